Background: an optimization exercise with open tools, aiming at a short achievable clock period and few clock cycles. Do not read the settings as production practice. Where RTL was checked, it was by simulation tests only, not by an equivalence proof against the original. Runs are listed by start time; runs that overlapped did not see each other's results, and the first one shown may already differ from the original design. The series may have gaps, and a smaller design here may also do less where the tests do not look. The RTL of run 2 was laid out without a check of its function.

`design/flow/run.sh`:
```
#!/bin/bash
# synth_recipe.tcl (not shown) runs the flow's synth.tcl, then flattens the netlist and writes it again
# the make line also repeats each setting of config.mk as NAME=value (left out here)
make -C /OpenROAD-flow-scripts/flow DESIGN_CONFIG=/design/flow/config.mk WORK_HOME=/design/flow/orfs CLKGATE_MAP_FILE= SYNTH_SCRIPT=/design/flow/synth_recipe.tcl finish
```
`design/flow/config.mk`:
```
export PLATFORM = sky130hd
export DESIGN_NAME = viper_cpu
export DESIGN_NICKNAME = viper_cpu
export VERILOG_FILES = /design/flow/design.v
export SDC_FILE = /design/flow/constraint.sdc
export NUM_CORES = 4
export LEC_CHECK = 0
export CAP_MARGIN = 20
export CORE_MARGIN = 2
export CORE_UTILIZATION = 40
export SLEW_MARGIN = 20
```
`design/flow/constraint.sdc`:
```
create_clock -name core_clock -period 6.5 [get_ports {clock}]
set_input_delay 1.3000 -clock core_clock [delete_from_list [all_inputs] [get_ports {clock}]]
set_output_delay 1.3000 -clock core_clock [all_outputs]
set_load 0.01 [all_outputs]
```
`design/flow/design.v`:
```
`default_nettype none
package viper_pkg;
	typedef logic [32-1:0] word_t;
	typedef logic [20-1:0] addr_t;
	typedef logic [2-1:0] reg_sel_t;
	typedef enum logic [1:0] {
		st_fetch   = 2'd0,
		st_decode  = 2'd1,
		st_access  = 2'd2,
		st_execute = 2'd3
	} seq_state_t;
	typedef enum logic [2-1:0] {
		mode_imm    = 2'd0,
		mode_direct = 2'd1,
		mode_index1 = 2'd2,
		mode_index2 = 2'd3
	} operand_mode_t;
	typedef enum logic [4-1:0] {
		op_neg    = 4'd0,
		op_push   = 4'd1,
		op_load_a = 4'd2,
		op_load_b = 4'd3,
		op_add_a  = 4'd4,
		op_add_b  = 4'd5,
		op_sub_a  = 4'd6,
		op_sub_b  = 4'd7,
		op_add_c  = 4'd8,
		op_sub_c  = 4'd9,
		op_add_d  = 4'd10,
		op_sub_d  = 4'd11,
		op_shift  = 4'd12,
		op_nop_a  = 4'd13,
		op_nop_b  = 4'd14,
		op_nop_c  = 4'd15
	} func_op_t;
	typedef enum logic [3-1:0] {
		dest_r0          = 3'd0,
		dest_r1          = 3'd1,
		dest_r2          = 3'd2,
		dest_r3          = 3'd3,
		dest_pc_if_set   = 3'd4,
		dest_pc_if_clear = 3'd5,
		dest_none        = 3'd6,
		dest_store       = 3'd7
	} dest_t;
endpackage
`default_nettype wire
`timescale 1ns/100ps
`default_nettype none
module instr_decoder (
	input  viper_pkg::word_t     instr,
	output viper_pkg::reg_sel_t       src_sel,
	output viper_pkg::operand_mode_t  mode,
	output viper_pkg::dest_t          dest,
	output logic           is_compare,
	output viper_pkg::func_op_t       func,
	output viper_pkg::addr_t          tail,
	output logic           needs_read,
	output logic           is_store
);
	assign src_sel = viper_pkg::reg_sel_t'(instr[29 +: 2]);
	assign mode = viper_pkg::operand_mode_t'(instr[27 +: 2]);
	assign dest = viper_pkg::dest_t'(instr[24 +: 3]);
	assign is_compare = instr[23];
	assign func = viper_pkg::func_op_t'(instr[19 +: 4]);
	assign tail = instr[20-1:0];
	assign is_store = !is_compare && (dest == viper_pkg::dest_store);
	assign needs_read = (mode != viper_pkg::mode_imm) && !is_store;
endmodule
`default_nettype wire
`timescale 1ns/100ps
`default_nettype none
module register_file (
	input  logic     clock,
	input  logic     reset,
	input  logic     exec,
	input  viper_pkg::reg_sel_t src_sel,
	output viper_pkg::word_t         src_value,
	output viper_pkg::word_t         pc,
	output viper_pkg::word_t         index1,
	output viper_pkg::word_t         index2,
	input  logic     wr_en,
	input  viper_pkg::reg_sel_t wr_sel,
	input  viper_pkg::word_t    wr_value,
	input  logic     push,
	input  viper_pkg::word_t    push_target
);
	viper_pkg::word_t reg0;
	viper_pkg::word_t reg1;
	viper_pkg::word_t reg2;
	viper_pkg::word_t reg3;
	viper_pkg::word_t pc_next;
	assign pc_next = viper_pkg::word_t'(reg3[29-1:0]) + viper_pkg::word_t'(8);
	assign pc = reg3;
	assign index1 = reg1;
	assign index2 = reg2;
	always_comb begin
		case (src_sel)
			2'd0: src_value = reg0;
			2'd1: src_value = reg1;
			2'd2: src_value = reg2;
			default: src_value = pc_next;
		endcase
	end
	always_ff @(posedge clock or posedge reset) begin
		if (reset) begin
			reg0 <= '0;
			reg1 <= '0;
			reg2 <= '0;
			reg3 <= '0;
		end else if (exec) begin
			reg3 <= pc_next;
			if (push) begin
				reg2 <= pc_next;
				reg3 <= push_target;
			end else if (wr_en) begin
				case (wr_sel)
					2'd0: reg0 <= wr_value;
					2'd1: reg1 <= wr_value;
					2'd2: reg2 <= wr_value;
					default: reg3 <= wr_value;
				endcase
			end
		end
	end
endmodule
`default_nettype wire
`timescale 1ns/100ps
`default_nettype none
module exec_unit (
	input  logic     clock,
	input  logic     reset,
	input  logic     exec,
	input  logic     is_compare,
	input  viper_pkg::func_op_t func,
	input  viper_pkg::dest_t    dest,
	input  viper_pkg::word_t    src_value,
	input  viper_pkg::word_t    operand,
	output logic          wr_en,
	output viper_pkg::reg_sel_t      wr_sel,
	output viper_pkg::word_t         wr_value,
	output logic          push,
	output logic          flag
);
	logic [2:0] cmp_code;
	logic       cmp_or;
	logic       cmp_valid;
	logic       less;
	logic       greater;
	logic       equal;
	logic       relation;
	logic       writes_reg;
	logic       dest_ok;
	viper_pkg::word_t      sum;
	viper_pkg::word_t      diff;
	assign cmp_code = func[2:0];
	assign cmp_or = func[3];
	assign cmp_valid = (cmp_code < 3'd6);
	assign less = $signed(src_value) < $signed(operand);
	assign greater = $signed(src_value) > $signed(operand);
	assign equal = (src_value == operand);
	always_comb begin
		case (cmp_code)
			3'd0: relation = less;
			3'd1: relation = !less;
			3'd2: relation = equal;
			3'd3: relation = !equal;
			3'd4: relation = !greater;
			default: relation = greater;
		endcase
	end
	always_ff @(posedge clock or posedge reset) begin
		if (reset) begin
			flag <= 1'b0;
		end else if (exec && is_compare && cmp_valid) begin
			flag <= relation || (cmp_or && flag);
		end
	end
	assign sum = src_value + operand;
	assign diff = src_value - operand;
	always_comb begin
		case (func)
			viper_pkg::op_neg: wr_value = '0 - operand;
			viper_pkg::op_add_a, viper_pkg::op_add_b, viper_pkg::op_add_c, viper_pkg::op_add_d:
				wr_value = viper_pkg::word_t'(sum[30-1:0]);
			viper_pkg::op_sub_a, viper_pkg::op_sub_b, viper_pkg::op_sub_c, viper_pkg::op_sub_d:
				wr_value = viper_pkg::word_t'(diff[30-1:0]);
			default: wr_value = operand;
		endcase
	end
	assign writes_reg = !is_compare && !(func == viper_pkg::op_push || func == viper_pkg::op_shift ||
		func == viper_pkg::op_nop_a || func == viper_pkg::op_nop_b || func == viper_pkg::op_nop_c);
	always_comb begin
		case (dest)
			viper_pkg::dest_r0, viper_pkg::dest_r1, viper_pkg::dest_r2, viper_pkg::dest_r3: dest_ok = 1'b1;
			viper_pkg::dest_pc_if_set: dest_ok = flag;
			viper_pkg::dest_pc_if_clear: dest_ok = !flag;
			default: dest_ok = 1'b0;
		endcase
	end
	assign wr_sel = dest[2] ? viper_pkg::reg_sel_t'(2'd3) : viper_pkg::reg_sel_t'(dest[1:0]);
	assign wr_en = writes_reg && dest_ok;
	assign push = !is_compare && (func == viper_pkg::op_push) && (dest != viper_pkg::dest_store);
endmodule
`default_nettype wire
`timescale 1ns/100ps
`default_nettype none
module bus_sequencer (
	input  logic          clock,
	input  logic          reset,
	input  viper_pkg::word_t         datai,
	input  viper_pkg::word_t         pc,
	input  viper_pkg::word_t         index1,
	input  viper_pkg::word_t         index2,
	input  viper_pkg::word_t         src_value,
	input  viper_pkg::addr_t         tail,
	input  viper_pkg::operand_mode_t mode,
	input  logic          needs_read,
	input  logic          is_store,
	output viper_pkg::word_t              instr,
	output viper_pkg::word_t              operand,
	output logic               exec,
	output viper_pkg::addr_t              addr,
	output logic               rd,
	output logic               wr,
	output viper_pkg::word_t              datao
);
	viper_pkg::seq_state_t state;
	viper_pkg::addr_t      eff_addr;
	always_comb begin
		case (mode)
			viper_pkg::mode_index1: eff_addr = tail + index1[20-1:0];
			viper_pkg::mode_index2: eff_addr = tail + index2[20-1:0];
			default: eff_addr = tail;
		endcase
	end
	always_ff @(posedge clock or posedge reset) begin
		if (reset) begin
			state <= viper_pkg::st_fetch;
			addr <= '0;
			rd <= 1'b0;
			wr <= 1'b0;
			datao <= '0;
		end else begin
			rd <= 1'b0;
			wr <= 1'b0;
			case (state)
				viper_pkg::st_fetch: begin
					addr <= pc[20-1:0];
					rd <= 1'b1;
					state <= viper_pkg::st_decode;
				end
				viper_pkg::st_decode: begin
					state <= viper_pkg::st_access;
				end
				viper_pkg::st_access: begin
					addr <= eff_addr;
					rd <= needs_read;
					wr <= is_store;
					if (is_store) begin
						datao <= src_value;
					end
					state <= viper_pkg::st_execute;
				end
				default: begin
					state <= viper_pkg::st_fetch;
				end
			endcase
		end
	end
	always_ff @(posedge clock) begin
		if (state == viper_pkg::st_decode) begin
			instr <= datai;
		end
	end
	assign operand = needs_read ? datai : viper_pkg::word_t'(tail);
	assign exec = (state == viper_pkg::st_execute);
endmodule
`default_nettype wire
`timescale 1ns/100ps
`default_nettype none
module viper_cpu (
	input  logic  clock,
	input  logic  reset,
	input  viper_pkg::word_t datai,
	output viper_pkg::addr_t      addr,
	output logic       rd,
	output logic       wr,
	output viper_pkg::word_t      datao
);
	viper_pkg::word_t         instr;
	viper_pkg::word_t         operand;
	logic          exec;
	viper_pkg::word_t         pc;
	viper_pkg::word_t         index1;
	viper_pkg::word_t         index2;
	viper_pkg::word_t         src_value;
	viper_pkg::reg_sel_t      src_sel;
	viper_pkg::operand_mode_t mode;
	viper_pkg::dest_t         dest;
	logic          is_compare;
	viper_pkg::func_op_t      func;
	viper_pkg::addr_t         tail;
	logic          needs_read;
	logic          is_store;
	logic          wr_en;
	viper_pkg::reg_sel_t      wr_sel;
	viper_pkg::word_t         wr_value;
	logic          push;
	bus_sequencer bus_sequencer_inst (
		.clock(clock), .reset(reset), .datai(datai), .pc(pc),
		.index1(index1), .index2(index2), .src_value(src_value), .tail(tail),
		.mode(mode), .needs_read(needs_read), .is_store(is_store),
		.instr(instr), .operand(operand), .exec(exec),
		.addr(addr), .rd(rd), .wr(wr), .datao(datao)
	);
	instr_decoder instr_decoder_inst (
		.instr(instr), .src_sel(src_sel), .mode(mode), .dest(dest),
		.is_compare(is_compare), .func(func), .tail(tail),
		.needs_read(needs_read), .is_store(is_store)
	);
	register_file register_file_inst (
		.clock(clock), .reset(reset), .exec(exec), .src_sel(src_sel),
		.src_value(src_value), .pc(pc), .index1(index1), .index2(index2),
		.wr_en(wr_en), .wr_sel(wr_sel), .wr_value(wr_value),
		.push(push), .push_target(operand)
	);
	exec_unit exec_unit_inst (
		.clock(clock), .reset(reset), .exec(exec), .is_compare(is_compare),
		.func(func), .dest(dest), .src_value(src_value), .operand(operand),
		.wr_en(wr_en), .wr_sel(wr_sel), .wr_value(wr_value), .push(push),
		.flag()
	);
endmodule
`default_nettype wire
```
==> results of run 1 <==
[sequential cells by signal, summed over array words and instances, names as in the netlist]
signal and cells:
bus_sequencer_inst.rd 1, register_file_inst.reg3 29, register_file_inst.reg0 32, bus_sequencer_inst.wr 1, bus_sequencer_inst.instr 31, bus_sequencer_inst.state 2, register_file_inst.reg2 32, exec_unit_inst.flag 1
bus_sequencer_inst.addr 20, bus_sequencer_inst.datao 32, register_file_inst.reg1 32
[stage by stage]
stage	area (sq um)	util [%]
2_1_floorplan	15180	-
3_3_place_gp	16850	44.94
3_5_place_dp	16850	44.96
4_1_cts	17660	47.12
5_1_grt	17670	47.14
6_report	17670	47.14
[final timing paths]
check	to	slack (ns)	from	cells past startpoint
max	register_file_inst.reg2[27]$_DFFE_PP0P_	0.81	bus_sequencer_inst.instr[28]$_DFFE_PP_	17
min	register_file_inst.reg1[20]$_DFFE_PP0P_	0.49	register_file_inst.reg1[20]$_DFFE_PP0P_	2
max reg2reg	register_file_inst.reg2[27]$_DFFE_PP0P_	0.81	bus_sequencer_inst.instr[28]$_DFFE_PP_	17
min reg2reg	register_file_inst.reg1[20]$_DFFE_PP0P_	0.49	register_file_inst.reg1[20]$_DFFE_PP0P_	2
max in group asynchronous	bus_sequencer_inst.datao[31]$_DFFE_PP0P_	3.98	reset	3
min in group asynchronous	bus_sequencer_inst.addr[13]$_DFFE_PP0P_	1.21	reset	2
[final cells by class]
class | count | area [sq um] | area share [%]
repair buffers | 142 | 1284 | 7.264
well taps | 511 | 639.4 | 3.618
clock buffers | 33 | 698.2 | 3.951
multi-input cells | 1286 | 9266 | 52.44
inverters | 48 | 187.7 | 1.062
clock inverters | 15 | 111.4 | 0.6301
flip-flops and latches | 213 | 5485 | 31.04
[routing by layer]
| metal | vias to the layer above | GRT usage [%] | share of wire (%) |
|---|---|---|---|
| met5 | - | 0 | 0 |
| met4 | 0 | 9.978 | 3.8 |
| met3 | 104 | 3.340 | 6.4 |
| met2 | 510 | 41.21 | 46 |
| met1 | 6448 | 34.73 | 44 |
| li1 | 6146 | - | - |
[layout by cell type, fill, tap and decap left out, drive strengths merged, types with 12 or more instances in the layout]
cell type and n:
nand2 127, o22ai 27, nand3 32, ha 87
nand4 18, a211oi 29, nor3 28, clkdlybuf4s50 87
clkbuf 33, a31oi 13, buf 55, mux2i 54
xnor2 54, mux2 76, edfxtp 31, a21o 28
or3 12, xor2 70, a21oi 170, o21ai 88
nor2b 24, mux4 30, nor2 175, inv 49
dfrtp 182
[cells by family after synthesis]
logic type / count (synthesis) / synth area share [%]
AND/OR/NAND/NOR: 479 / 14.74
AO/OA/AOI/OAI: 433 / 17.53
flip-flops: 213 / 36.13
multiplexers: 160 / 13.65
buffers and inverters: 130 / 3.296
XOR/XNOR: 124 / 7.153
adder cells (fa/ha/maj): 90 / 7.500
[tightest hold or removal path, cell delays in order (launching register included)]
cell and delay (ns):
sky130_fd_sc_hd__dfrtp_1 0.34, sky130_fd_sc_hd__nand2_1 0.05, sky130_fd_sc_hd__o21ai_0 0.06
==> impl_results.html, run 1 <==
<table>
<tr><th>Metric</th><th>Value</th></tr>
<tr><th colspan="2">Placement</th></tr>
<tr><td>Worst setup slack after placement</td><td>0.3199 ns</td></tr>
<tr><td>Placed Instances</td><td>2200</td></tr>
<tr><td>PortBufs</td><td>87</td></tr>
<tr><td>DPL Wire Length</td><td>36.18 mm</td></tr>
<tr><td>Weighted congestion at the end of routability-driven global placement</td><td>0.9376</td></tr>
<tr><th colspan="2">Timing</th></tr>
<tr><td>Number of setup violations in the final report</td><td>0</td></tr>
<tr><td>Final clock skew</td><td>0.02097 ns</td></tr>
<tr><td>Setup_tns</td><td>0 ns</td></tr>
<tr><td>Share of the clock period used by the worst path</td><td>87.47%</td></tr>
<tr><td>Unrepaired setup endpoints after global routing</td><td>false</td></tr>
<tr><td>Crit path setup slack, layout</td><td>0.8146 ns</td></tr>
<tr><td>Max Clk Rate</td><td>0.1759 GHz</td></tr>
<tr><td>Hold_ws</td><td>0.4854 ns</td></tr>
<tr><td>Worst-case headroom to the max-slew limit</td><td>22.98%</td></tr>
<tr><td>Min Tclk post-route</td><td>5.685 ns</td></tr>
<tr><td>Actual slew at the worst max-slew pin</td><td>1.152 ns</td></tr>
<tr><td>Max Transition Viols Final</td><td>0</td></tr>
<tr><td>Number of endpoints with negative hold slack in the final report</td><td>0</td></tr>
<tr><th colspan="2">Logic synthesis</th></tr>
<tr><td>Area contributors post-synth</td><td>sky130_fd_sc_hd__dfrtp_1 30%, sky130_fd_sc_hd__ha_1 7.2%, sky130_fd_sc_hd__edfxtp_1 6.1%</td></tr>
<tr><td>Share of Yosys cell area claimed by the top area cell type</td><td>30.00%</td></tr>
<tr><td>Count of different cell masters after synthesis</td><td>71</td></tr>
<tr><td>Synthesized cell area</td><td>0.01518 sq mm</td></tr>
<tr><td>Count of flip-flops with a built-in enable after synthesis</td><td>31</td></tr>
<tr><td>Fraction of registers with async set/reset</td><td>85.45%</td></tr>
<tr><td>Mean instance size in the synthesized netlist</td><td>9.320 sq um</td></tr>
<tr><td>Leading post-synthesis cells by instance count</td><td>182 x sky130_fd_sc_hd__dfrtp_1, 175 x sky130_fd_sc_hd__nor2_1, 169 x sky130_fd_sc_hd__a21oi_1</td></tr>
<tr><td>Share of synthesized area occupied by flip-flops and latches</td><td>36.13%</td></tr>
<tr><td>Post-synth top flop</td><td>sky130_fd_sc_hd__dfrtp_1</td></tr>
<tr><td>Number of warnings printed during yosys synthesis</td><td>3</td></tr>
<tr><td>Largest area contributor in the synthesized netlist</td><td>sky130_fd_sc_hd__dfrtp_1</td></tr>
<tr><td>Seq cells post-synth</td><td>213</td></tr>
<tr><td>Number of instances in the synthesized netlist</td><td>1629</td></tr>
<tr><td>Dominant cell by count in the synthesized netlist</td><td>sky130_fd_sc_hd__dfrtp_1</td></tr>
<tr><th colspan="2">Setup path</th></tr>
<tr><td>Gate family responsible for the most delay along the worst path</td><td>compound AO/OA/AOI/OAI gates</td></tr>
<tr><td>Slowest library cell on the worst path</td><td>sky130_fd_sc_hd__nor2_1</td></tr>
<tr><td>Worst-path maximum fanout</td><td>11</td></tr>
<tr><td>Crit-path cells</td><td>buf_4 &gt; nor2_1 &gt; nor2_2 &gt; a21oi_2 &gt; nor2b_1 &gt; a21oi_1 &gt; xor2_1 &gt; ha_1 &gt; or4_1 &gt; o2111a_1 &gt; o31ai_2 &gt; o211ai_1 &gt; a21oi_1 &gt; xnor2_1 &gt; a21oi_1 &gt; a21oi_1 &gt; mux2_2</td></tr>
<tr><td>Category of the critical setup timing path</td><td>flip-flop to flip-flop</td></tr>
<tr><td>Crit-path max cell delay</td><td>0.71 ns</td></tr>
<tr><td>Data required time of the critical path</td><td>6.93 ns</td></tr>
<tr><td>Buf/Inv on CP</td><td>1</td></tr>
<tr><td>Crit path capture type</td><td>flip-flop</td></tr>
<tr><td>CP Data Arrival Time</td><td>6.12 ns</td></tr>
<tr><td>Worst setup SP type</td><td>flip-flop</td></tr>
<tr><td>Most numerous cell on the critical path</td><td>sky130_fd_sc_hd__a21oi_1</td></tr>
<tr><th colspan="2">Clock network</th></tr>
<tr><td>Post-CTS Repair Setup Buffers</td><td>0</td></tr>
<tr><td>Clock tree root driver cell</td><td>sky130_fd_sc_hd__clkbuf_16</td></tr>
<tr><td>Clock transition time at the flip-flop clock pins of the worst setup and hold paths</td><td>0.06 ns</td></tr>
<tr><td>Clock latency on the worst-skew pair</td><td>0.56 ns</td></tr>
<tr><td>TritonCTS clock tree</td><td>built</td></tr>
<tr><td>Total CTS buffers</td><td>26</td></tr>
<tr><td>Deepest level of the CTS H-tree</td><td>1</td></tr>
<tr><td>Number of buffers inserted by hold repair at cts</td><td>0</td></tr>
<tr><td>Number of buffers on the longest clock path</td><td>3</td></tr>
<tr><td>Post-cts gate resize count</td><td>0</td></tr>
<tr><td>Clock sink total</td><td>213</td></tr>
<tr><th colspan="2">Cells and area</th></tr>
<tr><td>Number of inserted diodes</td><td>0</td></tr>
<tr><td>Share of layout cells above drive strength 1</td><td>13.13%</td></tr>
<tr><td>Layout filler cell count</td><td>3610</td></tr>
<tr><td>Area overhead of the layout relative to synthesis</td><td>16.40%</td></tr>
<tr><td>Net total in the final layout</td><td>1840</td></tr>
<tr><td>Finished Layout Cells</td><td>2248</td></tr>
<tr><th colspan="2">Floorplan</th></tr>
<tr><td>Initial Utilization</td><td>40.50%</td></tr>
<tr><td>Rows</td><td>71</td></tr>
<tr><td>Core Region</td><td>0.03749 sq mm</td></tr>
<tr><td>Overall die width</td><td>198.8 um</td></tr>
<tr><td>Die Span Y</td><td>198.8 um</td></tr>
<tr><td>Number of top-level design ports</td><td>88</td></tr>
<tr><td>Full die area</td><td>0.03953 sq mm</td></tr>
<tr><th colspan="2">Global routing</th></tr>
<tr><td>Pin count of the biggest net entering global routing</td><td>71</td></tr>
<tr><td>Antenna violations before repair</td><td>0</td></tr>
<tr><td>Global-route usage over all layers</td><td>25.49%</td></tr>
<tr><td>Total gr overflow</td><td>0</td></tr>
<tr><td>Vias in the first global route</td><td>12930</td></tr>
<tr><td>First-pass GRT wire length</td><td>76.73 mm</td></tr>
<tr><th colspan="2">Hold path</th></tr>
<tr><td>Classification of the worst-slack hold path</td><td>flip-flop to flip-flop</td></tr>
<tr><th colspan="2">Status</th></tr>
<tr><td>Run status</td><td>finished clean</td></tr>
<tr><th colspan="2">Route</th></tr>
<tr><td>Total via count in the routed design</td><td>13210</td></tr>
<tr><td>Routed wire per std cell</td><td>22.20 um</td></tr>
<tr><td>Post-detailed-route DRC marker count</td><td>0</td></tr>
<tr><td>Starting DRC count in detailed routing</td><td>1041</td></tr>
<tr><td>Antenna Violating Nets Remaining</td><td>0</td></tr>
<tr><td>Total iterations of the first detailed-routing run</td><td>5</td></tr>
<tr><td>Final wirelength</td><td>49.90 mm</td></tr>
<tr><td>Vias per std cell</td><td>5.875</td></tr>
<tr><th colspan="2">Flow run</th></tr>
<tr><td>Max capacitance violation total</td><td>0</td></tr>
</table>
Testbench counts, summed over its fixed seeds: cycles 131,652.
Power of run 1 is not shown: the default activity estimate is doubtful for this run.
==> run 2: changes to the inputs <==
==> design/flow/design.v (replaced) <==
`default_nettype none
package viper_pkg;
	typedef logic [32-1:0] word_t;
	typedef logic [20-1:0] addr_t;
	typedef logic [2-1:0] reg_sel_t;
	typedef enum logic [1:0] {
		st_fetch   = 2'd0,
		st_decode  = 2'd1,
		st_access  = 2'd2,
		st_execute = 2'd3
	} seq_state_t;
	typedef enum logic [2-1:0] {
		mode_imm    = 2'd0,
		mode_direct = 2'd1,
		mode_index1 = 2'd2,
		mode_index2 = 2'd3
	} operand_mode_t;
	typedef enum logic [4-1:0] {
		op_neg    = 4'd0,
		op_push   = 4'd1,
		op_load_a = 4'd2,
		op_load_b = 4'd3,
		op_add_a  = 4'd4,
		op_add_b  = 4'd5,
		op_sub_a  = 4'd6,
		op_sub_b  = 4'd7,
		op_add_c  = 4'd8,
		op_sub_c  = 4'd9,
		op_add_d  = 4'd10,
		op_sub_d  = 4'd11,
		op_shift  = 4'd12,
		op_nop_a  = 4'd13,
		op_nop_b  = 4'd14,
		op_nop_c  = 4'd15
	} func_op_t;
	typedef enum logic [3-1:0] {
		dest_r0          = 3'd0,
		dest_r1          = 3'd1,
		dest_r2          = 3'd2,
		dest_r3          = 3'd3,
		dest_pc_if_set   = 3'd4,
		dest_pc_if_clear = 3'd5,
		dest_none        = 3'd6,
		dest_store       = 3'd7
	} dest_t;
endpackage
`default_nettype wire
`timescale 1ns/100ps
`default_nettype none
module ks_add #(
	parameter int W = 32
) (
	input  logic [W-1:0] a,
	input  logic [W-1:0] b,
	input  logic         cin,
	output logic [W-1:0] s,
	output logic         cout
);
	localparam int L = $clog2(W);
	logic [(L+1)*W-1:0] g;
	logic [(L+1)*W-1:0] p;
	logic [W-1:0] p0;
	assign p0 = a ^ b;
	assign g[W-1:1] = a[W-1:1] & b[W-1:1];
	assign g[0] = (a[0] & b[0]) | (p0[0] & cin);
	assign p[W-1:0] = p0;
	genvar k, i;
	generate
		for (k = 0; k < L; k++) begin : lvl
			for (i = 0; i < W; i++) begin : bitn
				if (i >= (1 << k)) begin : comb
					assign g[(k+1)*W+i] = g[k*W+i] | (p[k*W+i] & g[k*W+i-(1<<k)]);
					assign p[(k+1)*W+i] = p[k*W+i] & p[k*W+i-(1<<k)];
				end else begin : pass
					assign g[(k+1)*W+i] = g[k*W+i];
					assign p[(k+1)*W+i] = p[k*W+i];
				end
			end
		end
	endgenerate
	assign s = p0 ^ {g[L*W +: W-1], cin};
	assign cout = g[L*W+W-1];
endmodule
`default_nettype wire
`timescale 1ns/100ps
`default_nettype none
module viper_cpu (
	input  logic  clock,
	input  logic  reset,
	input  viper_pkg::word_t datai,
	output viper_pkg::addr_t      addr,
	output logic       rd,
	output logic       wr,
	output viper_pkg::word_t      datao
);
	logic [31:0] r0, r1, r2;
	logic        flag;
	logic        iv;           
	logic [30:0] ir;           
	logic [28:0] pc;           
	logic [29:0] padv;         
	logic [19:0] padv2;        
	logic [19:0] ea;           
	logic        ea_stale;     
	logic [19:0] jt;           
	logic [19:0] jt8;          
	logic [2:0]  jcy;          
	logic        tk1, tk0;     
	logic        fast;         
	logic        memop;        
	logic [1:0]  d_src, d_mode;
	logic [2:0]  d_dest;
	logic        d_cmp;
	logic [3:0]  d_fn;
	logic [19:0] d_tail;
	logic        is_store, needs_read, is_push, arith, is_abs;
	logic        wr_r0, wr_r1, wr_r2, taken, slow;
	logic        xact, xbus;
	assign d_src = ir[30:29];
	assign d_mode = ir[28:27];
	assign d_dest = ir[26:24];
	assign d_cmp = ir[23];
	assign d_fn = ir[22:19];
	assign d_tail = ir[19:0];
	assign is_store = !d_cmp && (d_dest == 3'd7);
	assign needs_read = (d_mode != 2'd0) && !is_store;
	assign is_push = !d_cmp && (d_fn == 4'd1) && !is_store;
	assign arith = !d_cmp && !is_store && (d_fn != 4'd1) && (d_fn < 4'd12);
	assign is_abs = (d_fn == 4'd1) || (d_fn == 4'd2) || (d_fn == 4'd3);
	assign wr_r0 = arith && (d_dest == 3'd0);
	assign wr_r1 = arith && (d_dest == 3'd1);
	assign wr_r2 = arith && (d_dest == 3'd2);
	assign taken = flag ? tk1 : tk0;
	assign slow = taken && !fast;
	assign xact = iv && !ea_stale;
	assign xbus = xact && memop;
	logic [31:0] s_val, o_val, sum, diff, neg, result;
	logic        lt, eq, relation, flag_nx;
	always_comb begin
		case (d_src)
			2'd0: s_val = r0;
			2'd1: s_val = r1;
			2'd2: s_val = r2;
			default: s_val = {2'b00, padv};
		endcase
	end
	assign o_val = needs_read ? datai : {12'h000, d_tail};
	ks_add #(.W(32)) u_sum (.a(s_val), .b(o_val), .cin(1'b0), .s(sum), .cout());
	ks_add #(.W(32)) u_diff (.a(s_val), .b(~o_val), .cin(1'b1), .s(diff), .cout());
	ks_add #(.W(32)) u_neg (.a(32'd0), .b(~o_val), .cin(1'b1), .s(neg), .cout());
	always_comb begin
		case (d_fn)
			4'd0: result = neg;
			4'd4, 4'd5, 4'd8, 4'd10: result = {2'b00, sum[29:0]};
			4'd6, 4'd7, 4'd9, 4'd11: result = {2'b00, diff[29:0]};
			default: result = o_val;
		endcase
	end
	assign lt = (s_val[31] && !o_val[31]) || (!(s_val[31] ^ o_val[31]) && diff[31]);
	assign eq = (s_val == o_val);
	always_comb begin
		case (d_fn[2:0])
			3'd0: relation = lt;
			3'd1: relation = !lt;
			3'd2: relation = eq;
			3'd3: relation = !eq;
			3'd4: relation = lt || eq;
			default: relation = !lt && !eq;
		endcase
	end
	assign flag_nx = (xact && d_cmp && (d_fn[2:0] < 3'd6)) ? (relation || (d_fn[3] && flag)) : flag;
	logic [19:0] npc;
	logic [8:0]  npch, pch_rel;
	logic [19:0] faddr, fa8, fa16, pc8;
	logic [28:0] npc_full;
	logic [29:0] n_padv;
	logic        chit_now, bus_fetch, cache_fetch, load_ir, adv;
	assign pch_rel = pc[28:20] + {{6{jcy[2]}}, jcy};
	assign npc = fast ? jt : padv[19:0];
	assign npch = fast ? (is_abs ? 9'd0 : pch_rel) : padv[28:20];
	assign faddr = iv ? npc : pc[19:0];
	assign npc_full = iv ? {npch, npc} : pc;
	ks_add #(.W(17)) u_pc8 (.a(pc[19:3]), .b(17'd1), .cin(1'b0), .s(pc8[19:3]), .cout());
	assign pc8[2:0] = pc[2:0];
	assign fa8 = iv ? (fast ? jt8 : padv2) : pc8;
	ks_add #(.W(17)) u_fa16 (.a(fa8[19:3]), .b(17'd1), .cin(1'b0), .s(fa16[19:3]), .cout());
	assign fa16[2:0] = fa8[2:0];
	ks_add #(.W(26)) u_padv (.a(npc_full[28:3]), .b(26'd1), .cin(1'b0), .s(n_padv[28:3]),
		.cout(n_padv[29]));
	assign n_padv[2:0] = npc_full[2:0];
	assign chit_now = 1'b0;
	assign bus_fetch = !iv || (xact && !memop && !slow);
	assign cache_fetch = xact && memop && !slow;
	assign load_ir = bus_fetch || (cache_fetch && chit_now);
	assign adv = !(iv && ea_stale);
	logic [30:0] nw;
	logic [1:0]  n_src, n_mode;
	logic [2:0]  n_dest;
	logic        n_cmp;
	logic [3:0]  n_fn;
	logic [19:0] n_tail;
	logic        n_store, n_push, n_arith, n_abs, n_add, n_sub, n_jf;
	logic        n_tk1, n_tk0;
	logic [21:0] n_t22, n_rel, n_rel8;
	logic [19:0] n_tail8, n_jt, n_jt8, n_ea1, n_ea2, n_ea;
	logic [2:0]  n_cy;
	logic        n_stale;
	assign nw = datai[30:0];
	assign n_src = nw[30:29];
	assign n_mode = nw[28:27];
	assign n_dest = nw[26:24];
	assign n_cmp = nw[23];
	assign n_fn = nw[22:19];
	assign n_tail = nw[19:0];
	assign n_store = !n_cmp && (n_dest == 3'd7);
	assign n_push = !n_cmp && (n_fn == 4'd1) && !n_store;
	assign n_arith = !n_cmp && !n_store && (n_fn != 4'd1) && (n_fn < 4'd12);
	assign n_abs = (n_fn == 4'd1) || (n_fn == 4'd2) || (n_fn == 4'd3);
	assign n_add = (n_fn == 4'd4) || (n_fn == 4'd5) || (n_fn == 4'd8) || (n_fn == 4'd10);
	assign n_sub = (n_fn == 4'd6) || (n_fn == 4'd7) || (n_fn == 4'd9) || (n_fn == 4'd11);
	assign n_tk1 = n_push || (n_arith && ((n_dest == 3'd3) || (n_dest == 3'd4)));
	assign n_tk0 = n_push || (n_arith && ((n_dest == 3'd3) || (n_dest == 3'd5)));
	assign n_jf = (n_mode == 2'd0) && (n_abs || ((n_src == 2'd3) && (n_add || n_sub)));
	assign n_t22 = n_sub ? ~{2'b00, n_tail} : {2'b00, n_tail};
	ks_add #(.W(22)) u_rel (.a({2'b00, fa8}), .b(n_t22), .cin(n_sub), .s(n_rel), .cout());
	ks_add #(.W(22)) u_rel8 (.a({2'b00, fa16}), .b(n_t22), .cin(n_sub), .s(n_rel8), .cout());
	ks_add #(.W(17)) u_tail8 (.a(n_tail[19:3]), .b(17'd1), .cin(1'b0), .s(n_tail8[19:3]), .cout());
	assign n_tail8[2:0] = n_tail[2:0];
	assign n_cy = {n_rel[21], n_rel[21:20]} + {2'b00, &faddr[19:3]};
	assign n_jt = n_abs ? n_tail : n_rel[19:0];
	assign n_jt8 = n_abs ? n_tail8 : n_rel8[19:0];
	ks_add #(.W(20)) u_ea1 (.a(n_tail), .b(r1[19:0]), .cin(1'b0), .s(n_ea1), .cout());
	ks_add #(.W(20)) u_ea2 (.a(n_tail), .b(r2[19:0]), .cin(1'b0), .s(n_ea2), .cout());
	assign n_ea = (n_mode == 2'd2) ? n_ea1 : (n_mode == 2'd3) ? n_ea2 : n_tail;
	assign n_stale = xact && (((n_mode == 2'd2) && wr_r1) ||
		((n_mode == 2'd3) && (wr_r2 || is_push)));
	logic [19:0]   ea_re;
	ks_add #(.W(20)) u_ea_re (.a(d_tail), .b(d_mode[0] ? r2[19:0] : r1[19:0]), .cin(1'b0),
		.s(ea_re), .cout());
	assign addr = xbus ? ea : faddr;
	assign wr = xbus && is_store;
	assign rd = !wr;
	assign datao = s_val;
	always_ff @(posedge clock or posedge reset) begin
		if (reset) begin
			r0 <= '0;
			r1 <= '0;
			r2 <= '0;
			flag <= 1'b0;
			iv <= 1'b0;
			pc <= '0;
			ea_stale <= 1'b0;
			fast <= 1'b0;
		end else begin
			flag <= flag_nx;
			if (xact) begin
				if (wr_r0)
					r0 <= result;
				if (wr_r1)
					r1 <= result;
				if (is_push)
					r2 <= {2'b00, padv};
				else if (wr_r2)
					r2 <= result;
			end
			if (adv) begin
				iv <= load_ir;
				ea_stale <= load_ir && n_stale;
				fast <= load_ir && n_jf && (flag_nx ? n_tk1 : n_tk0);
				if (iv)
					pc <= slow ? (is_push ? o_val[28:0] : result[28:0]) : {npch, npc};
			end else begin
				ea_stale <= 1'b0;
			end
		end
	end
	always_ff @(posedge clock) begin
		if (!adv) begin
			ea <= (d_mode[1]) ? ea_re : d_tail;
		end else begin
			ir <= nw;
			jt <= n_jt;
			jt8 <= n_jt8;
			jcy <= n_cy;
			tk1 <= n_tk1;
			tk0 <= n_tk0;
			memop <= n_store || (n_mode != 2'd0);
			ea <= n_ea;
			padv <= n_padv;
			padv2 <= fa16;
		end
	end
endmodule
`default_nettype wire
--- a/design/flow/config.mk
+++ b/design/flow/config.mk
@@ -6,6 +6,8 @@
 export NUM_CORES = 4
 export LEC_CHECK = 0
+export ABC_CLOCK_PERIOD_IN_PS = 2500
 export CAP_MARGIN = 20
 export CORE_MARGIN = 2
 export CORE_UTILIZATION = 40
+export SETUP_SLACK_MARGIN = 2.5
 export SLEW_MARGIN = 20
==> run 2 against run 1 <==
  * Still clean
  * Clock skew decreased by 0.0060 ns
  * Count of clock-buffer cells in the layout grew 11
  * Flip-flop and latch count up 60
  * Wire length grew 80%
  * Critical path depth grew 7
  * First-iteration DRC count grew 110%
  * Synthesized cell count up 75%
  * Largest cell class unchanged
  * Setup slack improved by 0.69 ns
  * Die area is 57% higher
==> impl_results.html, run 2 <==
<table>
<tr><th>Metric</th><th>Value</th></tr>
<tr><th colspan="2">Logic synthesis</th></tr>
<tr><td>Seq cells post-synth</td><td>273 (+28%)</td></tr>
<tr><td>Count of flip-flops with a built-in enable after synthesis</td><td>124 (+300%)</td></tr>
<tr><td>Leading post-synthesis cells by instance count</td><td>336 x sky130_fd_sc_hd__nand2_1, 254 x sky130_fd_sc_hd__nor2_1, 251 x sky130_fd_sc_hd__a21oi_1</td></tr>
<tr><td>Number of warnings printed during yosys synthesis</td><td>1 (-2)</td></tr>
<tr><td>Share of Yosys cell area claimed by the top area cell type</td><td>15.48% (-15 points)</td></tr>
<tr><td>Mean instance size in the synthesized netlist</td><td>8.423 sq um (-9.6%)</td></tr>
<tr><td>Area contributors post-synth</td><td>sky130_fd_sc_hd__edfxtp_1 15%, sky130_fd_sc_hd__dfrtp_1 13%, sky130_fd_sc_hd__ha_1 8.8%</td></tr>
<tr><td>Fraction of registers with async set/reset</td><td>47.25% (-38 points)</td></tr>
<tr><td>Dominant cell by count in the synthesized netlist</td><td>sky130_fd_sc_hd__nand2_1</td></tr>
<tr><td>Share of synthesized area occupied by flip-flops and latches</td><td>30.56% (-5.6 points)</td></tr>
<tr><td>Post-synth top flop</td><td>sky130_fd_sc_hd__dfrtp_1</td></tr>
<tr><td>Count of different cell masters after synthesis</td><td>98 (+38%)</td></tr>
<tr><td>Synthesized cell area</td><td>0.02406 sq mm (+58%)</td></tr>
<tr><td>Number of instances in the synthesized netlist</td><td>2856 (+75%)</td></tr>
<tr><td>Largest area contributor in the synthesized netlist</td><td>sky130_fd_sc_hd__edfxtp_1</td></tr>
<tr><th colspan="2">Clock network</th></tr>
<tr><td>Deepest level of the CTS H-tree</td><td>1 (unchanged)</td></tr>
<tr><td>Clock sink total</td><td>273 (+28%)</td></tr>
<tr><td>Number of buffers on the longest clock path</td><td>3 (unchanged)</td></tr>
<tr><td>Clock latency on the worst-skew pair</td><td>0.59 ns (+0.03 ns)</td></tr>
<tr><td>Clock transition time at the flip-flop clock pins of the worst setup and hold paths</td><td>0.06 ns (about the same)</td></tr>
<tr><td>TritonCTS clock tree</td><td>built</td></tr>
<tr><td>Total CTS buffers</td><td>31 (+19%)</td></tr>
<tr><td>Number of buffers inserted by hold repair at cts</td><td>0 (unchanged)</td></tr>
<tr><td>Clock tree root driver cell</td><td>sky130_fd_sc_hd__clkbuf_16</td></tr>
<tr><th colspan="2">Route</th></tr>
<tr><td>Routed wire per std cell</td><td>23.30 um (+5.0%)</td></tr>
<tr><td>Antenna Violating Nets Remaining</td><td>0 (unchanged)</td></tr>
<tr><td>Post-detailed-route DRC marker count</td><td>0 (unchanged)</td></tr>
<tr><td>Starting DRC count in detailed routing</td><td>2145 (+110%)</td></tr>
<tr><td>Total iterations of the first detailed-routing run</td><td>8 (+3)</td></tr>
<tr><td>Vias per std cell</td><td>6.094 (+3.7%)</td></tr>
<tr><td>Final wirelength</td><td>89.64 mm (+80%)</td></tr>
<tr><td>Total via count in the routed design</td><td>23440 (+77%)</td></tr>
<tr><th colspan="2">Timing</th></tr>
<tr><td>Number of endpoints with negative hold slack in the final report</td><td>0 (unchanged)</td></tr>
<tr><td>Max Transition Viols Final</td><td>0 (unchanged)</td></tr>
<tr><td>Unrepaired setup endpoints after global routing</td><td>true</td></tr>
<tr><td>Min Tclk post-route</td><td>4.994 ns (-0.6913 ns)</td></tr>
<tr><td>Final clock skew</td><td>0.01500 ns (-0.005969 ns)</td></tr>
<tr><td>Share of the clock period used by the worst path</td><td>76.83% (-11 points)</td></tr>
<tr><td>Actual slew at the worst max-slew pin</td><td>1.083 ns (-0.06968 ns)</td></tr>
<tr><td>Number of setup violations in the final report</td><td>0 (unchanged)</td></tr>
<tr><td>Setup_tns</td><td>0 ns (unchanged)</td></tr>
<tr><td>Max Clk Rate</td><td>0.2002 GHz (+14%)</td></tr>
<tr><td>Worst-case headroom to the max-slew limit</td><td>27.05% (+4.1 points)</td></tr>
<tr><td>Hold_ws</td><td>0.4805 ns (-0.004927 ns)</td></tr>
<tr><th colspan="2">Hold path</th></tr>
<tr><td>Classification of the worst-slack hold path</td><td>flip-flop to flip-flop</td></tr>
<tr><th colspan="2">Cells and area</th></tr>
<tr><td>Number of inserted diodes</td><td>0 (unchanged)</td></tr>
<tr><td>Most common library cell in the layout ignoring fill and taps</td><td>sky130_fd_sc_hd__nand2_1</td></tr>
<tr><td>Utilization after layout</td><td>50.38% (+3.2 points)</td></tr>
<tr><td>Top Registers</td><td>r0 x32, r1 x32, r2 x32</td></tr>
<tr><td>Area of the multi-input gates</td><td>0.01712 sq mm (+85%)</td></tr>
<tr><td>Finished Layout Cells</td><td>3847 (+71%)</td></tr>
<tr><td>Area overhead of the layout relative to synthesis</td><td>24.08%</td></tr>
<tr><td>Top library cells by usage in the layout, fill and taps aside</td><td>330 x sky130_fd_sc_hd__nand2_1, 240 x sky130_fd_sc_hd__nor2_1, 214 x sky130_fd_sc_hd__a21oi_1, 173 x sky130_fd_sc_hd__buf_4, 168 x sky130_fd_sc_hd__o21ai_0</td></tr>
<tr><td>Net total in the final layout</td><td>3260 (+77%)</td></tr>
<tr><td>Layout filler cell count</td><td>5454 (+51%)</td></tr>
<tr><td>Combined flip-flop and latch cell area</td><td>0.007357 sq mm (+34%)</td></tr>
<tr><td>Share of layout cells above drive strength 1</td><td>19.88% (+6.8 points)</td></tr>
<tr><th colspan="2">Setup path</th></tr>
<tr><td>Buf/Inv on CP</td><td>3 (+2)</td></tr>
<tr><td>Slowest library cell on the worst path</td><td>sky130_fd_sc_hd__or4_4</td></tr>
<tr><td>Category of the critical setup timing path</td><td>flip-flop to flip-flop</td></tr>
<tr><td>Gate family responsible for the most delay along the worst path</td><td>compound AO/OA/AOI/OAI gates</td></tr>
<tr><td>Crit-path max cell delay</td><td>0.55 ns (-0.16 ns)</td></tr>
<tr><td>Worst setup SP type</td><td>flip-flop</td></tr>
<tr><td>Worst-path maximum fanout</td><td>6 (-5)</td></tr>
<tr><td>Crit-path cells</td><td>or2_4 &gt; nand2_8 &gt; buf_12 &gt; buf_12 &gt; mux2i_4 &gt; ha_4 &gt; inv_1 &gt; a2111oi_4 &gt; o211ai_1 &gt; or4_4 &gt; a21boi_4 &gt; a22o_4 &gt; a211oi_4 &gt; nor2b_1 &gt; o21ai_2 &gt; a21oi_2 &gt; fa_2 &gt; nor2_2 &gt; a21oi_1 &gt; nor2_1 &gt; a221oi_1 &gt; o21ai_1 &gt; mux2i_1 &gt; o32ai_1</td></tr>
<tr><td>Crit path capture type</td><td>flip-flop</td></tr>
<tr><td>Data required time of the critical path</td><td>6.98 ns (+0.05 ns)</td></tr>
<tr><td>CP Data Arrival Time</td><td>5.48 ns (-0.64 ns)</td></tr>
<tr><td>Most numerous cell on the critical path</td><td>sky130_fd_sc_hd__buf_12</td></tr>
<tr><th colspan="2">Global routing</th></tr>
<tr><td>Antenna violations before repair</td><td>0 (unchanged)</td></tr>
<tr><td>Vias in the first global route</td><td>22630 (+75%)</td></tr>
<tr><td>First-pass GRT wire length</td><td>135.6 mm (+77%)</td></tr>
<tr><td>Global-route usage over all layers</td><td>27.77% (+2.3 points)</td></tr>
<tr><td>Total gr overflow</td><td>0 (unchanged)</td></tr>
<tr><td>Pin count of the biggest net entering global routing</td><td>130 (+83%)</td></tr>
<tr><th colspan="2">Floorplan</th></tr>
<tr><td>Number of top-level design ports</td><td>88 (unchanged)</td></tr>
<tr><td>Overall die width</td><td>249.2 um (+25%)</td></tr>
<tr><td>Full die area</td><td>0.06212 sq mm (+57%)</td></tr>
<tr><td>Die Span Y</td><td>249.2 um (+25%)</td></tr>
<tr><td>Core Region</td><td>0.05924 sq mm (+58%)</td></tr>
<tr><td>Rows</td><td>89 (+25%)</td></tr>
<tr><td>Initial Utilization</td><td>40.61% (+0.11 points)</td></tr>
<tr><th colspan="2">Placement</th></tr>
<tr><td>Weighted congestion at the end of routability-driven global placement</td><td>0.9623 (+2.6%)</td></tr>
<tr><td>DPL Wire Length</td><td>65.97 mm (+82%)</td></tr>
<tr><td>Placed Instances</td><td>3646 (+66%)</td></tr>
<tr><td>PortBufs</td><td>87 (unchanged)</td></tr>
<tr><th colspan="2">Flow run</th></tr>
<tr><td>Max capacitance violation total</td><td>0 (unchanged)</td></tr>
<tr><th colspan="2">Status</th></tr>
<tr><td>Run status</td><td>finished clean</td></tr>
</table>
## run 2: changes by cell type in the layout (fill, tap and decap cells not counted), sizes merged, moves of 40 or more
cell	before	now
dfrtp	182	129
buf	55	220
nor3	28	78
mux2	76	35
o21ai	88	238
a21oi	170	252
xnor2	54	116
nand2	127	336
ha	87	169
edfxtp	31	124
nor2	175	255
inv	49	112
mux2i	54	94
## run 2: layout make-up
class	instances	area share (%)
Timing Repair Buffer	308	9.641
Multi-Input combinational cell	2320	57.37
Sequential cell	273	24.65
Tap cell	773	3.240
Clock inverter	14	0.4611
Inverter	115	1.534
Clock buffer	44	3.106
## run 2: path summary, 6_finish.rpt
path                                      end  cells past startpoint               start  slack [ns]
max                          fast$_DFFE_PP0N_                     24    ir[28]$_DFFE_PN_        1.51
min                        r0[28]$_DFFE_PP0P_                      2  r0[28]$_DFFE_PP0P_        0.48
max reg2reg                  fast$_DFFE_PP0N_                     24    ir[28]$_DFFE_PN_        1.51
min reg2reg                r0[28]$_DFFE_PP0P_                      2  r0[28]$_DFFE_PP0P_        0.48
max in group asynchronous   r0[3]$_DFFE_PP0P_                      3               reset        4.62
min in group asynchronous  pc[20]$_DFFE_PP0P_                      3               reset        1.23
## run 2: worst min-delay path: stages (launching register included)
cell	delay (ns)
sky130_fd_sc_hd__dfrtp_1	0.34
sky130_fd_sc_hd__nand2_1	0.05
sky130_fd_sc_hd__o21ai_0	0.06
## run 2: what timing repair did
item                       4_1_cts  5_1_grt
gates cloned                     1        2
setup buffers                  107       32
pin swaps                       73       53
setup endpoints to repair      196      158
gates resized for setup        212      106
## run 2: cell families (layout without fill, tap and decap cells)
group                    count (synthesis)  in the layout  synth area share [%]
buffers and inverters                  263            481                 4.223
multiplexers                           159            159                 8.410
AO/OA/AOI/OAI                          838            838                 22.03
adder cells (fa/ha/maj)                177            177                 9.456
AND/OR/NAND/NOR                        959            959                 18.51
flip-flops                             273            273                 30.56
XOR/XNOR                               187            187                 6.808
## run 2: routing by layer
layer  share of wire, %  wire [um]  vias up  GRT usage, %
li1                   -          -    10820             -
met3                7.8       7026      156         2.759
met5                  0          0        -             0
met1                 44      39880    11460         39.93
met4                3.7       3274        0         9.174
met2                 44      39470     1008         43.66
## run 2: per-stage QoR
step	instance area (sq um)	setup WS, ns
3_3_place_gp	26380	0.3853
5_1_grt	29850	1.311
3_5_place_dp	26380	0.3230
6_report	29850	1.506
2_1_floorplan	24670	1.552
4_1_cts	29140	1.604
Power of run 2 is not shown: the default activity estimate is doubtful for this run.
==> run 3: changes to the inputs <==
==> design/flow/design.v (replaced) <==
`default_nettype none
package viper_pkg;
	typedef logic [32-1:0] word_t;
	typedef logic [20-1:0] addr_t;
	typedef logic [2-1:0] reg_sel_t;
	typedef enum logic [1:0] {
		st_fetch   = 2'd0,
		st_decode  = 2'd1,
		st_access  = 2'd2,
		st_execute = 2'd3
	} seq_state_t;
	typedef enum logic [2-1:0] {
		mode_imm    = 2'd0,
		mode_direct = 2'd1,
		mode_index1 = 2'd2,
		mode_index2 = 2'd3
	} operand_mode_t;
	typedef enum logic [4-1:0] {
		op_neg    = 4'd0,
		op_push   = 4'd1,
		op_load_a = 4'd2,
		op_load_b = 4'd3,
		op_add_a  = 4'd4,
		op_add_b  = 4'd5,
		op_sub_a  = 4'd6,
		op_sub_b  = 4'd7,
		op_add_c  = 4'd8,
		op_sub_c  = 4'd9,
		op_add_d  = 4'd10,
		op_sub_d  = 4'd11,
		op_shift  = 4'd12,
		op_nop_a  = 4'd13,
		op_nop_b  = 4'd14,
		op_nop_c  = 4'd15
	} func_op_t;
	typedef enum logic [3-1:0] {
		dest_r0          = 3'd0,
		dest_r1          = 3'd1,
		dest_r2          = 3'd2,
		dest_r3          = 3'd3,
		dest_pc_if_set   = 3'd4,
		dest_pc_if_clear = 3'd5,
		dest_none        = 3'd6,
		dest_store       = 3'd7
	} dest_t;
endpackage
`default_nettype wire
`timescale 1ns/100ps
`default_nettype none
module ks_add #(
	parameter int W = 32
) (
	input  logic [W-1:0] a,
	input  logic [W-1:0] b,
	input  logic         cin,
	output logic [W-1:0] s,
	output logic         cout
);
	localparam int L = (W > 16) ? 5 : (W > 8) ? 4 : (W > 4) ? 3 : 2;
	logic [(L+1)*W-1:0] g;
	logic [(L+1)*W-1:0] p;
	logic [W-1:0] p0;
	assign p0 = a ^ b;
	assign g[W-1:1] = a[W-1:1] & b[W-1:1];
	assign g[0] = (a[0] & b[0]) | (p0[0] & cin);
	assign p[W-1:0] = p0;
	genvar k, i;
	generate
		for (k = 0; k < L; k++) begin : lvl
			for (i = 0; i < W; i++) begin : bitn
				if (i >= (1 << k)) begin : comb
					assign g[(k+1)*W+i] = g[k*W+i] | (p[k*W+i] & g[k*W+i-(1<<k)]);
					assign p[(k+1)*W+i] = p[k*W+i] & p[k*W+i-(1<<k)];
				end else begin : pass
					assign g[(k+1)*W+i] = g[k*W+i];
					assign p[(k+1)*W+i] = p[k*W+i];
				end
			end
		end
	endgenerate
	assign s = p0 ^ {g[L*W +: W-1], cin};
	assign cout = g[L*W+W-1];
endmodule
`default_nettype wire
`default_nettype none
module ks_add0 #(
	parameter int W = 32
) (
	input  logic [W-1:0] a,
	input  logic [W-1:0] b,
	output logic [W-1:0] s
);
	localparam int L = (W > 16) ? 5 : (W > 8) ? 4 : (W > 4) ? 3 : 2;
	logic [(L+1)*W-1:0] g;
	logic [(L+1)*W-1:0] p;
	logic [W-1:0] p0;
	assign p0 = a ^ b;
	assign g[W-1:0] = a & b;
	assign p[W-1:0] = p0;
	genvar k, i;
	generate
		for (k = 0; k < L; k++) begin : lvl
			for (i = 0; i < W; i++) begin : bitn
				if (k == 0 && i == 1) begin : low
					assign g[W+1] = (a[1] & b[1]) | ((a[1] | b[1]) & a[0] & b[0]);
					assign p[W+1] = p[1] & p[0];
				end else if (i >= (1 << k)) begin : comb
					assign g[(k+1)*W+i] = g[k*W+i] | (p[k*W+i] & g[k*W+i-(1<<k)]);
					assign p[(k+1)*W+i] = p[k*W+i] & p[k*W+i-(1<<k)];
				end else begin : pass
					assign g[(k+1)*W+i] = g[k*W+i];
					assign p[(k+1)*W+i] = p[k*W+i];
				end
			end
		end
	endgenerate
	assign s = p0 ^ {g[L*W +: W-1], 1'b0};
endmodule
`default_nettype wire
`timescale 1ns/100ps
`default_nettype none
module viper_cpu (
	input  logic  clock,
	input  logic  reset,
	input  viper_pkg::word_t datai,
	output viper_pkg::addr_t      addr,
	output logic       rd,
	output logic       wr,
	output viper_pkg::word_t      datao
);
	localparam int IB = 5;
	localparam int NE = 1 << IB;
	localparam int TW = 20 - IB;
	localparam int WW = 31;
	logic [31:0] r0, r1, r2;
	logic        flag;
	logic        iv;           
	logic [30:0] ir;           
	logic [28:0] pc;           
	logic [28:0] st;           
	logic        sl;           
	logic [29:0] padv;         
	logic [19:0] padv2;        
	logic [19:0] ea;           
	logic        ea_stale;     
	logic [19:0] jt;           
	logic [1:0]  jcy;          
	logic        jwrap;        
	logic        tk1, tk0;     
	logic        fs1, fs0;     
	logic [IB-1:0] l_seq;      
	logic [WW-1:0] cw;         
	logic        chit_r;       
	logic        q_store, q_read, q_memop, q_push, q_abs, q_rel;
	logic        q_w0, q_w1, q_w2, q_cmpv, q_cmpor;
	logic        q_sneg, q_sadd, q_ssub;
	logic [3:0]  q_src;        
	logic [5:0]  q_rel_sel;    
	logic [NE*WW-1:0] c_w;
	logic [NE*TW-1:0] c_tag;
	logic [NE-1:0]    c_v;
	function automatic [IB-1:0] cidx(input [19:0] a);
		cidx = a[IB+2:3] ^ a[IB-1:0];
	endfunction
	logic [19:0] d_tail;
	logic        taken, fast, slow, xact, xbus;
	assign d_tail = ir[19:0];
	assign taken = flag ? tk1 : tk0;
	assign fast = flag ? fs1 : fs0;
	assign slow = taken && !fast;
	assign xact = iv && !ea_stale;
	assign xbus = xact && q_memop;
	logic [31:0] s_val, o_val, sum, diff, result;
	logic        lt, eq, relation, flag_nx;
	assign s_val = ({32{q_src[0]}} & r0) | ({32{q_src[1]}} & r1) | ({32{q_src[2]}} & r2) |
		({32{q_src[3]}} & {2'b00, padv});
	assign o_val = q_read ? datai : {12'h000, d_tail};
	logic [31:0] ndiff;
	ks_add0 #(.W(32)) u_sum (.a(s_val), .b(o_val), .s(sum));
	ks_add0 #(.W(32)) u_diff (.a(~s_val), .b(o_val), .s(ndiff));
	assign diff = ~ndiff;
	always_comb begin
		if (q_sneg)
			result = 32'd0 - o_val;
		else if (q_sadd)
			result = {2'b00, sum[29:0]};
		else if (q_ssub)
			result = {2'b00, diff[29:0]};
		else
			result = o_val;
	end
	assign lt = (s_val[31] && !o_val[31]) || (!(s_val[31] ^ o_val[31]) && diff[31]);
	assign eq = (s_val == o_val);
	assign relation = (q_rel_sel[0] && lt) || (q_rel_sel[1] && !lt) || (q_rel_sel[2] && eq) ||
		(q_rel_sel[3] && !eq) || (q_rel_sel[4] && (lt || eq)) || (q_rel_sel[5] && !lt && !eq);
	assign flag_nx = (xact && q_cmpv) ? (relation || (q_cmpor && flag)) : flag;
	logic [19:0] npc, jt8, pc8;
	logic [28:0] fpc;
	logic [8:0]  npch, pch_base, pch_jmp;
	logic [19:0] faddr, fa8, fa16;
	logic [28:0] npc_full;
	logic [29:0] n_padv;
	logic        chit_now, bus_fetch, cache_fetch, load_ir, adv;
	assign pch_base = q_src[3] ? pc[28:20] : r2[28:20];
	assign pch_jmp = q_abs ? 9'd0 : pch_base + {{7{jcy[1]}}, jcy} + {8'd0, jwrap};
	assign npc = fast ? jt : padv[19:0];
	assign npch = fast ? pch_jmp : padv[28:20];
	assign fpc = sl ? st : pc;
	assign faddr = iv ? npc : fpc[19:0];
	assign npc_full = iv ? {npch, npc} : fpc;
	assign jt8 = {jt[19:3] + 17'd1, jt[2:0]};
	assign fa8 = !iv ? pc8 : fast ? jt8 : padv2;
	assign fa16 = {fa8[19:3] + 17'd1, fa8[2:0]};
	assign n_padv = {1'b0, npc_full} + 30'd8;
	assign chit_now = chit_r && !(q_store && (ea == padv[19:0]));
	assign bus_fetch = !iv || (xact && !q_memop && !slow);
	assign cache_fetch = xact && q_memop && !slow;
	assign load_ir = bus_fetch || (cache_fetch && chit_now);
	assign adv = !(iv && ea_stale);
	logic [30:0] nw;
	logic [1:0]  n_src, n_mode;
	logic [2:0]  n_dest;
	logic        n_cmp;
	logic [3:0]  n_fn;
	logic [19:0] n_tail, n_ea1, n_ea2, n_ea;
	logic        n_store, n_push, n_arith, n_abs, n_add, n_sub, n_jf, n_rr_ok;
	logic        n_tk1, n_tk0, n_stale;
	logic [21:0] n_rel, rel_s, rel_j, rel_p, rel_r, sub_s, sub_j, sub_p;
	assign nw = bus_fetch ? datai[30:0] : cw;
	assign n_src = nw[30:29];
	assign n_mode = nw[28:27];
	assign n_dest = nw[26:24];
	assign n_cmp = nw[23];
	assign n_fn = nw[22:19];
	assign n_tail = nw[19:0];
	assign n_store = !n_cmp && (n_dest == 3'd7);
	assign n_push = !n_cmp && (n_fn == 4'd1) && !n_store;
	assign n_arith = !n_cmp && !n_store && (n_fn != 4'd1) && (n_fn < 4'd12);
	assign n_abs = (n_fn == 4'd1) || (n_fn == 4'd2) || (n_fn == 4'd3);
	assign n_add = (n_fn == 4'd4) || (n_fn == 4'd5) || (n_fn == 4'd8) || (n_fn == 4'd10);
	assign n_sub = (n_fn == 4'd6) || (n_fn == 4'd7) || (n_fn == 4'd9) || (n_fn == 4'd11);
	assign n_tk1 = n_push || (n_arith && ((n_dest == 3'd3) || (n_dest == 3'd4)));
	assign n_tk0 = n_push || (n_arith && ((n_dest == 3'd3) || (n_dest == 3'd5)));
	assign n_rr_ok = (n_src == 2'd2) && n_add && !(xact && (q_w2 || q_push));
	assign n_jf = (n_mode == 2'd0) && (n_abs || ((n_src == 2'd3) && (n_add || n_sub)) || n_rr_ok);
	assign pc8 = {fpc[19:3] + 17'd1, fpc[2:0]};
	logic [21:0] t_add, nsub_s, nsub_j, nsub_p;
	assign t_add = {2'b00, n_tail};
	ks_add0 #(.W(22)) u_rel_s (.a({2'b00, padv2}), .b(t_add), .s(rel_s));
	ks_add0 #(.W(22)) u_rel_j (.a({2'b00, jt8}), .b(t_add), .s(rel_j));
	ks_add0 #(.W(22)) u_rel_p (.a({2'b00, pc8}), .b(t_add), .s(rel_p));
	ks_add0 #(.W(22)) u_rel_r (.a({2'b00, r2[19:0]}), .b(t_add), .s(rel_r));
	ks_add0 #(.W(22)) u_sub_s (.a(~{2'b00, padv2}), .b(t_add), .s(nsub_s));
	ks_add0 #(.W(22)) u_sub_j (.a(~{2'b00, jt8}), .b(t_add), .s(nsub_j));
	ks_add0 #(.W(22)) u_sub_p (.a(~{2'b00, pc8}), .b(t_add), .s(nsub_p));
	assign sub_s = ~nsub_s;
	assign sub_j = ~nsub_j;
	assign sub_p = ~nsub_p;
	assign n_rel = (n_src != 2'd3) ? rel_r : !iv ? (n_sub ? sub_p : rel_p) :
		fast ? (n_sub ? sub_j : rel_j) : (n_sub ? sub_s : rel_s);
	ks_add0 #(.W(20)) u_ea1 (.a(n_tail), .b(r1[19:0]), .s(n_ea1));
	ks_add0 #(.W(20)) u_ea2 (.a(n_tail), .b(r2[19:0]), .s(n_ea2));
	assign n_ea = (n_mode == 2'd2) ? n_ea1 : (n_mode == 2'd3) ? n_ea2 : n_tail;
	assign n_stale = xact && (((n_mode == 2'd2) && q_w1) ||
		((n_mode == 2'd3) && (q_w2 || q_push)));
	logic [IB-1:0] fidx, sidx, lidx;
	logic [NE-1:0] loh, lhit;
	logic [WW-1:0] lw;
	logic [19:0]   ea_re;
	assign fidx = cidx(faddr);
	assign sidx = cidx(ea);
	assign lidx = !iv ? cidx(fa8) : fast ? cidx(jt8) : l_seq;
	always_comb begin
		lw = '0;
		for (int e = 0; e < NE; e++) begin
			loh[e] = (lidx == e);
			lhit[e] = c_v[e] && (c_tag[e*TW +: TW] == fa8[19:IB]);
			lw = lw | ({WW{loh[e]}} & c_w[e*WW +: WW]);
		end
	end
	ks_add0 #(.W(20)) u_ea_re (.a(d_tail), .b(ir[27] ? r2[19:0] : r1[19:0]), .s(ea_re));
	assign addr = xbus ? ea : faddr;
	assign wr = xbus && q_store;
	assign rd = !wr;
	assign datao = s_val;
	always_ff @(posedge clock or posedge reset) begin
		if (reset) begin
			r0 <= '0;
			r1 <= '0;
			r2 <= '0;
			flag <= 1'b0;
			iv <= 1'b0;
			pc <= '0;
			sl <= 1'b0;
			ea_stale <= 1'b0;
			fs1 <= 1'b0;
			fs0 <= 1'b0;
			c_v <= '0;
		end else begin
			flag <= flag_nx;
			if (xact) begin
				if (q_w0)
					r0 <= result;
				if (q_w1)
					r1 <= result;
				if (q_push)
					r2 <= {2'b00, padv};
				else if (q_w2)
					r2 <= result;
			end
			if (adv) begin
				iv <= load_ir;
				ea_stale <= load_ir && n_stale;
				fs1 <= load_ir && n_jf && n_tk1;
				fs0 <= load_ir && n_jf && n_tk0;
				pc <= npc_full;
				sl <= iv && slow;
			end else begin
				ea_stale <= 1'b0;
			end
			for (int e = 0; e < NE; e++) begin
				if (bus_fetch && (fidx == e))
					c_v[e] <= 1'b1;
				else if (xbus && q_store && (sidx == e) &&
						(c_tag[e*TW +: TW] == ea[19:IB]))
					c_v[e] <= 1'b0;
			end
		end
	end
	always_ff @(posedge clock) begin
		st <= q_push ? o_val[28:0] : result[28:0];
		if (!adv) begin
			ea <= ea_re;
		end else begin
			ir <= nw;
			jt <= n_abs ? n_tail : n_rel[19:0];
			jcy <= n_rel[21:20];
			jwrap <= (n_src == 2'd3) && (&faddr[19:3]);
			tk1 <= n_tk1;
			tk0 <= n_tk0;
			ea <= n_ea;
			padv <= n_padv;
			padv2 <= fa16;
			l_seq <= cidx(fa16);
			cw <= lw;
			chit_r <= |(loh & lhit) && !(xact && q_store && (ea == fa8));
			q_store <= n_store;
			q_read <= (n_mode != 2'd0) && !n_store;
			q_memop <= n_store || (n_mode != 2'd0);
			q_push <= n_push;
			q_abs <= n_abs;
			q_rel <= n_add || n_sub;
			q_w0 <= n_arith && (n_dest == 3'd0);
			q_w1 <= n_arith && (n_dest == 3'd1);
			q_w2 <= n_arith && (n_dest == 3'd2);
			q_cmpv <= n_cmp && (n_fn[2:0] < 3'd6);
			q_cmpor <= n_fn[3];
			q_sneg <= n_fn == 4'd0;
			q_sadd <= n_add;
			q_ssub <= n_sub;
			q_src <= 4'b0001 << n_src;
			q_rel_sel <= 6'b000001 << n_fn[2:0];
		end
		for (int e = 0; e < NE; e++) begin
			if (bus_fetch && (fidx == e)) begin
				c_w[e*WW +: WW] <= datai[30:0];
				c_tag[e*TW +: TW] <= faddr[19:IB];
			end
		end
	end
endmodule
`default_nettype wire
--- a/design/flow/config.mk
+++ b/design/flow/config.mk
@@ -6,8 +6,8 @@
 export NUM_CORES = 4
 export LEC_CHECK = 0
-export ABC_CLOCK_PERIOD_IN_PS = 2500
 export CAP_MARGIN = 20
 export CORE_MARGIN = 2
 export CORE_UTILIZATION = 40
-export SETUP_SLACK_MARGIN = 2.5
+export SETUP_SLACK_MARGIN = 2.0
 export SLEW_MARGIN = 20
+export SYNTH_HIERARCHICAL = 1
==> run 3 against run 2 <==
  * Still clean on timing, DRC and antenna
  * Synthesized cell count increased to 3.1 times the previous value
  * Wire length increased to 4.9 times the previous value
  * Maximum frequency increased by 2.5%
  * Area after synthesis increased to 4.2 times the previous value
  * Non-clock buffer count increased by 524
  * Critical path depth decreased by 9
  * Critical path type unchanged
==> impl_results.html, run 3 <==
<table>
<tr><th>Metric</th><th>Value</th></tr>
<tr><th colspan="2">Flow run</th></tr>
<tr><td>Max capacitance violation total</td><td>0 (unchanged)</td></tr>
<tr><th colspan="2">Cells and area</th></tr>
<tr><td>Layout filler cell count</td><td>22280 (+310%)</td></tr>
<tr><td>Top library cells by usage in the layout, fill and taps aside</td><td>1628 x sky130_fd_sc_hd__edfxtp_1, 753 x sky130_fd_sc_hd__xnor2_1, 736 x sky130_fd_sc_hd__nand2_1, 615 x sky130_fd_sc_hd__xor2_1, 587 x sky130_fd_sc_hd__buf_4</td></tr>
<tr><td>Area overhead of the layout relative to synthesis</td><td>21.12%</td></tr>
<tr><td>Combined flip-flop and latch cell area</td><td>0.05398 sq mm (+630%)</td></tr>
<tr><td>Net total in the final layout</td><td>9722 (+200%)</td></tr>
<tr><td>Number of flip-flops under the largest register name</td><td>992</td></tr>
<tr><td>Most common library cell in the layout ignoring fill and taps</td><td>sky130_fd_sc_hd__edfxtp_1</td></tr>
<tr><td>Top Registers</td><td>c_w x992, c_tag x480</td></tr>
<tr><td>Area of the multi-input gates</td><td>0.04848 sq mm (+180%)</td></tr>
<tr><td>Share of layout cells above drive strength 1</td><td>19.80% (-0.073 points)</td></tr>
<tr><td>Largest register by flop count</td><td>c_w</td></tr>
<tr><th colspan="2">Logic synthesis</th></tr>
<tr><td>Number of instances in the synthesized netlist</td><td>8787 (+210%)</td></tr>
<tr><td>Mean instance size in the synthesized netlist</td><td>11.47 sq um (+36%)</td></tr>
<tr><td>Synthesized cell area</td><td>0.1008 sq mm (+320%)</td></tr>
<tr><td>Number of warnings printed during yosys synthesis</td><td>7 (+6)</td></tr>
<tr><th colspan="2">Setup path</th></tr>
<tr><td>Data required time of the critical path</td><td>7.12 ns (+0.14 ns)</td></tr>
<tr><td>CP Data Arrival Time</td><td>5.49 ns (about the same)</td></tr>
<tr><td>Crit-path cells</td><td>nand3_1 &gt; or4_1 &gt; mux2i_2 &gt; or3_4 &gt; and2_1 &gt; buf_12 &gt; buf_12 &gt; xor2_1 &gt; nand4_1 &gt; o22ai_1 &gt; nor4_1 &gt; buf_4 &gt; o2111ai_1 &gt; o31a_1 &gt; buf_12</td></tr>
<tr><td>Slack of the worst reg-to-reg path</td><td>1.63 ns (+0.12 ns)</td></tr>
<tr><td>Crit-path max cell delay</td><td>0.68 ns (+0.13 ns)</td></tr>
<tr><td>Most numerous cell on the critical path</td><td>sky130_fd_sc_hd__buf_12</td></tr>
<tr><td>Worst-path maximum fanout</td><td>10 (+4)</td></tr>
<tr><td>Worst setup SP type</td><td>flip-flop</td></tr>
<tr><td>Category of the critical setup timing path</td><td>flip-flop to flip-flop</td></tr>
<tr><td>Slowest library cell on the worst path</td><td>sky130_fd_sc_hd__or4_1</td></tr>
<tr><td>Crit path capture type</td><td>flip-flop</td></tr>
<tr><th colspan="2">Route</th></tr>
<tr><td>Total via count in the routed design</td><td>82160 (+250%)</td></tr>
<tr><td>Final wirelength</td><td>436.4 mm (+390%)</td></tr>
<tr><td>Total iterations of the first detailed-routing run</td><td>10 (+2)</td></tr>
<tr><td>Routed wire per std cell</td><td>33.79 um (+45%)</td></tr>
<tr><td>Vias per std cell</td><td>6.362 (+4.4%)</td></tr>
<tr><td>Post-detailed-route DRC marker count</td><td>0 (unchanged)</td></tr>
<tr><td>Antenna Violating Nets Remaining</td><td>0 (unchanged)</td></tr>
<tr><td>Starting DRC count in detailed routing</td><td>12060 (+460%)</td></tr>
<tr><th colspan="2">Clock network</th></tr>
<tr><td>Number of buffers on the longest clock path</td><td>3 (unchanged)</td></tr>
<tr><td>Clock tree root driver cell</td><td>sky130_fd_sc_hd__clkbuf_16</td></tr>
<tr><td>TritonCTS clock tree</td><td>built</td></tr>
<tr><td>Clock transition time at the flip-flop clock pins of the worst setup and hold paths</td><td>0.06 ns (about the same)</td></tr>
<tr><td>Number of buffers inserted by hold repair at cts</td><td>0 (unchanged)</td></tr>
<tr><td>Total CTS buffers</td><td>187 (+500%)</td></tr>
<tr><td>Clock sink total</td><td>1840 (+570%)</td></tr>
<tr><td>Deepest level of the CTS H-tree</td><td>4 (+3)</td></tr>
<tr><td>Clock latency on the worst-skew pair</td><td>0.91 ns (+0.32 ns)</td></tr>
<tr><th colspan="2">Timing</th></tr>
<tr><td>Actual slew at the worst max-slew pin</td><td>1.259 ns (+0.1761 ns)</td></tr>
<tr><td>Min Tclk post-route</td><td>4.871 ns (-0.1230 ns)</td></tr>
<tr><td>Max Clk Rate</td><td>0.2053 GHz (+2.5%)</td></tr>
<tr><td>Share of the clock period used by the worst path</td><td>74.94% (-1.9 points)</td></tr>
<tr><td>Max Transition Viols Final</td><td>0 (unchanged)</td></tr>
<tr><td>Crit path setup slack, layout</td><td>1.629 ns (+0.1230 ns)</td></tr>
<tr><td>Worst-case headroom to the max-slew limit</td><td>15.62% (-11 points)</td></tr>
<tr><td>Unrepaired setup endpoints after global routing</td><td>true</td></tr>
<tr><td>Final clock skew</td><td>0.1011 ns (+0.08605 ns)</td></tr>
<tr><td>Number of endpoints with negative hold slack in the final report</td><td>0 (unchanged)</td></tr>
<tr><td>Number of setup violations in the final report</td><td>0 (unchanged)</td></tr>
<tr><td>Setup_tns</td><td>0 ns (unchanged)</td></tr>
<tr><th colspan="2">Placement</th></tr>
<tr><td>Worst setup slack after placement</td><td>0.2705 ns (-0.05250 ns)</td></tr>
<tr><td>PortBufs</td><td>87 (unchanged)</td></tr>
<tr><td>DPL Wire Length</td><td>288.4 mm (+340%)</td></tr>
<tr><td>Weighted congestion at the end of routability-driven global placement</td><td>1.001 (+4.0%)</td></tr>
<tr><th colspan="2">Global routing</th></tr>
<tr><td>First-pass GRT wire length</td><td>601.8 mm (+340%)</td></tr>
<tr><td>Global-route usage over all layers</td><td>32.93% (+5.2 points)</td></tr>
<tr><td>Total gr overflow</td><td>0 (unchanged)</td></tr>
<tr><td>Vias in the first global route</td><td>76920 (+240%)</td></tr>
<tr><td>Antenna violations before repair</td><td>24 (+24)</td></tr>
<tr><td>Pin count of the biggest net entering global routing</td><td>124 (-4.6%)</td></tr>
<tr><th colspan="2">Floorplan</th></tr>
<tr><td>Rows</td><td>184 (+110%)</td></tr>
<tr><td>Full die area</td><td>0.2561 sq mm (+310%)</td></tr>
<tr><td>Initial Utilization</td><td>40.18% (-0.43 points)</td></tr>
<tr><td>Number of top-level design ports</td><td>88 (unchanged)</td></tr>
<tr><td>Die Span Y</td><td>506.1 um (+100%)</td></tr>
<tr><td>Overall die width</td><td>506.1 um (+100%)</td></tr>
<tr><td>Core Region</td><td>0.2509 sq mm (+320%)</td></tr>
<tr><th colspan="2">Hold path</th></tr>
<tr><td>Classification of the worst-slack hold path</td><td>flip-flop to flip-flop</td></tr>
<tr><th colspan="2">Status</th></tr>
<tr><td>Run status</td><td>finished clean</td></tr>
</table>
==> run 3: worst max-delay path, delay by kind of cell (launching register included) <==
| family | cells | cell delay [ns] |
|---|---|---|
| XOR/XNOR | 1 | 0.09 |
| buffers and inverters | 4 | 0.76 |
| flip-flops | 1 | 0.62 |
| AND/OR/NAND/NOR | 6 | 2.12 |
| multiplexers | 1 | 0.38 |
| AO/OA/AOI/OAI | 3 | 0.66 |
==> run 3: per-stage QoR <==
| stage | instance area, sq um | cells | utilization (%) | hold slack, ns |
|---|---|---|---|---|
| CTS | 119500 | 12790 | 47.61 | 0.4819 |
| global placement | 108900 | 12250 | 43.40 | 0.4485 |
| global route | 122100 | 12900 | 48.65 | 0.5018 |
| finish | 122100 | 12920 | 48.66 | 0.4799 |
| detailed placement | 108900 | 12250 | 43.40 | 0.4658 |
| floorplan | 100900 | 8813 | - | 0.4348 |
==> run 3: timing repair <==
item | in CTS | in global routing
resized for setup | 581 | 386
pin swaps | 122 | 160
setup buffers | 171 | 117
endpoints found under the setup margin | 1623 | 325
gates cloned | 16 | 0
==> run 3: final timing paths <==
kind                                            to         startpoint  cells after the start
worst max-delay path              chit_r$_DFFE_PN_    jt[9]$_DFFE_PN_                     15
worst min-delay path             pc[1]$_DFFE_PP0N_  pc[1]$_DFFE_PP0N_                      2
worst max register to register    chit_r$_DFFE_PN_    jt[9]$_DFFE_PN_                     15
worst min register to register   pc[1]$_DFFE_PP0N_  pc[1]$_DFFE_PP0N_                      2
max in group asynchronous       r1[29]$_DFFE_PP0P_              reset                      3
min in group asynchronous       r1[13]$_DFFE_PP0P_              reset                      2
==> run 3: cell type report <==
cell class	count	area share [%]
antenna	13	0.02664
tap	3348	3.430
timing repair buffer	832	6.728
sequential	1840	44.20
clock buffer	248	4.138
clock inverter	100	0.9795
inverter	232	0.7941
multi-input combinational	6302	39.70
==> run 3: layer usage <==
metal | vias up | global-route usage [%] | wire, um
li1 | 34380 | - | -
met5 | - | 0 | 143
met1 | 40950 | 44.15 | 169200
met3 | 1267 | 8.909 | 53060
met4 | 20 | 17.46 | 29400
met2 | 5550 | 48.56 | 184600
Testbench counts for the RTL of run 3, summed over its fixed seeds: cycles 42,764.
Power of run 3 is left out: the tool's default activity adds up to more than one toggle a clock period on the data nets, which glitch-free logic cannot reach.
==> run 4: changes to the inputs <==
--- a/design/flow/design.v
+++ b/design/flow/design.v
@@ -150,4 +150,5 @@
 	logic        fs1, fs0;     
 	logic [IB-1:0] l_seq;      
+	logic [IB-1:0] l_pc;       
 	logic [WW-1:0] cw;         
 	logic        chit_r;       
@@ -160,4 +161,8 @@
 	logic [NE*TW-1:0] c_tag;
 	logic [NE-1:0]    c_v;
+	logic          pw_v;
+	logic [19:0]   pw_a;
+	logic [WW-1:0] pw_d;
+	logic          pw_go;
 	function automatic [IB-1:0] cidx(input [19:0] a);
 		cidx = a[IB+2:3] ^ a[IB-1:0];
@@ -195,5 +200,5 @@
 		(q_rel_sel[3] && !eq) || (q_rel_sel[4] && (lt || eq)) || (q_rel_sel[5] && !lt && !eq);
 	assign flag_nx = (xact && q_cmpv) ? (relation || (q_cmpor && flag)) : flag;
-	logic [19:0] npc, jt8, pc8;
+	logic [19:0] npc, jt8, pc8, st8;
 	logic [28:0] fpc;
 	logic [8:0]  npch, pch_base, pch_jmp;
@@ -226,5 +231,5 @@
 	logic        n_store, n_push, n_arith, n_abs, n_add, n_sub, n_jf, n_rr_ok;
 	logic        n_tk1, n_tk0, n_stale;
-	logic [21:0] n_rel, rel_s, rel_j, rel_p, rel_r, sub_s, sub_j, sub_p;
+	logic [21:0] n_rel, rel_s, rel_p, rel_r, sub_s, sub_p;
 	assign nw = bus_fetch ? datai[30:0] : cw;
 	assign n_src = nw[30:29];
@@ -243,20 +248,19 @@
 	assign n_tk0 = n_push || (n_arith && ((n_dest == 3'd3) || (n_dest == 3'd5)));
 	assign n_rr_ok = (n_src == 2'd2) && n_add && !(xact && (q_w2 || q_push));
-	assign n_jf = (n_mode == 2'd0) && (n_abs || ((n_src == 2'd3) && (n_add || n_sub)) || n_rr_ok);
-	assign pc8 = {fpc[19:3] + 17'd1, fpc[2:0]};
-	logic [21:0] t_add, nsub_s, nsub_j, nsub_p;
+	assign n_jf = (n_mode == 2'd0) && (n_abs || n_rr_ok ||
+		((n_src == 2'd3) && (n_add || n_sub) && !(iv && fast)));
+	assign st8 = {st[19:3] + 17'd1, st[2:0]};
+	assign pc8 = sl ? st8 : padv[19:0];
+	logic [21:0] t_add, nsub_s, nsub_p;
 	assign t_add = {2'b00, n_tail};
 	ks_add0 #(.W(22)) u_rel_s (.a({2'b00, padv2}), .b(t_add), .s(rel_s));
-	ks_add0 #(.W(22)) u_rel_j (.a({2'b00, jt8}), .b(t_add), .s(rel_j));
 	ks_add0 #(.W(22)) u_rel_p (.a({2'b00, pc8}), .b(t_add), .s(rel_p));
 	ks_add0 #(.W(22)) u_rel_r (.a({2'b00, r2[19:0]}), .b(t_add), .s(rel_r));
 	ks_add0 #(.W(22)) u_sub_s (.a(~{2'b00, padv2}), .b(t_add), .s(nsub_s));
-	ks_add0 #(.W(22)) u_sub_j (.a(~{2'b00, jt8}), .b(t_add), .s(nsub_j));
 	ks_add0 #(.W(22)) u_sub_p (.a(~{2'b00, pc8}), .b(t_add), .s(nsub_p));
 	assign sub_s = ~nsub_s;
-	assign sub_j = ~nsub_j;
 	assign sub_p = ~nsub_p;
 	assign n_rel = (n_src != 2'd3) ? rel_r : !iv ? (n_sub ? sub_p : rel_p) :
-		fast ? (n_sub ? sub_j : rel_j) : (n_sub ? sub_s : rel_s);
+		(n_sub ? sub_s : rel_s);
 	ks_add0 #(.W(20)) u_ea1 (.a(n_tail), .b(r1[19:0]), .s(n_ea1));
 	ks_add0 #(.W(20)) u_ea2 (.a(n_tail), .b(r2[19:0]), .s(n_ea2));
@@ -264,11 +268,11 @@
 	assign n_stale = xact && (((n_mode == 2'd2) && q_w1) ||
 		((n_mode == 2'd3) && (q_w2 || q_push)));
-	logic [IB-1:0] fidx, sidx, lidx;
+	logic [IB-1:0] sidx, lidx;
 	logic [NE-1:0] loh, lhit;
 	logic [WW-1:0] lw;
 	logic [19:0]   ea_re;
-	assign fidx = cidx(faddr);
 	assign sidx = cidx(ea);
-	assign lidx = !iv ? cidx(fa8) : fast ? cidx(jt8) : l_seq;
+	assign pw_go = pw_v && !(xbus && q_store && (ea == pw_a));
+	assign lidx = !iv ? (sl ? cidx(st8) : l_pc) : fast ? cidx(jt8) : l_seq;
 	always_comb begin
 		lw = '0;
@@ -280,5 +284,5 @@
 	end
 	ks_add0 #(.W(20)) u_ea_re (.a(d_tail), .b(ir[27] ? r2[19:0] : r1[19:0]), .s(ea_re));
-	assign addr = xbus ? ea : faddr;
+	assign addr = fast ? jt : xbus ? ea : iv ? padv[19:0] : fpc[19:0];
 	assign wr = xbus && q_store;
 	assign rd = !wr;
@@ -292,4 +296,6 @@
 			iv <= 1'b0;
 			pc <= '0;
+			padv <= 30'd8;
+			l_pc <= cidx(20'd8);
 			sl <= 1'b0;
 			ea_stale <= 1'b0;
@@ -297,6 +303,8 @@
 			fs0 <= 1'b0;
 			c_v <= '0;
+			pw_v <= 1'b0;
 		end else begin
 			flag <= flag_nx;
+			pw_v <= bus_fetch;
 			if (xact) begin
 				if (q_w0)
@@ -315,4 +323,6 @@
 				fs0 <= load_ir && n_jf && n_tk0;
 				pc <= npc_full;
+				padv <= n_padv;
+				l_pc <= cidx(n_padv[19:0]);
 				sl <= iv && slow;
 			end else begin
@@ -320,5 +330,5 @@
 			end
 			for (int e = 0; e < NE; e++) begin
-				if (bus_fetch && (fidx == e))
+				if (pw_go && (cidx(pw_a) == e))
 					c_v[e] <= 1'b1;
 				else if (xbus && q_store && (sidx == e) &&
@@ -330,4 +340,6 @@
 	always_ff @(posedge clock) begin
 		st <= q_push ? o_val[28:0] : result[28:0];
+		pw_a <= faddr;
+		pw_d <= datai[30:0];
 		if (!adv) begin
 			ea <= ea_re;
@@ -340,5 +352,4 @@
 			tk0 <= n_tk0;
 			ea <= n_ea;
-			padv <= n_padv;
 			padv2 <= fa16;
 			l_seq <= cidx(fa16);
@@ -363,7 +374,7 @@
 		end
 		for (int e = 0; e < NE; e++) begin
-			if (bus_fetch && (fidx == e)) begin
-				c_w[e*WW +: WW] <= datai[30:0];
-				c_tag[e*TW +: TW] <= faddr[19:IB];
+			if (pw_go && (cidx(pw_a) == e)) begin
+				c_w[e*WW +: WW] <= pw_d;
+				c_tag[e*TW +: TW] <= pw_a[19:IB];
 			end
 		end
--- a/design/flow/config.mk
+++ b/design/flow/config.mk
@@ -8,5 +8,5 @@
 export CAP_MARGIN = 20
 export CORE_MARGIN = 2
-export CORE_UTILIZATION = 40
+export CORE_UTILIZATION = 35
 export SETUP_SLACK_MARGIN = 2.0
 export SLEW_MARGIN = 20
==> run 4 against run 3 <==
  * Synthesized cell count is 5.6% lower
  * Setup slack improved by 0.33 ns
  * Design area shrank 5.9%
  * Final cell count fell by 3.0%
  * Die area rose by 11%
  * Highest routed layer unchanged
==> impl_results.html, run 4 <==
<table>
<tr><th>Metric</th><th>Value</th></tr>
<tr><th colspan="2">Status</th></tr>
<tr><td>Run status</td><td>finished clean</td></tr>
<tr><th colspan="2">Floorplan</th></tr>
<tr><td>Full die area</td><td>0.2835 sq mm (+11%)</td></tr>
<tr><td>Initial Utilization</td><td>35.07% (-5.1 points)</td></tr>
<tr><td>Overall die width</td><td>532.4 um (+5.2%)</td></tr>
<tr><td>Rows</td><td>194 (+5.4%)</td></tr>
<tr><td>Core Region</td><td>0.2787 sq mm (+11%)</td></tr>
<tr><td>Number of top-level design ports</td><td>88 (unchanged)</td></tr>
<tr><td>Die Span Y</td><td>532.4 um (+5.2%)</td></tr>
<tr><th colspan="2">Route</th></tr>
<tr><td>Post-detailed-route DRC marker count</td><td>0 (unchanged)</td></tr>
<tr><td>Routed wire per std cell</td><td>30.75 um (-9.0%)</td></tr>
<tr><td>Total iterations of the first detailed-routing run</td><td>6 (-4)</td></tr>
<tr><td>Final wirelength</td><td>385.2 mm (-12%)</td></tr>
<tr><td>Vias per std cell</td><td>5.979 (-6.0%)</td></tr>
<tr><td>Total via count in the routed design</td><td>74900 (-8.8%)</td></tr>
<tr><td>Antenna Violating Nets Remaining</td><td>0 (unchanged)</td></tr>
<tr><td>Starting DRC count in detailed routing</td><td>9717 (-19%)</td></tr>
<tr><th colspan="2">Global routing</th></tr>
<tr><td>Vias in the first global route</td><td>71710 (-6.8%)</td></tr>
<tr><td>Total gr overflow</td><td>0 (unchanged)</td></tr>
<tr><td>Pin count of the biggest net entering global routing</td><td>110 (-11%)</td></tr>
<tr><td>First-pass GRT wire length</td><td>535.8 mm (-11%)</td></tr>
<tr><td>Global-route usage over all layers</td><td>26.13% (-6.8 points)</td></tr>
<tr><td>Antenna violations before repair</td><td>22 (-8.3%)</td></tr>
<tr><th colspan="2">Setup path</th></tr>
<tr><td>Most numerous cell on the critical path</td><td>sky130_fd_sc_hd__a21oi_1</td></tr>
<tr><td>Reg-to-reg endpoint</td><td>ea[17]$_DFF_P_</td></tr>
<tr><td>Crit-path max cell delay</td><td>0.49 ns (-0.19 ns)</td></tr>
<tr><td>Logic depth of the worst setup path including buffers</td><td>19 (+4)</td></tr>
<tr><td>Critical Path Sink</td><td>ea[17]$_DFF_P_</td></tr>
<tr><td>Category of the critical setup timing path</td><td>flip-flop to flip-flop</td></tr>
<tr><td>Gate family responsible for the most delay along the worst path</td><td>compound AO/OA/AOI/OAI gates</td></tr>
<tr><td>Worst setup SP type</td><td>flip-flop</td></tr>
<tr><td>Crit-path cells</td><td>nor2_2 &gt; a32oi_2 &gt; buf_6 &gt; a21oi_4 &gt; buf_12 &gt; clkbuf_16 &gt; mux2_4 &gt; buf_4 &gt; ha_1 &gt; a2111oi_4 &gt; o21ai_2 &gt; nand3_2 &gt; a21oi_1 &gt; a41oi_1 &gt; xnor2_1 &gt; mux2i_1 &gt; nor2_1 &gt; a21oi_1 &gt; o21ai_0</td></tr>
<tr><td>Start point of the critical path</td><td>flag$_DFFE_PP0P_</td></tr>
<tr><td>Crit path capture type</td><td>flip-flop</td></tr>
<tr><td>Buf/Inv on CP</td><td>4 (unchanged)</td></tr>
<tr><td>Worst-path maximum fanout</td><td>6 (-4)</td></tr>
<tr><td>CP Data Arrival Time</td><td>5.22 ns (-0.27 ns)</td></tr>
<tr><td>Worst reg-to-reg path cell count</td><td>19 (+4)</td></tr>
<tr><td>Slowest library cell on the worst path</td><td>sky130_fd_sc_hd__o21ai_0</td></tr>
<tr><td>Slack of the worst reg-to-reg path</td><td>1.96 ns (+0.33 ns)</td></tr>
<tr><td>Worst reg2reg startpoint</td><td>flag$_DFFE_PP0P_</td></tr>
<tr><td>Data required time of the critical path</td><td>7.17 ns (+0.05 ns)</td></tr>
<tr><th colspan="2">Cells and area</th></tr>
<tr><td>Area overhead of the layout relative to synthesis</td><td>17.57%</td></tr>
<tr><td>Top library cells by usage in the layout, fill and taps aside</td><td>1598 x sky130_fd_sc_hd__edfxtp_1, 879 x sky130_fd_sc_hd__xnor2_1, 677 x sky130_fd_sc_hd__nand2_1, 505 x sky130_fd_sc_hd__xor2_1, 398 x sky130_fd_sc_hd__buf_4</td></tr>
<tr><td>Number of flip-flops under the largest register name</td><td>992 (unchanged)</td></tr>
<tr><td>Finished Layout Cells</td><td>12530 (-3.0%)</td></tr>
<tr><td>Net total in the final layout</td><td>8913 (-8.3%)</td></tr>
<tr><td>Layout filler cell count</td><td>26080 (+17%)</td></tr>
<tr><td>Largest register by flop count</td><td>c_w</td></tr>
<tr><td>Area of the multi-input gates</td><td>0.04263 sq mm (-12%)</td></tr>
<tr><td>Combined flip-flop and latch cell area</td><td>0.05498 sq mm (+1.9%)</td></tr>
<tr><td>Top Registers</td><td>c_w x992, c_tag x480</td></tr>
<tr><td>Share of layout cells above drive strength 1</td><td>15.28% (-4.5 points)</td></tr>
<tr><td>Most common library cell in the layout ignoring fill and taps</td><td>sky130_fd_sc_hd__edfxtp_1</td></tr>
<tr><th colspan="2">Timing</th></tr>
<tr><td>Actual slew at the worst max-slew pin</td><td>1.155 ns (-0.1042 ns)</td></tr>
<tr><td>Unrepaired setup endpoints after global routing</td><td>true</td></tr>
<tr><td>Number of endpoints with negative hold slack in the final report</td><td>0 (unchanged)</td></tr>
<tr><td>Min Tclk post-route</td><td>4.542 ns (-0.3286 ns)</td></tr>
<tr><td>Worst-case headroom to the max-slew limit</td><td>22.84% (+7.2 points)</td></tr>
<tr><td>Max Clk Rate</td><td>0.2201 GHz (+7.2%)</td></tr>
<tr><td>Max Transition Viols Final</td><td>0 (unchanged)</td></tr>
<tr><td>Crit path setup slack, layout</td><td>1.958 ns (+0.3286 ns)</td></tr>
<tr><td>Share of the clock period used by the worst path</td><td>69.88% (-5.1 points)</td></tr>
<tr><td>Final clock skew</td><td>0.07022 ns (-0.03083 ns)</td></tr>
<tr><td>Number of setup violations in the final report</td><td>0 (unchanged)</td></tr>
<tr><td>Setup_tns</td><td>0 ns (unchanged)</td></tr>
<tr><th colspan="2">Clock network</th></tr>
<tr><td>Deepest level of the CTS H-tree</td><td>4 (unchanged)</td></tr>
<tr><td>Number of buffers on the longest clock path</td><td>3 (unchanged)</td></tr>
<tr><td>Clock transition time at the flip-flop clock pins of the worst setup and hold paths</td><td>0.06 ns (about the same)</td></tr>
<tr><td>Total CTS buffers</td><td>197 (+5.3%)</td></tr>
<tr><td>Clock tree root driver cell</td><td>sky130_fd_sc_hd__clkbuf_16</td></tr>
<tr><td>Clock latency on the worst-skew pair</td><td>0.88 ns (-0.03 ns)</td></tr>
<tr><td>TritonCTS clock tree</td><td>built</td></tr>
<tr><td>Clock sink total</td><td>1894 (+2.9%)</td></tr>
<tr><th colspan="2">Logic synthesis</th></tr>
<tr><td>Number of instances in the synthesized netlist</td><td>8297 (-5.6%)</td></tr>
<tr><td>Number of warnings printed during yosys synthesis</td><td>7 (unchanged)</td></tr>
<tr><td>Mean instance size in the synthesized netlist</td><td>11.78 sq um (+2.7%)</td></tr>
<tr><td>Synthesized cell area</td><td>0.09772 sq mm (-3.1%)</td></tr>
<tr><th colspan="2">Flow run</th></tr>
<tr><td>Max capacitance violation total</td><td>0 (unchanged)</td></tr>
<tr><th colspan="2">Placement</th></tr>
<tr><td>Placed Instances</td><td>11980 (-2.2%)</td></tr>
<tr><td>PortBufs</td><td>87 (unchanged)</td></tr>
<tr><td>Weighted congestion at the end of routability-driven global placement</td><td>0.9787 (-2.2%)</td></tr>
<tr><td>DPL Wire Length</td><td>248.2 mm (-14%)</td></tr>
<tr><td>Worst setup slack after placement</td><td>0.8774 ns (+0.6069 ns)</td></tr>
<tr><th colspan="2">Hold path</th></tr>
<tr><td>Classification of the worst-slack hold path</td><td>flip-flop to flip-flop</td></tr>
</table>
[run 4: repair_timing]
action                      CTS  global route
hold buffers                  0             0
setup buffers                94            64
setup endpoints to repair  1414            78
pin swaps                    48            56
gates resized for setup     179           214
gates cloned                  7             4
[run 4: final cells by class]
cell class / count / share of cell area [%]
Tap cell: 3724 / 4.055
Sequential cell: 1894 / 47.85
Inverter: 174 / 0.5859
Antenna cell: 7 / 0.01525
Timing Repair Buffer: 557 / 4.587
Clock inverter: 107 / 1.074
Clock buffer: 259 / 4.725
Multi-Input combinational cell: 5806 / 37.10
[run 4: metal layers]
metal | GRT usage [%] | wire length [um] | vias to the layer above
met4 | 11.18 | 20030 | 14
met1 | 34.91 | 153000 | 37750
met5 | 0 | 85 | -
met2 | 40.87 | 172000 | 4415
met3 | 5.621 | 40150 | 939
li1 | - | - | 31780
[run 4: worst register-to-register path: cells and delay by family, from the launching register on]
kind	cells	cell delay, ns
muxes	2	0.47
DFF	1	0.48
adders and majority gates	1	0.43
buffers and inverters	4	0.70
xor gates and xnor gates	1	0.15
AOI/OAI and AO/OA	8	1.75
and+or+nand+nor	3	0.38
[run 4: how the worst min path moves through the flow]
stage | end | cells after the start | slack (ns) | startpoint
global placement | pc[5]$_DFFE_PP0N_ | 2 | 0.44 | pc[5]$_DFFE_PP0N_
finish | pc[18]$_DFFE_PP0N_ | 2 | 0.47 | pc[18]$_DFFE_PP0N_
detailed placement | pc[18]$_DFFE_PP0N_ | 2 | 0.45 | pc[18]$_DFFE_PP0N_
floorplan | pc[4]$_DFFE_PP0N_ | 2 | 0.43 | pc[4]$_DFFE_PP0N_
CTS | pc[18]$_DFFE_PP0N_ | 2 | 0.46 | pc[18]$_DFFE_PP0N_
global route | pc[15]$_DFFE_PP0N_ | 2 | 0.48 | pc[15]$_DFFE_PP0N_
[run 4: metrics by stage]
| stage | area, sq um | hold slack (ns) | utilization [%] |
|---|---|---|---|
| after floorplan | 97860 | 0.4309 | - |
| after global placement | 104900 | 0.4410 | 37.63 |
| after detailed placement | 104900 | 0.4506 | 37.64 |
| after CTS | 113300 | 0.4634 | 40.66 |
| after global routing | 114900 | 0.4759 | 41.23 |
| final | 114900 | 0.4651 | 41.23 |
Testbench counts for the RTL of run 4, summed over its fixed seeds: cycles 42,756.
Power of run 4 is not shown: the default activity estimate is doubtful for this run.
==> run 5: changes to the inputs <==
--- a/design/flow/design.v
+++ b/design/flow/design.v
@@ -232,5 +232,5 @@
 	logic        n_tk1, n_tk0, n_stale;
 	logic [21:0] n_rel, rel_s, rel_p, rel_r, sub_s, sub_p;
-	assign nw = bus_fetch ? datai[30:0] : cw;
+	assign nw = (!iv || !q_memop) ? datai[30:0] : cw;
 	assign n_src = nw[30:29];
 	assign n_mode = nw[28:27];
==> run 5 against run 4 <==
  * Area after synthesis up 0.18%
  * Critical path depth down 7
  * Clock skew up 0.030 ns
  * Setup slack worse by 0.10 ns
  * Hold slack better by 0.00066 ns
  * Non-clock buffer count down 49
  * Register-to-register slack worse by 0.10 ns
  * Design area down 1.0%
  * Die area up 0.17%
  * Critical endpoint is now cw[29]$_DFFE_PN_
  * Final cell count down 0.34%
  * Still clean on timing, DRC and antenna
==> impl_results.html, run 5 <==
<table>
<tr><th>Metric</th><th>Value</th></tr>
<tr><th colspan="2">Cells and area</th></tr>
<tr><td>Number of flip-flops under the largest register name</td><td>992 (unchanged)</td></tr>
<tr><td>Layout filler cell count</td><td>25930 (-0.57%)</td></tr>
<tr><td>Net total in the final layout</td><td>8863 (-0.56%)</td></tr>
<tr><td>Largest register by flop count</td><td>c_w</td></tr>
<tr><td>Area overhead of the layout relative to synthesis</td><td>16.19%</td></tr>
<tr><td>Top Registers</td><td>c_w x992, c_tag x480</td></tr>
<tr><td>Area of the multi-input gates</td><td>0.04193 sq mm (-1.6%)</td></tr>
<tr><td>Most common library cell in the layout ignoring fill and taps</td><td>sky130_fd_sc_hd__edfxtp_1</td></tr>
<tr><td>Top library cells by usage in the layout, fill and taps aside</td><td>1598 x sky130_fd_sc_hd__edfxtp_1, 937 x sky130_fd_sc_hd__xnor2_1, 674 x sky130_fd_sc_hd__nand2_1, 425 x sky130_fd_sc_hd__o21ai_0, 420 x sky130_fd_sc_hd__xor2_1</td></tr>
<tr><td>Share of layout cells above drive strength 1</td><td>13.73% (-1.6 points)</td></tr>
<tr><td>Combined flip-flop and latch cell area</td><td>0.05498 sq mm (about the same)</td></tr>
<tr><th colspan="2">Timing</th></tr>
<tr><td>Final clock skew</td><td>0.09979 ns (+0.02957 ns)</td></tr>
<tr><td>Number of setup violations in the final report</td><td>0 (unchanged)</td></tr>
<tr><td>Min Tclk post-route</td><td>4.643 ns (+0.1006 ns)</td></tr>
<tr><td>Unrepaired setup endpoints after global routing</td><td>true</td></tr>
<tr><td>Setup_tns</td><td>0 ns (unchanged)</td></tr>
<tr><td>Share of the clock period used by the worst path</td><td>71.43% (+1.5 points)</td></tr>
<tr><td>Max Transition Viols Final</td><td>0 (unchanged)</td></tr>
<tr><td>Number of endpoints with negative hold slack in the final report</td><td>0 (unchanged)</td></tr>
<tr><td>Max Clk Rate</td><td>0.2154 GHz (-2.2%)</td></tr>
<tr><td>Worst-case headroom to the max-slew limit</td><td>18.23% (-4.6 points)</td></tr>
<tr><td>Hold_ws</td><td>0.4658 ns (+0.0006620 ns)</td></tr>
<tr><td>Actual slew at the worst max-slew pin</td><td>1.225 ns (+0.07017 ns)</td></tr>
<tr><th colspan="2">Setup path</th></tr>
<tr><td>Slowest library cell on the worst path</td><td>sky130_fd_sc_hd__nor4_2</td></tr>
<tr><td>Crit path capture type</td><td>flip-flop</td></tr>
<tr><td>Crit-path cells</td><td>buf_12 &gt; clkinvlp_4 &gt; bufbuf_16 &gt; nor2_2 &gt; nand2_1 &gt; o221a_2 &gt; nor4_2 &gt; buf_6 &gt; a22o_1 &gt; a221oi_1 &gt; nand4_1 &gt; or3_1</td></tr>
<tr><td>Worst-path maximum fanout</td><td>31 (+25)</td></tr>
<tr><td>Data required time of the critical path</td><td>7.12 ns (-0.05 ns)</td></tr>
<tr><td>CP Data Arrival Time</td><td>5.26 ns (+0.04 ns)</td></tr>
<tr><td>Gate family responsible for the most delay along the worst path</td><td>simple AND/OR/NAND/NOR gates</td></tr>
<tr><td>Buf/Inv on CP</td><td>4 (unchanged)</td></tr>
<tr><td>Category of the critical setup timing path</td><td>flip-flop to flip-flop</td></tr>
<tr><td>Worst setup SP type</td><td>flip-flop</td></tr>
<tr><td>Crit-path max cell delay</td><td>0.77 ns (+0.28 ns)</td></tr>
<tr><th colspan="2">Placement</th></tr>
<tr><td>DPL Wire Length</td><td>246.6 mm (-0.62%)</td></tr>
<tr><td>Weighted congestion at the end of routability-driven global placement</td><td>0.9780 (about the same)</td></tr>
<tr><td>PortBufs</td><td>87 (unchanged)</td></tr>
<tr><th colspan="2">Route</th></tr>
<tr><td>Final wirelength</td><td>394.0 mm (+2.3%)</td></tr>
<tr><td>Total iterations of the first detailed-routing run</td><td>9 (+3)</td></tr>
<tr><td>Total via count in the routed design</td><td>75160 (+0.35%)</td></tr>
<tr><td>Antenna Violating Nets Remaining</td><td>0 (unchanged)</td></tr>
<tr><td>Post-detailed-route DRC marker count</td><td>0 (unchanged)</td></tr>
<tr><td>Routed wire per std cell</td><td>31.55 um (+2.6%)</td></tr>
<tr><td>Starting DRC count in detailed routing</td><td>10890 (+12%)</td></tr>
<tr><td>Vias per std cell</td><td>6.020 (+0.70%)</td></tr>
<tr><th colspan="2">Global routing</th></tr>
<tr><td>Global-route usage over all layers</td><td>26.85% (+0.72 points)</td></tr>
<tr><td>Total gr overflow</td><td>0 (unchanged)</td></tr>
<tr><td>Pin count of the biggest net entering global routing</td><td>108 (-1.8%)</td></tr>
<tr><td>First-pass GRT wire length</td><td>547.3 mm (+2.1%)</td></tr>
<tr><td>Vias in the first global route</td><td>71650 (-0.078%)</td></tr>
<tr><td>Antenna violations before repair</td><td>21 (-4.5%)</td></tr>
<tr><th colspan="2">Logic synthesis</th></tr>
<tr><td>Mean instance size in the synthesized netlist</td><td>11.81 sq um (+0.26%)</td></tr>
<tr><td>Number of warnings printed during yosys synthesis</td><td>7 (unchanged)</td></tr>
<tr><td>Number of instances in the synthesized netlist</td><td>8290 (-0.084%)</td></tr>
<tr><td>Synthesized cell area</td><td>0.09790 sq mm (+0.18%)</td></tr>
<tr><th colspan="2">Flow run</th></tr>
<tr><td>Max capacitance violation total</td><td>0 (unchanged)</td></tr>
<tr><th colspan="2">Floorplan</th></tr>
<tr><td>Full die area</td><td>0.2840 sq mm (+0.17%)</td></tr>
<tr><td>Overall die width</td><td>532.9 um (about the same)</td></tr>
<tr><td>Number of top-level design ports</td><td>88 (unchanged)</td></tr>
<tr><td>Rows</td><td>194 (unchanged)</td></tr>
<tr><td>Initial Utilization</td><td>35.10% (about the same)</td></tr>
<tr><td>Die Span Y</td><td>532.9 um (about the same)</td></tr>
<tr><td>Core Region</td><td>0.2789 sq mm (about the same)</td></tr>
<tr><th colspan="2">Clock network</th></tr>
<tr><td>Clock sink total</td><td>1894 (unchanged)</td></tr>
<tr><td>Clock tree root driver cell</td><td>sky130_fd_sc_hd__clkbuf_16</td></tr>
<tr><td>Number of buffers on the longest clock path</td><td>3 (unchanged)</td></tr>
<tr><td>Clock transition time at the flip-flop clock pins of the worst setup and hold paths</td><td>0.06 ns (about the same)</td></tr>
<tr><td>Deepest level of the CTS H-tree</td><td>4 (unchanged)</td></tr>
<tr><td>TritonCTS clock tree</td><td>built</td></tr>
<tr><td>Total CTS buffers</td><td>198 (+0.51%)</td></tr>
<tr><td>Clock latency on the worst-skew pair</td><td>0.92 ns (+0.04 ns)</td></tr>
<tr><td>Number of buffers inserted by hold repair at cts</td><td>0 (unchanged)</td></tr>
<tr><th colspan="2">Status</th></tr>
<tr><td>Run status</td><td>finished clean</td></tr>
<tr><th colspan="2">Hold path</th></tr>
<tr><td>Classification of the worst-slack hold path</td><td>flip-flop to flip-flop</td></tr>
</table>
## run 5: cell types whose count changed in the layout (fill, tap and decap cells not counted), moves of 23 or more
cell                       delta
sky130_fd_sc_hd__clkbuf_1    +34
sky130_fd_sc_hd__nor2_4      -26
sky130_fd_sc_hd__o21ai_0     +48
sky130_fd_sc_hd__a21oi_1     -30
sky130_fd_sc_hd__xnor2_1     +58
sky130_fd_sc_hd__xor2_1      -85
sky130_fd_sc_hd__a22oi_1    +174
sky130_fd_sc_hd__or3_1       -23
sky130_fd_sc_hd__or4_1       +28
sky130_fd_sc_hd__a22o_1      -63
sky130_fd_sc_hd__nand3_1     +34
sky130_fd_sc_hd__buf_4       -62
sky130_fd_sc_hd__a221oi_1    -62
## run 5: layout make-up
| cell class | count | share of cell area (%) |
|---|---|---|
| flip-flops and latches | 1894 | 48.33 |
| multi-input cells | 5801 | 36.86 |
| clock buffers | 290 | 4.819 |
| repair buffers | 508 | 4.401 |
| well taps | 3724 | 4.096 |
| clock inverters | 86 | 0.8734 |
| inverters | 177 | 0.6017 |
| diodes | 5 | 0.01100 |
## run 5: metrics by stage
stage | worst slack (ns) | instances | util [%] | area [sq um]
2_1_floorplan | 1.837 | 8308 | - | 98020
3_3_place_gp | 0.5565 | 11950 | 37.55 | 104700
3_5_place_dp | 0.6360 | 11950 | 37.55 | 104700
4_1_cts | 1.943 | 12400 | 40.32 | 112400
5_1_grt | 1.797 | 12480 | 40.78 | 113700
6_report | 1.857 | 12490 | 40.78 | 113700
## run 5: path summary, 6_finish.rpt
path | from | endpoint | slack [ns] | cells after the start
worst max register to register | iv$_DFFE_PP0N_ | cw[29]$_DFFE_PN_ | 1.86 | 12
min in group asynchronous | reset | r0[0]$_DFFE_PP0P_ | 0.98 | 2
max in group asynchronous | reset | r1[29]$_DFFE_PP0P_ | 4.15 | 3
worst min-delay path | pc[9]$_DFFE_PP0N_ | pc[9]$_DFFE_PP0N_ | 0.47 | 2
worst max-delay path | iv$_DFFE_PP0N_ | cw[29]$_DFFE_PN_ | 1.86 | 12
worst min register to register | pc[9]$_DFFE_PP0N_ | pc[9]$_DFFE_PP0N_ | 0.47 | 2
## run 5: worst reg2reg max path, stage by stage, from the launching register on
cell                         delay (ns)
sky130_fd_sc_hd__dfrtp_4           0.47
sky130_fd_sc_hd__buf_12            0.13
sky130_fd_sc_hd__clkinvlp_4        0.25
sky130_fd_sc_hd__bufbuf_16         0.39
sky130_fd_sc_hd__nor2_2            0.43
sky130_fd_sc_hd__nand2_1           0.11
sky130_fd_sc_hd__o221a_2           0.41
sky130_fd_sc_hd__nor4_2            0.77
sky130_fd_sc_hd__buf_6             0.58
sky130_fd_sc_hd__a22o_1            0.29
sky130_fd_sc_hd__a221oi_1          0.05
sky130_fd_sc_hd__nand4_1           0.15
sky130_fd_sc_hd__or3_1             0.32
## run 5: what timing repair did
item / CTS / global route
endpoints found under the hold margin: 0 / 0
endpoints found under the setup margin: 1526 / 531
gates resized for setup: 150 / 148
setup buffers: 62 / 81
pin swaps: 28 / 36
cloned: 8 / 0
## run 5: per-layer routing
layer,GRT usage [%],part of all wire (%),up-vias
met4,12.57,5.6,2
met1,35.60,39,37720
met2,42.18,45,4827
met5,0,0.0033,-
met3,5.259,11,974
li1,-,-,31640
Testbench counts for the RTL of run 5, summed over its fixed seeds: cycles 42,756.
Power of run 5 is not shown: the default activity estimate is doubtful for this run.
==> run 6: changes to the inputs <==
--- a/design/flow/config.mk
+++ b/design/flow/config.mk
@@ -8,5 +8,5 @@
 export CAP_MARGIN = 20
 export CORE_MARGIN = 2
-export CORE_UTILIZATION = 35
+export CORE_UTILIZATION = 50
 export SETUP_SLACK_MARGIN = 2.0
 export SLEW_MARGIN = 20
==> run 6 against run 5 <==
  * Still clean on timing, DRC and antenna
  * Clock skew shrank 0.025 ns
  * Core utilization grew 17 points
  * Setup slack gained 0.080 ns
  * Critical path type unchanged
  * Largest cell class unchanged
==> impl_results.html, run 6 <==
<table>
<tr><th>Metric</th><th>Value</th></tr>
<tr><th colspan="2">Timing</th></tr>
<tr><td>Setup_tns</td><td>0 ns (unchanged)</td></tr>
<tr><td>Final clock skew</td><td>0.07466 ns (-0.02514 ns)</td></tr>
<tr><td>Min Tclk post-route</td><td>4.563 ns (-0.07956 ns)</td></tr>
<tr><td>Crit path setup slack, layout</td><td>1.937 ns (+0.07956 ns)</td></tr>
<tr><td>Share of the clock period used by the worst path</td><td>70.21% (-1.2 points)</td></tr>
<tr><td>Max Transition Viols Final</td><td>0 (unchanged)</td></tr>
<tr><td>Unrepaired setup endpoints after global routing</td><td>true</td></tr>
<tr><td>Number of endpoints with negative hold slack in the final report</td><td>0 (unchanged)</td></tr>
<tr><td>Actual slew at the worst max-slew pin</td><td>1.195 ns (-0.03015 ns)</td></tr>
<tr><td>Worst-case headroom to the max-slew limit</td><td>20.36% (+2.1 points)</td></tr>
<tr><td>Max Clk Rate</td><td>0.2191 GHz (+1.7%)</td></tr>
<tr><td>Number of setup violations in the final report</td><td>0 (unchanged)</td></tr>
<tr><th colspan="2">Cells and area</th></tr>
<tr><td>Number of flip-flops under the largest register name</td><td>992 (unchanged)</td></tr>
<tr><td>Most common library cell in the layout ignoring fill and taps</td><td>sky130_fd_sc_hd__edfxtp_1</td></tr>
<tr><td>Area overhead of the layout relative to synthesis</td><td>14.34%</td></tr>
<tr><td>Top Registers</td><td>c_w x992, c_tag x480</td></tr>
<tr><td>Largest register by flop count</td><td>c_w</td></tr>
<tr><td>Share of layout cells above drive strength 1</td><td>13.43% (-0.30 points)</td></tr>
<tr><td>Top library cells by usage in the layout, fill and taps aside</td><td>1598 x sky130_fd_sc_hd__edfxtp_1, 934 x sky130_fd_sc_hd__xnor2_1, 680 x sky130_fd_sc_hd__nand2_1, 425 x sky130_fd_sc_hd__o21ai_0, 421 x sky130_fd_sc_hd__xor2_1</td></tr>
<tr><td>Layout filler cell count</td><td>16050 (-38%)</td></tr>
<tr><td>Net total in the final layout</td><td>8827 (-0.41%)</td></tr>
<tr><td>Finished Layout Cells</td><td>11350 (-9.1%)</td></tr>
<tr><th colspan="2">Floorplan</th></tr>
<tr><td>Full die area</td><td>0.1993 sq mm (-30%)</td></tr>
<tr><td>Number of top-level design ports</td><td>88 (unchanged)</td></tr>
<tr><td>Core Region</td><td>0.1948 sq mm (-30%)</td></tr>
<tr><td>Rows</td><td>162 (-16%)</td></tr>
<tr><td>Overall die width</td><td>446.5 um (-16%)</td></tr>
<tr><td>Die Span Y</td><td>446.5 um (-16%)</td></tr>
<tr><td>Initial Utilization</td><td>50.26% (+15 points)</td></tr>
<tr><th colspan="2">Clock network</th></tr>
<tr><td>Clock tree root driver cell</td><td>sky130_fd_sc_hd__clkbuf_16</td></tr>
<tr><td>Total CTS buffers</td><td>198 (unchanged)</td></tr>
<tr><td>Number of buffers on the longest clock path</td><td>3 (unchanged)</td></tr>
<tr><td>Clock transition time at the flip-flop clock pins of the worst setup and hold paths</td><td>0.06 ns (about the same)</td></tr>
<tr><td>Deepest level of the CTS H-tree</td><td>4 (unchanged)</td></tr>
<tr><td>TritonCTS clock tree</td><td>built</td></tr>
<tr><td>Number of buffers inserted by hold repair at cts</td><td>0 (unchanged)</td></tr>
<tr><td>Clock latency on the worst-skew pair</td><td>0.89 ns (-0.03 ns)</td></tr>
<tr><td>Clock sink total</td><td>1894 (unchanged)</td></tr>
<tr><th colspan="2">Route</th></tr>
<tr><td>Post-detailed-route DRC marker count</td><td>0 (unchanged)</td></tr>
<tr><td>Total via count in the routed design</td><td>74640 (-0.69%)</td></tr>
<tr><td>Starting DRC count in detailed routing</td><td>10580 (-2.8%)</td></tr>
<tr><td>Routed wire per std cell</td><td>34.23 um (+8.5%)</td></tr>
<tr><td>Total iterations of the first detailed-routing run</td><td>9 (unchanged)</td></tr>
<tr><td>Final wirelength</td><td>388.4 mm (-1.4%)</td></tr>
<tr><td>Antenna Violating Nets Remaining</td><td>0 (unchanged)</td></tr>
<tr><td>Vias per std cell</td><td>6.579 (+9.3%)</td></tr>
<tr><th colspan="2">Setup path</th></tr>
<tr><td>Worst setup SP type</td><td>flip-flop</td></tr>
<tr><td>Data required time of the critical path</td><td>6.99 ns (-0.13 ns)</td></tr>
<tr><td>Category of the critical setup timing path</td><td>flip-flop to flip-flop</td></tr>
<tr><td>Worst-path maximum fanout</td><td>31 (unchanged)</td></tr>
<tr><td>Crit-path cells</td><td>nand2_4 &gt; nor2_1 &gt; nand2_1 &gt; inv_1 &gt; nand3_1 &gt; o41ai_1 &gt; nor2b_1 &gt; nand3_1 &gt; nor2_4 &gt; buf_12</td></tr>
<tr><td>CP Data Arrival Time</td><td>5.05 ns (-0.21 ns)</td></tr>
<tr><td>Buf/Inv on CP</td><td>2 (-2)</td></tr>
<tr><td>Gate family responsible for the most delay along the worst path</td><td>simple AND/OR/NAND/NOR gates</td></tr>
<tr><td>Crit path capture type</td><td>flip-flop</td></tr>
<tr><td>Slowest library cell on the worst path</td><td>sky130_fd_sc_hd__nand3_1</td></tr>
<tr><td>Crit-path max cell delay</td><td>0.75 ns (-0.02 ns)</td></tr>
<tr><td>Most numerous cell on the critical path</td><td>sky130_fd_sc_hd__nand3_1</td></tr>
<tr><th colspan="2">Placement</th></tr>
<tr><td>Worst setup slack after placement</td><td>0.5572 ns (-0.07875 ns)</td></tr>
<tr><td>Placed Instances</td><td>10870 (-9.0%)</td></tr>
<tr><td>DPL Wire Length</td><td>242.4 mm (-1.7%)</td></tr>
<tr><td>PortBufs</td><td>87 (unchanged)</td></tr>
<tr><td>Weighted congestion at the end of routability-driven global placement</td><td>0.9801 (+0.21%)</td></tr>
<tr><th colspan="2">Global routing</th></tr>
<tr><td>Pin count of the biggest net entering global routing</td><td>133 (+23%)</td></tr>
<tr><td>Global-route usage over all layers</td><td>38.23% (+11 points)</td></tr>
<tr><td>Total gr overflow</td><td>0 (unchanged)</td></tr>
<tr><td>Antenna violations before repair</td><td>20 (-4.8%)</td></tr>
<tr><td>First-pass GRT wire length</td><td>537.8 mm (-1.7%)</td></tr>
<tr><td>Vias in the first global route</td><td>70040 (-2.2%)</td></tr>
<tr><th colspan="2">Flow run</th></tr>
<tr><td>Max capacitance violation total</td><td>0 (unchanged)</td></tr>
<tr><th colspan="2">Logic synthesis</th></tr>
<tr><td>Mean instance size in the synthesized netlist</td><td>11.81 sq um (unchanged)</td></tr>
<tr><td>Number of warnings printed during yosys synthesis</td><td>7 (unchanged)</td></tr>
<tr><td>Synthesized cell area</td><td>0.09790 sq mm (unchanged)</td></tr>
<tr><td>Number of instances in the synthesized netlist</td><td>8290 (unchanged)</td></tr>
<tr><th colspan="2">Status</th></tr>
<tr><td>Run status</td><td>finished clean</td></tr>
<tr><th colspan="2">Hold path</th></tr>
<tr><td>Classification of the worst-slack hold path</td><td>flip-flop to flip-flop</td></tr>
</table>
run 6: path summary, 6_finish.rpt:
check                                        from                  to  slack [ns]  cells after the start
worst min register to register  pc[6]$_DFFE_PP0N_   pc[6]$_DFFE_PP0N_        0.47                      2
min in group asynchronous                   reset   r1[8]$_DFFE_PP0P_        0.82                      2
worst min-delay path            pc[6]$_DFFE_PP0N_   pc[6]$_DFFE_PP0N_        0.47                      2
worst max-delay path               iv$_DFFE_PP0N_  c_w[482]$_DFFE_PP_        1.94                     10
max in group asynchronous                   reset  c_v[7]$_DFFE_PP0P_        4.30                      4
worst max register to register     iv$_DFFE_PP0N_  c_w[482]$_DFFE_PP_        1.94                     10
run 6: layout make-up:
| type | count | area (sq um) | share of cell area (%) |
|---|---|---|---|
| Tap cell | 2624 | 3283 | 2.933 |
| Multi-Input combinational cell | 5800 | 41890 | 37.43 |
| Timing Repair Buffer | 473 | 4529 | 4.046 |
| Inverter | 177 | 691.9 | 0.6181 |
| Antenna cell | 4 | 10.01 | 0.008942 |
| Clock inverter | 79 | 895.9 | 0.8003 |
| Clock buffer | 295 | 5652 | 5.049 |
| Sequential cell | 1894 | 54980 | 49.12 |
run 6: worst min-delay path, stage by stage, from the launching register on:
cell and delay (ns):
sky130_fd_sc_hd__dfrtp_1 0.34, sky130_fd_sc_hd__nand2_1 0.05, sky130_fd_sc_hd__nand2_1 0.05
run 6: what timing repair did:
action                                  4_1_cts  5_1_grt
resized for setup                           148      126
pin swaps                                    27       31
cloned                                        3        0
hold endpoints to repair                      0        0
endpoints found under the setup margin      395      251
setup buffers                                59       30
run 6: metrics by stage:
step           utilization, %  instance area [sq um]  hold WS [ns]
6_report                57.47                 111900        0.4661
5_1_grt                 57.46                 111900        0.4928
4_1_cts                 57.00                 111000        0.4656
3_5_place_dp            53.08                 103400        0.4523
3_3_place_gp            53.07                 103400        0.4443
2_1_floorplan               -                  98020        0.4309
run 6: metal layers:
metal | vias up | global-route usage (%) | part of all wire (%)
li1 | 31580 | - | -
met1 | 37420 | 51.84 | 39
met2 | 4701 | 58.79 | 45
met3 | 933 | 8.168 | 11
met4 | 10 | 17.77 | 5.4
met5 | - | 0 | 0.016
Power of run 6 is not shown: the default activity estimate is doubtful for this run.
==> run 7: changes to the inputs <==
--- a/design/flow/design.v
+++ b/design/flow/design.v
@@ -232,5 +232,7 @@
 	logic        n_tk1, n_tk0, n_stale;
 	logic [21:0] n_rel, rel_s, rel_p, rel_r, sub_s, sub_p;
-	assign nw = (!iv || !q_memop) ? datai[30:0] : cw;
+	logic use_bus;
+	assign use_bus = !iv || !q_memop;
+	assign nw = use_bus ? datai[30:0] : cw;
 	assign n_src = nw[30:29];
 	assign n_mode = nw[28:27];
@@ -253,16 +255,29 @@
 	assign pc8 = sl ? st8 : padv[19:0];
 	logic [21:0] t_add, nsub_s, nsub_p;
-	assign t_add = {2'b00, n_tail};
-	ks_add0 #(.W(22)) u_rel_s (.a({2'b00, padv2}), .b(t_add), .s(rel_s));
+	logic [21:0] c_add, rel_s_c, rel_r_c, nsub_s_c, rel_s_d, rel_r_d, nsub_s_d;
+	assign t_add = {2'b00, datai[19:0]};
+	assign c_add = {2'b00, cw[19:0]};
+	ks_add0 #(.W(22)) u_rel_s (.a({2'b00, padv2}), .b(t_add), .s(rel_s_d));
 	ks_add0 #(.W(22)) u_rel_p (.a({2'b00, pc8}), .b(t_add), .s(rel_p));
-	ks_add0 #(.W(22)) u_rel_r (.a({2'b00, r2[19:0]}), .b(t_add), .s(rel_r));
-	ks_add0 #(.W(22)) u_sub_s (.a(~{2'b00, padv2}), .b(t_add), .s(nsub_s));
+	ks_add0 #(.W(22)) u_rel_r (.a({2'b00, r2[19:0]}), .b(t_add), .s(rel_r_d));
+	ks_add0 #(.W(22)) u_sub_s (.a(~{2'b00, padv2}), .b(t_add), .s(nsub_s_d));
 	ks_add0 #(.W(22)) u_sub_p (.a(~{2'b00, pc8}), .b(t_add), .s(nsub_p));
+	ks_add0 #(.W(22)) u_rel_s_c (.a({2'b00, padv2}), .b(c_add), .s(rel_s_c));
+	ks_add0 #(.W(22)) u_rel_r_c (.a({2'b00, r2[19:0]}), .b(c_add), .s(rel_r_c));
+	ks_add0 #(.W(22)) u_sub_s_c (.a(~{2'b00, padv2}), .b(c_add), .s(nsub_s_c));
+	assign rel_s = use_bus ? rel_s_d : rel_s_c;
+	assign rel_r = use_bus ? rel_r_d : rel_r_c;
+	assign nsub_s = use_bus ? nsub_s_d : nsub_s_c;
 	assign sub_s = ~nsub_s;
 	assign sub_p = ~nsub_p;
 	assign n_rel = (n_src != 2'd3) ? rel_r : !iv ? (n_sub ? sub_p : rel_p) :
 		(n_sub ? sub_s : rel_s);
-	ks_add0 #(.W(20)) u_ea1 (.a(n_tail), .b(r1[19:0]), .s(n_ea1));
-	ks_add0 #(.W(20)) u_ea2 (.a(n_tail), .b(r2[19:0]), .s(n_ea2));
+	logic [19:0] ea1_d, ea2_d, ea1_c, ea2_c;
+	ks_add0 #(.W(20)) u_ea1 (.a(datai[19:0]), .b(r1[19:0]), .s(ea1_d));
+	ks_add0 #(.W(20)) u_ea2 (.a(datai[19:0]), .b(r2[19:0]), .s(ea2_d));
+	ks_add0 #(.W(20)) u_ea1_c (.a(cw[19:0]), .b(r1[19:0]), .s(ea1_c));
+	ks_add0 #(.W(20)) u_ea2_c (.a(cw[19:0]), .b(r2[19:0]), .s(ea2_c));
+	assign n_ea1 = use_bus ? ea1_d : ea1_c;
+	assign n_ea2 = use_bus ? ea2_d : ea2_c;
 	assign n_ea = (n_mode == 2'd2) ? n_ea1 : (n_mode == 2'd3) ? n_ea2 : n_tail;
 	assign n_stale = xact && (((n_mode == 2'd2) && q_w1) ||
--- a/design/flow/config.mk
+++ b/design/flow/config.mk
@@ -8,5 +8,5 @@
 export CAP_MARGIN = 20
 export CORE_MARGIN = 2
-export CORE_UTILIZATION = 50
+export CORE_UTILIZATION = 35
 export SETUP_SLACK_MARGIN = 2.0
 export SLEW_MARGIN = 20
==> run 7 against run 6 <==
  * Still clean on timing, DRC and antenna
  * Maximum frequency is 0.31% lower
  * Die area is 51% higher
  * Critical path depth is 9 higher
  * Final cell count is 21% higher
  * Hold slack worse by 0.0089 ns
  * First-iteration DRC count is 20% higher
  * Area after synthesis is 6.3% higher
  * Global-route usage is 10 points lower
  * Clock skew is 0.026 ns higher
  * Critical path type unchanged
==> impl_results.html, run 7 <==
<table>
<tr><th>Metric</th><th>Value</th></tr>
<tr><th colspan="2">Status</th></tr>
<tr><td>Run status</td><td>finished clean</td></tr>
<tr><th colspan="2">Setup path</th></tr>
<tr><td>Crit-path max cell delay</td><td>0.48 ns (-0.27 ns)</td></tr>
<tr><td>Data required time of the critical path</td><td>7.24 ns (+0.25 ns)</td></tr>
<tr><td>Crit-path cells</td><td>buf_6 &gt; a22oi_2 &gt; nand2_2 &gt; inv_1 &gt; ha_4 &gt; o21a_1 &gt; a211o_1 &gt; o221a_4 &gt; a211o_4 &gt; o31a_4 &gt; a311oi_2 &gt; xnor2_1 &gt; mux2_4 &gt; nor2_4 &gt; a21oi_2 &gt; nor2_1 &gt; a21oi_2 &gt; and2_4 &gt; o31ai_4</td></tr>
<tr><td>Slowest library cell on the worst path</td><td>sky130_fd_sc_hd__edfxtp_1</td></tr>
<tr><td>Worst setup SP type</td><td>flip-flop</td></tr>
<tr><td>Worst reg-to-reg path cell count</td><td>19 (+9)</td></tr>
<tr><td>Most numerous cell on the critical path</td><td>sky130_fd_sc_hd__a21oi_2</td></tr>
<tr><td>Category of the critical setup timing path</td><td>flip-flop to flip-flop</td></tr>
<tr><td>Gate family responsible for the most delay along the worst path</td><td>compound AO/OA/AOI/OAI gates</td></tr>
<tr><td>Buf/Inv on CP</td><td>2 (unchanged)</td></tr>
<tr><td>Logic depth of the worst setup path including buffers</td><td>19 (+9)</td></tr>
<tr><td>Worst-path maximum fanout</td><td>4 (-87%)</td></tr>
<tr><td>CP Data Arrival Time</td><td>5.32 ns (+0.27 ns)</td></tr>
<tr><td>Crit path capture type</td><td>flip-flop</td></tr>
<tr><th colspan="2">Cells and area</th></tr>
<tr><td>Most common library cell in the layout ignoring fill and taps</td><td>sky130_fd_sc_hd__edfxtp_1</td></tr>
<tr><td>Share of layout cells above drive strength 1</td><td>13.51% (+0.082 points)</td></tr>
<tr><td>Area overhead of the layout relative to synthesis</td><td>15.94%</td></tr>
<tr><td>Largest register by flop count</td><td>c_w</td></tr>
<tr><td>Top library cells by usage in the layout, fill and taps aside</td><td>1598 x sky130_fd_sc_hd__edfxtp_1, 922 x sky130_fd_sc_hd__xnor2_1, 887 x sky130_fd_sc_hd__nand2_1, 525 x sky130_fd_sc_hd__xor2_1, 457 x sky130_fd_sc_hd__o21ai_0</td></tr>
<tr><td>Number of flip-flops under the largest register name</td><td>992 (unchanged)</td></tr>
<tr><td>Top Registers</td><td>c_w x992, c_tag x480</td></tr>
<tr><td>Net total in the final layout</td><td>9941 (+13%)</td></tr>
<tr><td>Layout filler cell count</td><td>27880 (+74%)</td></tr>
<tr><th colspan="2">Global routing</th></tr>
<tr><td>Vias in the first global route</td><td>78990 (+13%)</td></tr>
<tr><td>Global-route usage over all layers</td><td>27.86% (-10 points)</td></tr>
<tr><td>First-pass GRT wire length</td><td>601.5 mm (+12%)</td></tr>
<tr><td>Pin count of the biggest net entering global routing</td><td>90 (-32%)</td></tr>
<tr><td>Total gr overflow</td><td>0 (unchanged)</td></tr>
<tr><td>Antenna violations before repair</td><td>42 (+110%)</td></tr>
<tr><th colspan="2">Clock network</th></tr>
<tr><td>Number of buffers inserted by hold repair at cts</td><td>0 (unchanged)</td></tr>
<tr><td>Clock latency on the worst-skew pair</td><td>0.89 ns (about the same)</td></tr>
<tr><td>Clock sink total</td><td>1894 (unchanged)</td></tr>
<tr><td>TritonCTS clock tree</td><td>built</td></tr>
<tr><td>Clock transition time at the flip-flop clock pins of the worst setup and hold paths</td><td>0.06 ns (about the same)</td></tr>
<tr><td>Number of buffers on the longest clock path</td><td>3 (unchanged)</td></tr>
<tr><td>Deepest level of the CTS H-tree</td><td>4 (unchanged)</td></tr>
<tr><td>Clock tree root driver cell</td><td>sky130_fd_sc_hd__clkbuf_16</td></tr>
<tr><td>Total CTS buffers</td><td>197 (-0.51%)</td></tr>
<tr><th colspan="2">Timing</th></tr>
<tr><td>Min Tclk post-route</td><td>4.578 ns (+0.01432 ns)</td></tr>
<tr><td>Number of endpoints with negative hold slack in the final report</td><td>0 (unchanged)</td></tr>
<tr><td>Final clock skew</td><td>0.1012 ns (+0.02649 ns)</td></tr>
<tr><td>Number of setup violations in the final report</td><td>0 (unchanged)</td></tr>
<tr><td>Hold_ws</td><td>0.4572 ns (-0.008931 ns)</td></tr>
<tr><td>Worst-case headroom to the max-slew limit</td><td>11.10% (-9.3 points)</td></tr>
<tr><td>Setup_tns</td><td>0 ns (unchanged)</td></tr>
<tr><td>Max Clk Rate</td><td>0.2184 GHz (-0.31%)</td></tr>
<tr><td>Share of the clock period used by the worst path</td><td>70.43% (+0.22 points)</td></tr>
<tr><td>Unrepaired setup endpoints after global routing</td><td>true</td></tr>
<tr><td>Max Transition Viols Final</td><td>0 (unchanged)</td></tr>
<tr><td>Actual slew at the worst max-slew pin</td><td>1.320 ns (+0.1250 ns)</td></tr>
<tr><th colspan="2">Route</th></tr>
<tr><td>Final wirelength</td><td>435.4 mm (+12%)</td></tr>
<tr><td>Vias per std cell</td><td>6.079 (-7.6%)</td></tr>
<tr><td>Antenna Violating Nets Remaining</td><td>0 (unchanged)</td></tr>
<tr><td>Starting DRC count in detailed routing</td><td>12700 (+20%)</td></tr>
<tr><td>Total iterations of the first detailed-routing run</td><td>6 (-3)</td></tr>
<tr><td>Total via count in the routed design</td><td>83150 (+11%)</td></tr>
<tr><td>Post-detailed-route DRC marker count</td><td>0 (unchanged)</td></tr>
<tr><td>Routed wire per std cell</td><td>31.83 um (-7.0%)</td></tr>
<tr><th colspan="2">Hold path</th></tr>
<tr><td>Hold Path Cell Cnt</td><td>2 (unchanged)</td></tr>
<tr><td>Classification of the worst-slack hold path</td><td>flip-flop to flip-flop</td></tr>
<tr><th colspan="2">Floorplan</th></tr>
<tr><td>Full die area</td><td>0.3018 sq mm (+51%)</td></tr>
<tr><td>Number of top-level design ports</td><td>88 (unchanged)</td></tr>
<tr><td>Overall die width</td><td>549.4 um (+23%)</td></tr>
<tr><td>Core Region</td><td>0.2963 sq mm (+52%)</td></tr>
<tr><td>Initial Utilization</td><td>35.14% (-15 points)</td></tr>
<tr><td>Rows</td><td>200 (+23%)</td></tr>
<tr><td>Die Span Y</td><td>549.4 um (+23%)</td></tr>
<tr><th colspan="2">Placement</th></tr>
<tr><td>DPL Wire Length</td><td>280.3 mm (+16%)</td></tr>
<tr><td>PortBufs</td><td>87 (unchanged)</td></tr>
<tr><td>Weighted congestion at the end of routability-driven global placement</td><td>1.011 (+3.2%)</td></tr>
<tr><th colspan="2">Logic synthesis</th></tr>
<tr><td>Mean instance size in the synthesized netlist</td><td>11.28 sq um (-4.5%)</td></tr>
<tr><td>Number of instances in the synthesized netlist</td><td>9230 (+11%)</td></tr>
<tr><td>Synthesized cell area</td><td>0.1041 sq mm (+6.3%)</td></tr>
<tr><td>Number of warnings printed during yosys synthesis</td><td>7 (unchanged)</td></tr>
<tr><th colspan="2">Flow run</th></tr>
<tr><td>Max capacitance violation total</td><td>0 (unchanged)</td></tr>
</table>
## run 7: cell count changes in the layout (fill, tap and decap cells not counted), moves of 55 or more
cell                       delta
sky130_fd_sc_hd__a21oi_1     +57
sky130_fd_sc_hd__a222oi_1    +55
sky130_fd_sc_hd__a22oi_1    -135
sky130_fd_sc_hd__buf_4       +84
sky130_fd_sc_hd__ha_1       +111
sky130_fd_sc_hd__nand2_1    +207
sky130_fd_sc_hd__o211ai_1    +70
sky130_fd_sc_hd__xor2_1     +104
## run 7: routing by layer
layer	up-vias	GRT usage, %	part of all wire (%)
met5	-	0	0.026
met4	18	14.94	6.1
met3	1158	5.402	11
met2	5322	43.98	45
met1	41340	36.07	38
li1	35310	-	-
## run 7: final cells by class
cell class                      instances  area [sq um]  area share, %
Antenna cell                           15         37.54        0.03110
Clock buffer                          268          5456          4.521
Clock inverter                        102          1246          1.032
Inverter                              217         839.6         0.6956
Multi-Input combinational cell       6690         48190          39.93
Sequential cell                      1894         55000          45.56
Tap cell                             3939          4928          4.083
Timing Repair Buffer                  552          5002          4.144
## run 7: through the flow
step / area (sq um) / std cells / utilization, % / worst slack [ns]
after global placement: 111500 / 13150 / 37.64 / 0.5403
after CTS: 119500 / 13590 / 40.35 / 1.940
after floorplan: 104300 / 9260 / - / 1.979
final: 120700 / 13680 / 40.74 / 1.922
after global routing: 120700 / 13660 / 40.73 / 1.828
after detailed placement: 111500 / 13150 / 37.64 / 0.7239
## run 7: path summary, 6_finish.rpt
| kind | end | startpoint | slack (ns) |
|---|---|---|---|
| worst max-delay path | r2[27]$_DFFE_PP0P_ | q_src[3]$_SDFFCE_PN0N_ | 1.92 |
| worst min-delay path | flag$_DFFE_PP0P_ | ir[22]$_DFFE_PN_ | 0.46 |
| worst max register to register | r2[27]$_DFFE_PP0P_ | q_src[3]$_SDFFCE_PN0N_ | 1.92 |
| worst min register to register | flag$_DFFE_PP0P_ | ir[22]$_DFFE_PN_ | 0.46 |
| max in group asynchronous | r2[0]$_DFFE_PP0P_ | reset | 4.31 |
| min in group asynchronous | r2[24]$_DFFE_PP0P_ | reset | 0.99 |
## run 7: what timing repair did
item	CTS	global route
pin swaps	35	45
resized for setup	162	136
gates cloned	2	3
endpoints found under the setup margin	1298	274
setup buffers	76	65
## run 7: worst min-delay path, stage by stage (launching register included)
cell                       delay, ns
sky130_fd_sc_hd__edfxtp_1       0.31
sky130_fd_sc_hd__o21ai_0        0.08
sky130_fd_sc_hd__o21ai_0        0.07
Testbench counts for the RTL of run 7, summed over its fixed seeds: cycles 42,756.
Power of run 7 is not shown: the default activity estimate is doubtful for this run.

-- separate check: timing with driven ports --
In the flow no input, the clock included, has a driving cell. The finished layouts below were timed again as built, in two steps. Step 1 assumes that a clkbuf_16 drives the clock port and a buf_2 every other input. Step 2 times the ports against the registers' clock, not the clock port: input delays grow and output delays shrink by t, the midpoint of the rising clock arrivals with the driver on. Three values: ideal, step 1, step 2; two values: the first two.
| run | t (ns) | setup WS [ns] | worst setup path at the end | cell pins on the clock port's net |
|---|---|---|---|---|
| run 1 | 0.595 | 0.815 / 0.815 / 0.245 | input to register | 1 |
| run 2 | 0.648 | 1.506 / 1.506 / 0.954 | input to register | 1 |
| run 3 | 0.964 | 1.629 / 1.629 / 0.900 | input to register | 1 |
| run 4 | 0.950 | 1.958 / 1.958 / 1.144 | input to register | 1 |
| run 5 | 0.970 | 1.857 / 1.857 / 1.010 | input to register | 1 |
| run 6 | 0.931 | 1.937 / 1.937 / 1.250 | input to register | 1 |
| run 7 | 0.948 | 1.922 / 1.876 / 1.067 | input to register | 1 |
After both steps setup and hold are still met in every run listed. For run 7, which loses most, drivers alone change the setup slack by -0.046 ns; drivers and shift together by -0.855 ns.
